This design comes from an exercise in tuning for small area, a short achievable clock period and few clock cycles per item on the open sky130 flow, not from production work.
At most, simulation tests tie the RTL to the original design; equivalence was not proved.
Runs are listed by start time; runs that overlapped did not see each other's results, and the first one shown may already differ from the original design.
The series may have gaps, and a smaller design here may also do less where the tests do not look.
No functional check of the RTL was part of runs 1 and 2.
Power is estimated from default activity; no workload was simulated.

### flow/config.mk
export PLATFORM = sky130hd
export DESIGN_NAME = hsl_band_column_zone_detector_top
export DESIGN_NICKNAME = hsl_band_column_zone_detector_top
export VERILOG_FILES = /design/flow/design.v
export SDC_FILE = /design/flow/constraint.sdc
export NUM_CORES = 4
export LEC_CHECK = 0
export CAP_MARGIN = 20
export CORE_MARGIN = 2
export CORE_UTILIZATION = 55
export SETUP_SLACK_MARGIN = 4.3
export SLEW_MARGIN = 20
### flow/constraint.sdc
create_clock -name core_clock -period 7.5 [get_ports {clk_i}]
set_input_delay 1.5000 -clock core_clock [delete_from_list [all_inputs] [get_ports {clk_i}]]
set_output_delay 1.5000 -clock core_clock [all_outputs]
set_load 0.01 [all_outputs]
### flow/design.v
package hbcz_pkg;
  localparam int IMAGE_WIDTH = 320;
  localparam int COL_W       = 10;
  localparam int ROW_W       = 9;
  localparam int IDX_W       = 9;
  localparam int CNT_W       = 10;
  localparam int HSL_W       = 8;
  localparam int BAND_W      = 9;
  localparam int CFG_IDX_W   = 3;
  localparam int CFG_DATA_W  = 9;
  localparam logic [HSL_W-1:0]  RST_HUE_LOW  = 8'd220;
  localparam logic [HSL_W-1:0]  RST_HUE_HIGH = 8'd255;
  localparam logic [HSL_W-1:0]  RST_SAT_LOW  = 8'd75;
  localparam logic [HSL_W-1:0]  RST_LUM_LOW  = 8'd85;
  localparam logic [BAND_W-1:0] RST_TOP      = 9'd160;
  localparam logic [BAND_W-1:0] RST_BOT      = 9'd80;
endpackage
module hbcz_ram #(
  parameter int WIDTH = 10,
  parameter int DEPTH = 320
) (
  input  logic             clk_i,
  input  logic [WIDTH-1:0] wdata_i,
  output logic [WIDTH-1:0] rdata_o
);
  logic [DEPTH*WIDTH-1:0] ring_q;
  always_ff @(posedge clk_i) begin
    ring_q <= {wdata_i, ring_q[DEPTH*WIDTH-1:WIDTH]};
  end
  assign rdata_o = ring_q[WIDTH-1:0];
endmodule
import hbcz_pkg::*;
module hsl_band_column_zone_detector_top (
  input  logic                  clk_i,
  input  logic                  rst_ni,
  input  logic                  s_axis_tvalid,
  output logic                  s_axis_tready,
  input  logic [47:0]           s_axis_tdata,   
  input  logic                  s_axis_tlast,   
  output logic                  m_axis_tvalid,
  input  logic                  m_axis_tready,
  output logic [7:0]            m_axis_tdata,   
  output logic                  m_axis_tuser,   
  input  logic                  cfg_we_i,
  input  logic [CFG_IDX_W-1:0]  cfg_addr_i,
  input  logic [CFG_DATA_W-1:0] cfg_wdata_i
);
  logic [HSL_W-1:0]  hue_low_q, hue_high_q, sat_low_q, lum_low_q;
  logic [BAND_W-1:0] top_left_q, top_right_q, bot_left_q, bot_right_q;
  always_ff @(posedge clk_i or negedge rst_ni) begin
    if (!rst_ni) begin
      hue_low_q   <= RST_HUE_LOW;
      hue_high_q  <= RST_HUE_HIGH;
      sat_low_q   <= RST_SAT_LOW;
      lum_low_q   <= RST_LUM_LOW;
      top_left_q  <= RST_TOP;
      top_right_q <= RST_TOP;
      bot_left_q  <= RST_BOT;
      bot_right_q <= RST_BOT;
    end else if (cfg_we_i) begin
      case (cfg_addr_i)
        3'd0: hue_low_q   <= cfg_wdata_i[HSL_W-1:0];
        3'd1: hue_high_q  <= cfg_wdata_i[HSL_W-1:0];
        3'd2: sat_low_q   <= cfg_wdata_i[HSL_W-1:0];
        3'd3: lum_low_q   <= cfg_wdata_i[HSL_W-1:0];
        3'd4: top_left_q  <= cfg_wdata_i[BAND_W-1:0];
        3'd5: top_right_q <= cfg_wdata_i[BAND_W-1:0];
        3'd6: bot_left_q  <= cfg_wdata_i[BAND_W-1:0];
        3'd7: bot_right_q <= cfg_wdata_i[BAND_W-1:0];
        default: ;
      endcase
    end
  end
  logic [BAND_W-1:0] d_top_q, d_bot_q;
  logic [BAND_W+1:0] d3_top_q, d3_bot_q;
  logic [BAND_W+2:0] d5_top_q, d5_bot_q, d7_top_q, d7_bot_q;
  always_ff @(posedge clk_i) begin
    d_top_q  <= (top_left_q >= top_right_q) ? top_left_q - top_right_q
                                            : top_right_q - top_left_q;
    d_bot_q  <= (bot_left_q >= bot_right_q) ? bot_left_q - bot_right_q
                                            : bot_right_q - bot_left_q;
    d3_top_q <= 11'(d_top_q) + {d_top_q, 1'b0};
    d3_bot_q <= 11'(d_bot_q) + {d_bot_q, 1'b0};
    d5_top_q <= 12'(d_top_q) + {d_top_q, 2'b0};
    d5_bot_q <= 12'(d_bot_q) + {d_bot_q, 2'b0};
    d7_top_q <= {d_top_q, 3'b0} - 12'(d_top_q);
    d7_bot_q <= {d_bot_q, 3'b0} - 12'(d_bot_q);
  end
  function automatic logic [11:0] dig_mul(input logic [2:0] dig, input logic [8:0] d,
                                          input logic [10:0] d3, input logic [11:0] d5,
                                          input logic [11:0] d7);
    case (dig)
      3'd0:    dig_mul = '0;
      3'd1:    dig_mul = 12'(d);
      3'd2:    dig_mul = {2'b0, d, 1'b0};
      3'd3:    dig_mul = 12'(d3);
      3'd4:    dig_mul = {1'b0, d, 2'b0};
      3'd5:    dig_mul = d5;
      3'd6:    dig_mul = {d3, 1'b0};
      default: dig_mul = d7;
    endcase
  endfunction
  logic [COL_W-1:0] in_col;
  logic [ROW_W-1:0] in_row;
  logic [HSL_W-1:0] in_hue, in_sat, in_lum;
  logic             in_match, in_inr;
  assign in_col   = s_axis_tdata[9:0];
  assign in_row   = s_axis_tdata[18:10];
  assign in_hue   = s_axis_tdata[26:19];
  assign in_sat   = s_axis_tdata[34:27];
  assign in_lum   = s_axis_tdata[42:35];
  assign in_match = (in_hue >= hue_low_q) && (in_hue <= hue_high_q) &&
                    (in_sat >= sat_low_q) && (in_lum >= lum_low_q);
  assign in_inr   = (in_col < COL_W'(IMAGE_WIDTH));
  logic             ready_q;
  logic             in_fire;
  logic             out_pop;
  logic [1:0]       owed_q, owed_d;
  logic             q0_vld_q, q1_vld_q;
  logic [IDX_W-1:0] q0_col_q, q1_col_q;
  logic [ROW_W-1:0] q0_row_q, q1_row_q;
  logic             q0_match_q, q1_match_q, q0_inr_q, q1_inr_q, q0_fend_q, q1_fend_q;
  logic [IDX_W-1:0] due_q, due_d;
  logic             aligned_q;
  logic             q_go;
  logic [1:0]       q_cnt, q_cnt_d;
  assign in_fire       = s_axis_tvalid && ready_q;
  assign s_axis_tready = ready_q;
  assign q_go = q0_vld_q && (!q0_inr_q || !aligned_q || (q0_col_q == due_q));
  always_comb begin
    due_d = (due_q == IDX_W'(IMAGE_WIDTH - 1)) ? '0 : due_q + IDX_W'(1);
    if (!aligned_q && q0_vld_q && q0_inr_q) begin
      due_d = (q0_col_q == IDX_W'(IMAGE_WIDTH - 1)) ? '0 : q0_col_q + IDX_W'(1);
    end
  end
  always_comb begin
    owed_d = owed_q;
    if (in_fire && s_axis_tlast && !out_pop) owed_d = owed_q + 2'd1;
    if (!(in_fire && s_axis_tlast) && out_pop) owed_d = owed_q - 2'd1;
  end
  assign q_cnt   = {q1_vld_q, q0_vld_q && !q1_vld_q};
  assign q_cnt_d = q_cnt + 2'(in_fire) - 2'(q_go);
  always_ff @(posedge clk_i) begin
    due_q <= due_d;
  end
  always_ff @(posedge clk_i or negedge rst_ni) begin
    if (!rst_ni) begin
      owed_q    <= 2'd0;
      ready_q   <= 1'b0;
      aligned_q <= 1'b0;
      q0_vld_q  <= 1'b0;
      q1_vld_q  <= 1'b0;
    end else begin
      owed_q  <= owed_d;
      ready_q <= !owed_d[1] && !q_cnt_d[1] && !cfg_we_i;
      if (q0_vld_q && q0_inr_q) aligned_q <= 1'b1;
      if (q_go || !q0_vld_q) begin
        q0_vld_q <= q1_vld_q || in_fire;
        q1_vld_q <= q1_vld_q && in_fire;
      end else if (in_fire) begin
        q1_vld_q <= 1'b1;
      end
    end
  end
  always_ff @(posedge clk_i) begin
    if (q_go || !q0_vld_q) begin
      if (q1_vld_q) begin
        q0_col_q   <= q1_col_q;
        q0_row_q   <= q1_row_q;
        q0_match_q <= q1_match_q;
        q0_inr_q   <= q1_inr_q;
        q0_fend_q  <= q1_fend_q;
      end else begin
        q0_col_q   <= in_col[IDX_W-1:0];
        q0_row_q   <= in_row;
        q0_match_q <= in_match;
        q0_inr_q   <= in_inr;
        q0_fend_q  <= s_axis_tlast;
      end
    end
    if (!q1_vld_q || q_go) begin
      q1_col_q   <= in_col[IDX_W-1:0];
      q1_row_q   <= in_row;
      q1_match_q <= in_match;
      q1_inr_q   <= in_inr;
      q1_fend_q  <= s_axis_tlast;
    end
  end
  logic             s1_vld_q;
  logic [IDX_W-1:0] s1_col_q;
  logic             s1_rz_q, s1_match_q, s1_inr_q, s1_fend_q;
  logic [11:0]      s1_yt_q, s1_yb_q;
  logic [13:0]      s1_et_q, s1_eb_q;
  logic [17:0]      s1_xt, s1_xb;
  assign s1_xt = 18'(dig_mul(q0_col_q[2:0], d_top_q, d3_top_q, d5_top_q, d7_top_q)) +
                 {3'b0, dig_mul(q0_col_q[5:3], d_top_q, d3_top_q, d5_top_q, d7_top_q), 3'b0} +
                 {dig_mul(q0_col_q[8:6], d_top_q, d3_top_q, d5_top_q, d7_top_q), 6'b0};
  assign s1_xb = 18'(dig_mul(q0_col_q[2:0], d_bot_q, d3_bot_q, d5_bot_q, d7_bot_q)) +
                 {3'b0, dig_mul(q0_col_q[5:3], d_bot_q, d3_bot_q, d5_bot_q, d7_bot_q), 3'b0} +
                 {dig_mul(q0_col_q[8:6], d_bot_q, d3_bot_q, d5_bot_q, d7_bot_q), 6'b0};
  always_ff @(posedge clk_i) begin
    s1_col_q   <= q0_col_q;
    s1_rz_q    <= (q0_row_q == '0);
    s1_match_q <= q0_match_q;
    s1_inr_q   <= q0_inr_q;
    s1_fend_q  <= q0_fend_q;
    s1_yt_q    <= s1_xt[17:6];
    s1_yb_q    <= s1_xb[17:6];
    s1_et_q    <= 14'(5) * (14'(q0_row_q) - 14'(top_left_q));
    s1_eb_q    <= 14'(5) * (14'(q0_row_q) - 14'(bot_left_q) + 14'(1));
  end
  logic               a_vld_q;
  logic               a_wen_q, a_first_q, a_last_q, a_match_q, a_fend_q;
  logic [12:0]        a_g_q;
  logic [4:0]         a_seg_q;
  logic signed [13:0] s1_f, s1_g;
  assign s1_f = $signed(14'(s1_yt_q) + s1_et_q);
  assign s1_g = $signed(14'(s1_yb_q) + s1_eb_q);
  always_ff @(posedge clk_i) begin
    a_wen_q    <= s1_vld_q && s1_inr_q && (s1_f < 0) && (s1_g >= 14'sd5);
    a_first_q  <= (s1_g >= 14'sd5) && (s1_rz_q || (s1_g < 14'sd10));
    a_last_q   <= (s1_f >= -14'sd5);
    a_g_q      <= s1_g[12:0];
    a_match_q  <= s1_match_q;
    a_fend_q   <= s1_fend_q;
    a_seg_q[0] <= (s1_col_q <= 9'd150);
    a_seg_q[1] <= (s1_col_q >= 9'd151) && (s1_col_q <= 9'd200);
    a_seg_q[2] <= (s1_col_q >= 9'd201) && (s1_col_q <= 9'd300);
    a_seg_q[3] <= (s1_col_q >= 9'd301) && (s1_col_q <= 9'd310);
    a_seg_q[4] <= (s1_col_q >= 9'd311);
  end
  logic [CNT_W-1:0] ring_head, ring_tail, a_cnt;
  logic             a_flag;
  hbcz_ram #(
    .WIDTH (CNT_W),
    .DEPTH (IMAGE_WIDTH)
  ) u_count_ram (
    .clk_i   (clk_i),
    .wdata_i (ring_tail),
    .rdata_o (ring_head)
  );
  assign a_cnt     = a_first_q ? CNT_W'(a_match_q) : ring_head + CNT_W'(a_match_q);
  assign ring_tail = a_wen_q ? a_cnt : ring_head;
  assign a_flag    = a_wen_q && a_last_q && (14'(a_cnt) * 14'd10 > 14'(a_g_q));
  logic [4:0] d_hit_q;
  logic       d_vld_q, d_fend_q;
  always_ff @(posedge clk_i) begin
    d_fend_q <= a_fend_q;
    for (int s = 0; s < 5; s++) d_hit_q[s] <= a_flag && a_seg_q[s];
  end
  always_ff @(posedge clk_i or negedge rst_ni) begin
    if (!rst_ni) begin
      s1_vld_q <= 1'b0;
      a_vld_q  <= 1'b0;
      d_vld_q  <= 1'b0;
    end else begin
      s1_vld_q <= q_go;
      a_vld_q  <= s1_vld_q;
      d_vld_q  <= a_vld_q;
    end
  end
  logic [6:0] hits0_q;
  logic [4:0] hits1_q;
  logic [5:0] hits2_q;
  logic [2:0] hits3_q, hits4_q;
  logic [4:0] full, near, found;
  logic       frame_done;
  assign full[0] = (hits0_q == 7'd76);
  assign full[1] = (hits1_q == 5'd25);
  assign full[2] = (hits2_q == 6'd50);
  assign full[3] = (hits3_q == 3'd5);
  assign full[4] = (hits4_q == 3'd5);
  assign near[0] = (hits0_q == 7'd75);
  assign near[1] = (hits1_q == 5'd24);
  assign near[2] = (hits2_q == 6'd49);
  assign near[3] = (hits3_q == 3'd4);
  assign near[4] = (hits4_q == 3'd4);
  assign found   = full | (near & d_hit_q);
  assign frame_done = d_vld_q && d_fend_q;
  always_ff @(posedge clk_i or negedge rst_ni) begin
    if (!rst_ni) begin
      hits0_q <= '0;
      hits1_q <= '0;
      hits2_q <= '0;
      hits3_q <= '0;
      hits4_q <= '0;
    end else if (frame_done) begin
      hits0_q <= '0;
      hits1_q <= '0;
      hits2_q <= '0;
      hits3_q <= '0;
      hits4_q <= '0;
    end else begin
      if (d_vld_q && d_hit_q[0] && !full[0]) hits0_q <= hits0_q + 7'd1;
      if (d_vld_q && d_hit_q[1] && !full[1]) hits1_q <= hits1_q + 5'd1;
      if (d_vld_q && d_hit_q[2] && !full[2]) hits2_q <= hits2_q + 6'd1;
      if (d_vld_q && d_hit_q[3] && !full[3]) hits3_q <= hits3_q + 3'd1;
      if (d_vld_q && d_hit_q[4] && !full[4]) hits4_q <= hits4_q + 3'd1;
    end
  end
  logic       res_found;
  logic [2:0] res_zone;
  always_comb begin
    res_found = |found;
    res_zone  = found[0] ? 3'd0 :
                found[1] ? 3'd1 :
                found[2] ? 3'd2 :
                found[3] ? 3'd3 :
                found[4] ? 3'd4 : 3'd0;
  end
  logic       hd_vld_q, hd_found_q;
  logic [2:0] hd_zone_q;
  logic       tl_vld_q, tl_found_q;
  logic [2:0] tl_zone_q;
  assign out_pop = hd_vld_q && m_axis_tready;
  always_ff @(posedge clk_i or negedge rst_ni) begin
    if (!rst_ni) begin
      hd_vld_q <= 1'b0;
      tl_vld_q <= 1'b0;
    end else begin
      if (!hd_vld_q || out_pop) begin
        hd_vld_q <= tl_vld_q || frame_done;
        tl_vld_q <= tl_vld_q && frame_done;
      end else if (frame_done) begin
        tl_vld_q <= 1'b1;
      end
    end
  end
  always_ff @(posedge clk_i) begin
    if (!hd_vld_q || out_pop) begin
      if (tl_vld_q) begin
        hd_found_q <= tl_found_q;
        hd_zone_q  <= tl_zone_q;
      end else if (frame_done) begin
        hd_found_q <= res_found;
        hd_zone_q  <= res_zone;
      end
    end
    if (frame_done) begin
      tl_found_q <= res_found;
      tl_zone_q  <= res_zone;
    end
  end
  assign m_axis_tvalid = hd_vld_q;
  assign m_axis_tdata  = {5'd0, hd_zone_q};
  assign m_axis_tuser  = hd_found_q;
endmodule
### flow/run.sh
#!/bin/bash
# synth_recipe.tcl (not shown) runs the flow's synth.tcl, then flattens the netlist and writes it again
# the make line also repeats each setting of config.mk as NAME=value (left out here)
make -C /OpenROAD-flow-scripts/flow DESIGN_CONFIG=/design/flow/config.mk WORK_HOME=/design/flow/orfs CLKGATE_MAP_FILE= SYNTH_SCRIPT=/design/flow/synth_recipe.tcl finish
==> impl_metrics.tcl, run 1 <==
set metrics [dict create \
    io-pin-count 77 \
    setup.worst_path.start "q0_col_q[0]" \
    drive_above_1_share 0.160 \
    wl_per_cell_um 15.2 \
    worstRegToRegCells 18 \
    dp_hpwl_um 72700 \
    die_area_um2 162000 \
    die_h_um 402 \
    drt_wl_total_um 128000 \
    pre_cts_ws_ps 2860 \
    ys.flop_type "dfxtp_1" \
    synth_seq_area_share 0.825 \
    path_max_fanout 5 \
    clk_latency_ps 910 \
    rsz0062_at_grt "yes" \
    drt-initial-drc-count 2096 \
    antenna_found_initial 4 \
    path_clk_slew_ps 60 \
    grt-ovfl-total 0 \
    antenna_left 0 \
    rr_startpoint "q0_col_q[0]" \
    grt_pass1_vias 39500 \
    tns_ps 0 \
    gp_routability_congestion 0.847 \
    slew_headroom 0.389 \
    clock_sinks 3538 \
    initial_core_util 0.552 \
    post-place-cells 7764 \
    ys_warn_count 2 \
    final_cell_mix "dfxtp_1, clkbuf_16, ha_1, inv_1, nand2_1" \
    cts_tree "done" \
    cp.arrival_ps 5080 \
    skew_ps 86.0 \
    required_ps 8300 \
    hold_viol_final 0 \
    coreArea_um2 158000 \
    tightest_slew_ps 915 \
    status "finished clean" \
    grt_pass1_wl_um 209000 \
    row_count 146 \
    n_antenna_cell 0 \
    nNetsFinal 6500 \
    final_common_cell "dfxtp_1" \
    grtUsageTotal 0.160 \
    hold_class "register to register" \
    clockBufferDepth 4 \
    setup_ws_ps 3210 \
    synthCells 5688 \
    cts_htree_levels 5 \
    async_reset_ff_frac 0.0291 \
    area_growth_pct 19.1 \
    dr.pass1.iters 8 \
    die-width_um 402 \
    instances_no_fill 8444 \
    worst_hold_startpoint "u_count_ram.ring_q[407]" \
    leakagePower_nw 42.9 \
    critical_path_class "register to register" \
    maxCapViolCount 0 \
    clockRootBuffer "clkbuf_16" \
    setup_violations 0 \
    crit_path_start_kind "register" \
    port_buffers 66 \
    fmax_ghz 0.233 \
    p_per_area_nw_per_um2 440 \
    worst_ir_drop_vdd_mv 0.294 \
    cts_buffers 330 \
    finalPower_w 0.0456 \
    yosysUniqueCellTypes 77 \
    vias 39300 \
    via_per_inst 4.65 \
    crit_path_end_kind "register" \
    min_path_cells 0 \
    slew_violations 0 \
    finalCritPeriodShare 0.572 \
    syn_avg_cell_area_um2 15.3 \
    grt_max_degree 75 \
    fin_crit_ps 4290 \
    drc 0 \
    ys_seq_elements 3538 \
    synth_edf_count 50 \
    synth.cell_area_um2 87100 \
]
cell type report:
type	count	area [um2]
multi-input cells	1849	15500
inverters	213	808
flip-flops and latches	3538	71900
fillers	11300	54100
repair buffers	194	1800
clock buffers	468	9690
clock inverters	110	1400
well taps	2072	2590
synthesized netlist by cell type (8+ instances only):
cell | count | area, um2
o22ai_1 | 15 | 93.8
inv_1 | 210 | 788
nand2_1 | 175 | 657
dfstp_2 | 29 | 762
o21a_1 | 26 | 195
and2_1 | 18 | 113
nor2b_1 | 37 | 231
ha_1 | 281 | 3520
a221oi_1 | 22 | 193
nor2_1 | 167 | 627
nand4_1 | 14 | 87.6
mux2_2 | 85 | 957
fa_1 | 27 | 541
o211ai_1 | 19 | 143
and3_1 | 9 | 56.3
nand2b_1 | 23 | 144
clkbuf_1 | 70 | 263
xor2_1 | 73 | 639
a21boi_0 | 13 | 97.6
nor3_1 | 29 | 145
dfrtp_1 | 74 | 1850
a211o_1 | 8 | 70.1
edfxtp_1 | 50 | 1500
a21oi_1 | 155 | 776
xnor2_1 | 109 | 955
a22oi_1 | 13 | 97.6
or3_1 | 9 | 56.3
a21o_1 | 55 | 413
a211oi_1 | 22 | 165
a222oi_1 | 14 | 140
nor3b_1 | 9 | 67.6
nand3_1 | 49 | 245
dfxtp_1 | 3385 | 67800
a31oi_1 | 18 | 113
mux4_2 | 14 | 315
o21bai_1 | 20 | 150
buf_1 | 16 | 60.1
mux2i_1 | 22 | 220
o21ai_0 | 189 | 946
path summary, 6_finish.rpt:
kind | to | slack, ps
min reg2reg | u_count_ram.ring_q[397] | 240
min | u_count_ram.ring_q[397] | 240
max in group asynchronous | hue_low_q[7] | 5880
min in group asynchronous | owed_q[1] | 560
max reg2reg | s1_yb_q[11] | 3210
max | s1_yb_q[11] | 3210
metrics by stage:
stage	area [um2]	hold WS, ps	utilization
floorplan	87500	310	-
global placement	90600	310	0.574
detailed placement	90600	312	0.574
CTS	103000	242	0.651
global route	104000	247	0.657
finish	104000	244	0.657
registers in the layout (all words and copies together) (netlist names), 9 cells and up:
register and cells:
u_count_ram.ring_q 3200, s1_eb_q 14, s1_et_q 14, a_g_q 13
d7_bot_q 12, d7_top_q 12, s1_yb_q 12, s1_yt_q 12
d5_bot_q 11, d5_top_q 11, bot_left_q 9, bot_right_q 9
d3_bot_q 9, d3_top_q 9, d_bot_q 9, d_top_q 9
due_q 9, q0_col_q 9, q0_row_q 9, q1_col_q 9
q1_row_q 9, s1_col_q 9, top_left_q 9, top_right_q 9
metal layers:
metal	global-route usage	wire length, um	vias to the layer above	part of all wire
met1	0.238	65600	18400	0.51
met4	0.0683	4790	2	0.037
met3	0.0348	6410	352	0.050
li1	-	-	19600	-
met2	0.224	51600	864	0.40
met5	0	13	-	0.00010
power breakdown:
group	leakage (nW)	internal [W]	switching, W
combinational	8.27	0.00423	0.00454
sequential	29.1	0.0196	0.000699
clock	5.49	0.0100	0.00656
cells by family (layout without fill, tap and decap cells):
group / Yosys count / in the layout / synth area share
other: 1 / 5 / 0.0000431
buffers and inverters: 305 / 985 / 0.0134
DFF: 3538 / 3538 / 0.825
xor gates and xnor gates: 182 / 182 / 0.0183
AOI/OAI and AO/OA: 659 / 659 / 0.0482
adders and majority gates: 308 / 308 / 0.0466
and+or+nand+nor: 574 / 574 / 0.0310
muxes: 121 / 121 / 0.0171
critical path, stage by stage (launching register included):
cell and delay [ps]:
edfxtp_1 470, buf_6 160, ha_4 160, buf_12 130, or4_4 550, buf_12 150
buf_8 120, mux2i_2 150, fa_1 580, inv_2 50, ha_4 210, a21o_1 160
a21oi_2 180, a21boi_1 90, o21ai_1 190, o21a_1 180, nor2_2 50, or4_4 520
nand4b_1 90
repair_timing:
item / 4_1_cts / 5_1_grt
setup buffers: 60 / 39
pin swaps: 89 / 89
cloned: 2 / 0
endpoints found under the setup margin: 79 / 57
hold buffers: 0 / 0
gates resized for setup: 135 / 108
==> inputs of run 2 (changes only) <==
--- a/flow/design.v
+++ b/flow/design.v
@@ -16,18 +16,33 @@
   localparam logic [BAND_W-1:0] RST_BOT      = 9'd80;
 endpackage
 module hbcz_ram #(
-  parameter int WIDTH = 10,
-  parameter int DEPTH = 320
+  parameter int WIDTH   = 10,
+  parameter int DEPTH   = 320,
+  parameter int NTAP    = 10,
+  parameter int SPACING = 32
 ) (
   input  logic             clk_i,
-  input  logic [WIDTH-1:0] wdata_i,
-  output logic [WIDTH-1:0] rdata_o
+  input  logic [NTAP-1:0]  rsel_i,    
+  output logic [WIDTH-1:0] rdata_o,
+  input  logic [NTAP-1:0]  wsel_i,    
+  input  logic [WIDTH-1:0] wdata_i
 );
-  logic [DEPTH*WIDTH-1:0] ring_q;
+  logic [DEPTH*WIDTH-1:0] ring_q, ring_d;
+  always_comb begin
+    ring_d = {ring_q[WIDTH-1:0], ring_q[DEPTH*WIDTH-1:WIDTH]};
+    for (int k = 0; k < NTAP; k++) begin
+      if (wsel_i[k]) ring_d[((k * SPACING + DEPTH - 1) % DEPTH) * WIDTH +: WIDTH] = wdata_i;
+    end
+  end
   always_ff @(posedge clk_i) begin
-    ring_q <= {wdata_i, ring_q[DEPTH*WIDTH-1:WIDTH]};
+    ring_q <= ring_d;
+  end
+  always_comb begin
+    rdata_o = '0;
+    for (int k = 0; k < NTAP; k++) begin
+      rdata_o = rdata_o | (ring_q[(k * SPACING + 1) * WIDTH +: WIDTH] & {WIDTH{rsel_i[k]}});
+    end
   end
-  assign rdata_o = ring_q[WIDTH-1:0];
 endmodule
 import hbcz_pkg::*;
 module hsl_band_column_zone_detector_top (
@@ -72,33 +87,34 @@
     end
   end
   logic [BAND_W-1:0] d_top_q, d_bot_q;
-  logic [BAND_W+1:0] d3_top_q, d3_bot_q;
-  logic [BAND_W+2:0] d5_top_q, d5_bot_q, d7_top_q, d7_bot_q;
+  logic [11:0]       tl5_q, bl5_q;
+  logic [13:0]       k_top_q, k_bot_q;    
   always_ff @(posedge clk_i) begin
-    d_top_q  <= (top_left_q >= top_right_q) ? top_left_q - top_right_q
-                                            : top_right_q - top_left_q;
-    d_bot_q  <= (bot_left_q >= bot_right_q) ? bot_left_q - bot_right_q
-                                            : bot_right_q - bot_left_q;
-    d3_top_q <= 11'(d_top_q) + {d_top_q, 1'b0};
-    d3_bot_q <= 11'(d_bot_q) + {d_bot_q, 1'b0};
-    d5_top_q <= 12'(d_top_q) + {d_top_q, 2'b0};
-    d5_bot_q <= 12'(d_bot_q) + {d_bot_q, 2'b0};
-    d7_top_q <= {d_top_q, 3'b0} - 12'(d_top_q);
-    d7_bot_q <= {d_bot_q, 3'b0} - 12'(d_bot_q);
-  end
-  function automatic logic [11:0] dig_mul(input logic [2:0] dig, input logic [8:0] d,
-                                          input logic [10:0] d3, input logic [11:0] d5,
-                                          input logic [11:0] d7);
-    case (dig)
-      3'd0:    dig_mul = '0;
-      3'd1:    dig_mul = 12'(d);
-      3'd2:    dig_mul = {2'b0, d, 1'b0};
-      3'd3:    dig_mul = 12'(d3);
-      3'd4:    dig_mul = {1'b0, d, 2'b0};
-      3'd5:    dig_mul = d5;
-      3'd6:    dig_mul = {d3, 1'b0};
-      default: dig_mul = d7;
-    endcase
+    d_top_q <= (top_left_q >= top_right_q) ? top_left_q - top_right_q
+                                           : top_right_q - top_left_q;
+    d_bot_q <= (bot_left_q >= bot_right_q) ? bot_left_q - bot_right_q
+                                           : bot_right_q - bot_left_q;
+    tl5_q   <= {1'b0, top_left_q, 2'b0} + 12'(top_left_q);
+    bl5_q   <= {1'b0, bot_left_q, 2'b0} + 12'(bot_left_q);
+    k_top_q <= 14'd0 - 14'(tl5_q);
+    k_bot_q <= 14'd5 - 14'(bl5_q);
+  end
+  function automatic logic [39:0] csa20(input logic [19:0] a, input logic [19:0] b,
+                                        input logic [19:0] c);
+    csa20 = {a ^ b ^ c, ((a & b) | (a & c) | (b & c)) << 1};
+  endfunction
+  function automatic logic [35:0] mul_cs(input logic [8:0] d, input logic [8:0] c);
+    logic [17:0] r [9];
+    logic [17:0] s1, c1, s2, c2, s3, c3, s4, c4, s5, c5, s6, c6, s7, c7;
+    for (int i = 0; i < 9; i++) r[i] = c[i] ? (18'(d) << i) : '0;
+    s1 = r[0] ^ r[1] ^ r[2]; c1 = ((r[0] & r[1]) | (r[0] & r[2]) | (r[1] & r[2])) << 1;
+    s2 = r[3] ^ r[4] ^ r[5]; c2 = ((r[3] & r[4]) | (r[3] & r[5]) | (r[4] & r[5])) << 1;
+    s3 = r[6] ^ r[7] ^ r[8]; c3 = ((r[6] & r[7]) | (r[6] & r[8]) | (r[7] & r[8])) << 1;
+    s4 = s1 ^ c1 ^ s2;       c4 = ((s1 & c1) | (s1 & s2) | (c1 & s2)) << 1;
+    s5 = c2 ^ s3 ^ c3;       c5 = ((c2 & s3) | (c2 & c3) | (s3 & c3)) << 1;
+    s6 = s4 ^ c4 ^ s5;       c6 = ((s4 & c4) | (s4 & s5) | (c4 & s5)) << 1;
+    s7 = s6 ^ c6 ^ c5;       c7 = ((s6 & c6) | (s6 & c5) | (c6 & c5)) << 1;
+    mul_cs = {s7, c7};
   endfunction
   logic [COL_W-1:0] in_col;
   logic [ROW_W-1:0] in_row;
@@ -120,17 +136,27 @@
   logic [IDX_W-1:0] q0_col_q, q1_col_q;
   logic [ROW_W-1:0] q0_row_q, q1_row_q;
   logic             q0_match_q, q1_match_q, q0_inr_q, q1_inr_q, q0_fend_q, q1_fend_q;
-  logic [IDX_W-1:0] due_q, due_d;
+  logic [3:0]       due_hi_q, due_hi_d;
+  logic [4:0]       due_lo_q, due_lo_d;
   logic             aligned_q;
   logic             q_go;
   logic [1:0]       q_cnt, q_cnt_d;
+  logic [4:0]       q_tap_diff;
+  logic [3:0]       q_tap;
   assign in_fire       = s_axis_tvalid && ready_q;
   assign s_axis_tready = ready_q;
-  assign q_go = q0_vld_q && (!q0_inr_q || !aligned_q || (q0_col_q == due_q));
+  assign q_go = q0_vld_q && (!q0_inr_q || !aligned_q || (q0_col_q[4:0] == due_lo_q));
+  assign q_tap_diff = {1'b0, q0_col_q[8:5]} - {1'b0, due_hi_q};
+  assign q_tap      = !aligned_q ? 4'd0 :
+                      q_tap_diff[4] ? q_tap_diff[3:0] + 4'd10 : q_tap_diff[3:0];
   always_comb begin
-    due_d = (due_q == IDX_W'(IMAGE_WIDTH - 1)) ? '0 : due_q + IDX_W'(1);
+    due_lo_d = due_lo_q + 5'd1;
+    due_hi_d = (due_lo_q != 5'd31) ? due_hi_q :
+               (due_hi_q == 4'd9) ? 4'd0 : due_hi_q + 4'd1;
     if (!aligned_q && q0_vld_q && q0_inr_q) begin
-      due_d = (q0_col_q == IDX_W'(IMAGE_WIDTH - 1)) ? '0 : q0_col_q + IDX_W'(1);
+      due_lo_d = q0_col_q[4:0] + 5'd1;
+      due_hi_d = (q0_col_q[4:0] != 5'd31) ? q0_col_q[8:5] :
+                 (q0_col_q[8:5] == 4'd9) ? 4'd0 : q0_col_q[8:5] + 4'd1;
     end
   end
   always_comb begin
@@ -141,7 +167,8 @@
   assign q_cnt   = {q1_vld_q, q0_vld_q && !q1_vld_q};
   assign q_cnt_d = q_cnt + 2'(in_fire) - 2'(q_go);
   always_ff @(posedge clk_i) begin
-    due_q <= due_d;
+    due_hi_q <= due_hi_d;
+    due_lo_q <= due_lo_d;
   end
   always_ff @(posedge clk_i or negedge rst_ni) begin
     if (!rst_ni) begin
@@ -188,39 +215,45 @@
   end
   logic             s1_vld_q;
   logic [IDX_W-1:0] s1_col_q;
+  logic [3:0]       s1_tap_q;
   logic             s1_rz_q, s1_match_q, s1_inr_q, s1_fend_q;
-  logic [11:0]      s1_yt_q, s1_yb_q;
+  logic [17:0]      s1_st_q, s1_ct_q, s1_sb_q, s1_cb_q;
   logic [13:0]      s1_et_q, s1_eb_q;
-  logic [17:0]      s1_xt, s1_xb;
-  assign s1_xt = 18'(dig_mul(q0_col_q[2:0], d_top_q, d3_top_q, d5_top_q, d7_top_q)) +
-                 {3'b0, dig_mul(q0_col_q[5:3], d_top_q, d3_top_q, d5_top_q, d7_top_q), 3'b0} +
-                 {dig_mul(q0_col_q[8:6], d_top_q, d3_top_q, d5_top_q, d7_top_q), 6'b0};
-  assign s1_xb = 18'(dig_mul(q0_col_q[2:0], d_bot_q, d3_bot_q, d5_bot_q, d7_bot_q)) +
-                 {3'b0, dig_mul(q0_col_q[5:3], d_bot_q, d3_bot_q, d5_bot_q, d7_bot_q), 3'b0} +
-                 {dig_mul(q0_col_q[8:6], d_bot_q, d3_bot_q, d5_bot_q, d7_bot_q), 6'b0};
-  always_ff @(posedge clk_i) begin
-    s1_col_q   <= q0_col_q;
-    s1_rz_q    <= (q0_row_q == '0);
-    s1_match_q <= q0_match_q;
-    s1_inr_q   <= q0_inr_q;
-    s1_fend_q  <= q0_fend_q;
-    s1_yt_q    <= s1_xt[17:6];
-    s1_yb_q    <= s1_xb[17:6];
-    s1_et_q    <= 14'(5) * (14'(q0_row_q) - 14'(top_left_q));
-    s1_eb_q    <= 14'(5) * (14'(q0_row_q) - 14'(bot_left_q) + 14'(1));
+  logic [39:0]      s1_et_cs, s1_eb_cs;
+  assign s1_et_cs = csa20(20'(q0_row_q) << 2, 20'(q0_row_q), {{6{k_top_q[13]}}, k_top_q});
+  assign s1_eb_cs = csa20(20'(q0_row_q) << 2, 20'(q0_row_q), {{6{k_bot_q[13]}}, k_bot_q});
+  always_ff @(posedge clk_i) begin
+    s1_col_q               <= q0_col_q;
+    s1_tap_q               <= q_tap;
+    s1_rz_q                <= (q0_row_q == '0);
+    s1_match_q             <= q0_match_q;
+    s1_inr_q               <= q0_inr_q;
+    s1_fend_q              <= q0_fend_q;
+    {s1_st_q, s1_ct_q}     <= mul_cs(d_top_q, q0_col_q);
+    {s1_sb_q, s1_cb_q}     <= mul_cs(d_bot_q, q0_col_q);
+    s1_et_q                <= 14'(s1_et_cs[39:20] + s1_et_cs[19:0]);
+    s1_eb_q                <= 14'(s1_eb_cs[39:20] + s1_eb_cs[19:0]);
   end
   logic               a_vld_q;
-  logic               a_wen_q, a_first_q, a_last_q, a_match_q, a_fend_q;
+  logic               a_wen_q, a_first_q, a_last_q, a_match_q, a_fend_q, a_fflag_q;
   logic [12:0]        a_g_q;
   logic [4:0]         a_seg_q;
+  logic [9:0]         a_tap_q;
+  logic [19:0]        s1_ft, s1_gt;
   logic signed [13:0] s1_f, s1_g;
-  assign s1_f = $signed(14'(s1_yt_q) + s1_et_q);
-  assign s1_g = $signed(14'(s1_yb_q) + s1_eb_q);
+  logic [39:0]        s1_ft_cs, s1_gt_cs;
+  assign s1_ft_cs = csa20(20'(s1_st_q), 20'(s1_ct_q), {s1_et_q, 6'd0});
+  assign s1_gt_cs = csa20(20'(s1_sb_q), 20'(s1_cb_q), {s1_eb_q, 6'd0});
+  assign s1_ft    = s1_ft_cs[39:20] + s1_ft_cs[19:0];
+  assign s1_gt    = s1_gt_cs[39:20] + s1_gt_cs[19:0];
+  assign s1_f  = $signed(s1_ft[19:6]);
+  assign s1_g  = $signed(s1_gt[19:6]);
   always_ff @(posedge clk_i) begin
     a_wen_q    <= s1_vld_q && s1_inr_q && (s1_f < 0) && (s1_g >= 14'sd5);
     a_first_q  <= (s1_g >= 14'sd5) && (s1_rz_q || (s1_g < 14'sd10));
     a_last_q   <= (s1_f >= -14'sd5);
     a_g_q      <= s1_g[12:0];
+    a_fflag_q  <= s1_match_q && (s1_g < 14'sd10);
     a_match_q  <= s1_match_q;
     a_fend_q   <= s1_fend_q;
     a_seg_q[0] <= (s1_col_q <= 9'd150);
@@ -228,35 +261,67 @@
     a_seg_q[2] <= (s1_col_q >= 9'd201) && (s1_col_q <= 9'd300);
     a_seg_q[3] <= (s1_col_q >= 9'd301) && (s1_col_q <= 9'd310);
     a_seg_q[4] <= (s1_col_q >= 9'd311);
+    for (int k = 0; k < 10; k++) a_tap_q[k] <= (s1_tap_q == 4'(k));
   end
-  logic [CNT_W-1:0] ring_head, ring_tail, a_cnt;
-  logic             a_flag;
+  logic [CNT_W-1:0] ram_rdata;
+  logic [9:0]       u_wsel_q;
+  logic [CNT_W-1:0] u_cnt;
   hbcz_ram #(
-    .WIDTH (CNT_W),
-    .DEPTH (IMAGE_WIDTH)
+    .WIDTH   (CNT_W),
+    .DEPTH   (IMAGE_WIDTH),
+    .NTAP    (10),
+    .SPACING (32)
   ) u_count_ram (
     .clk_i   (clk_i),
-    .wdata_i (ring_tail),
-    .rdata_o (ring_head)
+    .rsel_i  (a_tap_q),
+    .rdata_o (ram_rdata),
+    .wsel_i  (u_wsel_q),
+    .wdata_i (u_cnt)
   );
-  assign a_cnt     = a_first_q ? CNT_W'(a_match_q) : ring_head + CNT_W'(a_match_q);
-  assign ring_tail = a_wen_q ? a_cnt : ring_head;
-  assign a_flag    = a_wen_q && a_last_q && (14'(a_cnt) * 14'd10 > 14'(a_g_q));
+  logic             u_vld_q;
+  logic             u_wen_q, u_first_q, u_last_q, u_match_q, u_fend_q, u_fflag_q;
+  logic [39:0]      u_cs1, u_cs2;
+  logic [19:0]      u_diff;
+  logic [12:0]      u_g_q;
+  logic [4:0]       u_seg_q;
+  logic [CNT_W-1:0] u_old_q;
+  logic             u_flag;
+  always_ff @(posedge clk_i) begin
+    u_wen_q   <= a_wen_q;
+    u_first_q <= a_first_q;
+    u_last_q  <= a_last_q;
+    u_match_q <= a_match_q;
+    u_fend_q  <= a_fend_q;
+    u_g_q     <= a_g_q;
+    u_fflag_q <= a_fflag_q;
+    u_seg_q   <= a_seg_q;
+    u_old_q   <= ram_rdata;
+    u_wsel_q  <= a_tap_q & {10{a_vld_q && a_wen_q}};
+  end
+  assign u_cnt  = u_first_q ? CNT_W'(u_match_q) : u_old_q + CNT_W'(u_match_q);
+  assign u_cs1  = csa20(20'(u_old_q) << 3, 20'(u_old_q) << 1, u_match_q ? 20'd10 : 20'd0);
+  assign u_cs2  = csa20(u_cs1[39:20], u_cs1[19:0], ~(20'(u_g_q)));
+  assign u_diff = u_cs2[39:20] + u_cs2[19:0];
+  assign u_flag = u_wen_q && u_last_q &&
+                  (u_first_q ? u_fflag_q
+                             : (!u_diff[19] && !(u_match_q && (u_old_q == '1))));
   logic [4:0] d_hit_q;
   logic       d_vld_q, d_fend_q;
   always_ff @(posedge clk_i) begin
-    d_fend_q <= a_fend_q;
-    for (int s = 0; s < 5; s++) d_hit_q[s] <= a_flag && a_seg_q[s];
+    d_fend_q <= u_fend_q;
+    for (int s = 0; s < 5; s++) d_hit_q[s] <= u_flag && u_seg_q[s];
   end
   always_ff @(posedge clk_i or negedge rst_ni) begin
     if (!rst_ni) begin
       s1_vld_q <= 1'b0;
       a_vld_q  <= 1'b0;
+      u_vld_q  <= 1'b0;
       d_vld_q  <= 1'b0;
     end else begin
       s1_vld_q <= q_go;
       a_vld_q  <= s1_vld_q;
-      d_vld_q  <= a_vld_q;
+      u_vld_q  <= a_vld_q;
+      d_vld_q  <= u_vld_q;
     end
   end
   logic [6:0] hits0_q;
--- a/flow/config.mk
+++ b/flow/config.mk
@@ -7,6 +7,6 @@
 export LEC_CHECK = 0
 export CAP_MARGIN = 20
 export CORE_MARGIN = 2
-export CORE_UTILIZATION = 55
-export SETUP_SLACK_MARGIN = 4.3
+export CORE_UTILIZATION = 60
+export SETUP_SLACK_MARGIN = 4.7
 export SLEW_MARGIN = 20
==> impl_metrics.tcl, run 2 <==
set metrics [dict create \
    status "finished clean" \
    wl_per_cell_um 16.8 \
    crit_path_end "a_wen_q" \
    row_count 141 \
    synth_common_cells "dfxtp_1, inv_1, ha_1, and2_1, fa_1" \
    path_clk_slew_ps 60 \
    port_buffers 66 \
    worst_ir_drop_vdd_mv 0.293 \
    cts_tree "done" \
    synth.cell_area_um2 89200 \
    crit_path_start_kind "register" \
    ys.flop_type "dfxtp_1" \
    final_area_um2 105000 \
    clock_sinks 3610 \
    slew_violations 0 \
    p_sw_w 0.0112 \
    cts_buffers 333 \
    synth.area.top_cells "dfxtp_1, fa_1, ha_1" \
    hold_viol_final 0 \
    leakagePower_nw 43.9 \
    final_cell_mix "dfxtp_1, clkbuf_16, inv_1, ha_1, mux2_2" \
    antenna_left 0 \
    critical_path_class "register to register" \
    die_area_um2 152000 \
    holdWs_ps 268 \
    rsz0062_at_grt "yes" \
    finalPower_w 0.0444 \
    swShare 0.251 \
    finalCritPeriodShare 0.415 \
    async_reset_ff_frac 0.0288 \
    tns_ps 0 \
    ys_seq_elements 3610 \
    grtUsageTotal 0.184 \
    ys_warn_count 4 \
    p_per_area_nw_per_um2 422 \
    gp_routability_congestion 0.774 \
    clockRootBuffer "clkbuf_16" \
    power.internal_w 0.0333 \
    drt_wl_total_um 138000 \
    slew_headroom 0.282 \
    skew_ps 90.5 \
    synthCells 5575 \
    path_max_fanout 5 \
    die-width_um 390 \
    drt-initial-drc-count 1433 \
    grt-ovfl-total 0 \
    seqPwrFrac 0.464 \
    r2r-end "a_wen_q" \
    fmax_ghz 0.321 \
    yosysTopAreaCell "dfxtp_1" \
    yosysUniqueCellTypes 78 \
    initial_core_util 0.604 \
    hold_class "register to register" \
    antenna_found_initial 17 \
    drive_above_1_share 0.177 \
    worstRegToRegCells 12 \
    coreArea_um2 148000 \
    postPlaceCellArea_um2 92400 \
    clkPwrFrac 0.365 \
    nNetsFinal 6500 \
    n_fill_cell 9720 \
    dr.pass1.iters 5 \
    synth_top_area_share 0.775 \
    syn_avg_cell_area_um2 16.0 \
    regMostFlops "u_count_ram.ring_q" \
    io-pin-count 77 \
    synth_seq_area_share 0.823 \
    drc 0 \
    final_common_cell "dfxtp_1" \
    crit_path_end_kind "register" \
    dp_hpwl_um 80100 \
    die_h_um 390 \
    via_per_inst 4.65 \
    cts_htree_levels 5 \
    tightest_slew_ps 1080 \
    combPwrFrac 0.172 \
    grt_pass1_vias 39300 \
    clk_latency_ps 900 \
    required_ps 8210 \
    cp.arrival_ps 3830 \
    area_growth_pct 18.1 \
    synth_most_common_cell "dfxtp_1" \
    grt_most_used_layer "met2" \
    setup_violations 0 \
    maxCapViolCount 0 \
    largestRegisters "u_count_ram.ring_q x3200, s1_eb_q x14, s1_et_q x14" \
    r2r_slack_ps 4390 \
    fin_crit_ps 3110 \
    grt_max_degree 65 \
    grtUsageMet3 0.0378 \
    vias 38300 \
    setup.worst_path.start "s1_sb_q[6]" \
    rr_startpoint "s1_sb_q[6]" \
    grt.met2_usage 0.282 \
    gr-usage-met1 0.260 \
    clockBufferDepth 4 \
    grt_pass1_wl_um 216000 \
    largest_register_ffs 3200 \
    synth_edf_count 54 \
]
-- run 2: cell count changes after synthesis, moves of 65 or more --
cell	before	now
mux2_2	85	158
fa_1	27	159
and2_1	18	165
o21ai_0	189	88
nand2_1	175	108
dfxtp_1	3385	3452
ha_1	281	216
-- run 2: worst min-delay path by stage --
stage                             start                        to  slack [ps]  cells past startpoint
6_report       u_count_ram.ring_q[2529]  u_count_ram.ring_q[2519]         270                      0
3_3_place_gp   u_count_ram.ring_q[1490]  u_count_ram.ring_q[1480]         310                      0
5_1_grt        u_count_ram.ring_q[1187]  u_count_ram.ring_q[1177]         280                      0
4_1_cts        u_count_ram.ring_q[2529]  u_count_ram.ring_q[2519]         260                      0
2_1_floorplan                 s1_fend_q                  a_fend_q         310                      0
3_5_place_dp   u_count_ram.ring_q[1209]  u_count_ram.ring_q[1199]         310                      0
-- run 2: power groups by stage --
stage	sequential [W]	combinational [W]	clock, W
after floorplan	0.0208	0.00499	0
after global placement	0.0210	0.00629	0
after detailed placement	0.0210	0.00639	0
after CTS	0.0206	0.00730	0.0166
after global routing	0.0207	0.00867	0.0174
final	0.0206	0.00763	0.0162
-- run 2: layer usage --
layer | routed length (um) | vias to the layer above | part of all wire
li1 | - | 19000 | -
met1 | 67000 | 18400 | 0.49
met2 | 60500 | 618 | 0.44
met3 | 5720 | 314 | 0.041
met4 | 4590 | 12 | 0.033
met5 | 69 | - | 0.00050
-- run 2: layout make-up --
| type | count | area, um2 | share of cell area |
|---|---|---|---|
| Sequential cell | 3610 | 73400 | 0.697 |
| Multi-Input combinational cell | 1666 | 15700 | 0.149 |
| Clock buffer | 477 | 9710 | 0.0922 |
| Tap cell | 1930 | 2410 | 0.0229 |
| Timing Repair Buffer | 216 | 2210 | 0.0210 |
| Clock inverter | 94 | 1000 | 0.00952 |
| Inverter | 232 | 895 | 0.00849 |
| Antenna cell | 2 | 5.00 | 0.0000475 |
-- run 2: logic make-up after synthesis --
kind of cell / synth area share
xor+xnor: 0.0115
compound gates: 0.0274
other cells: 0.0000420
flops: 0.823
buf+inv: 0.0133
simple gates: 0.0367
mux: 0.0225
fa+ha+maj: 0.0660
-- run 2: critical path, stage by stage (launching register included) --
cell,delay (ps)
dfxtp_2,320
fa_1,540
ha_2,190
inv_2,40
fa_2,360
nor2b_4,130
o2111ai_2,160
nand3_2,160
and3_4,220
o311ai_2,150
nor4b_4,320
nor3b_4,310
nor4b_2,80
-- run 2: timing repair --
action                                  in CTS  in global routing
gates resized for setup                    215                104
gates cloned                                 9                  1
hold buffers                                 0                  0
pin swaps                                  109                 72
endpoints found under the setup margin     106                 72
setup buffers                               77                 36
-- run 2: metrics by stage --
step	instances	utilization	setup slack, ps
after floorplan	5579	-	4330
after global placement	7531	0.626	2920
after detailed placement	7531	0.626	2910
after CTS	8188	0.709	4370
after global routing	8225	0.713	4260
final	8227	0.714	4390
==> inputs of run 3 (changes only) <==
--- a/flow/design.v
+++ b/flow/design.v
@@ -87,22 +87,15 @@
     end
   end
   logic [BAND_W-1:0] d_top_q, d_bot_q;
-  logic [11:0]       tl5_q, bl5_q;
   logic [13:0]       k_top_q, k_bot_q;    
   always_ff @(posedge clk_i) begin
     d_top_q <= (top_left_q >= top_right_q) ? top_left_q - top_right_q
                                            : top_right_q - top_left_q;
     d_bot_q <= (bot_left_q >= bot_right_q) ? bot_left_q - bot_right_q
                                            : bot_right_q - bot_left_q;
-    tl5_q   <= {1'b0, top_left_q, 2'b0} + 12'(top_left_q);
-    bl5_q   <= {1'b0, bot_left_q, 2'b0} + 12'(bot_left_q);
-    k_top_q <= 14'd0 - 14'(tl5_q);
-    k_bot_q <= 14'd5 - 14'(bl5_q);
-  end
-  function automatic logic [39:0] csa20(input logic [19:0] a, input logic [19:0] b,
-                                        input logic [19:0] c);
-    csa20 = {a ^ b ^ c, ((a & b) | (a & c) | (b & c)) << 1};
-  endfunction
+    k_top_q <= 14'd0 - 14'(top_left_q) * 14'd5;
+    k_bot_q <= 14'd5 - 14'(bot_left_q) * 14'd5;
+  end
   function automatic logic [35:0] mul_cs(input logic [8:0] d, input logic [8:0] c);
     logic [17:0] r [9];
     logic [17:0] s1, c1, s2, c2, s3, c3, s4, c4, s5, c5, s6, c6, s7, c7;
@@ -219,9 +212,6 @@
   logic             s1_rz_q, s1_match_q, s1_inr_q, s1_fend_q;
   logic [17:0]      s1_st_q, s1_ct_q, s1_sb_q, s1_cb_q;
   logic [13:0]      s1_et_q, s1_eb_q;
-  logic [39:0]      s1_et_cs, s1_eb_cs;
-  assign s1_et_cs = csa20(20'(q0_row_q) << 2, 20'(q0_row_q), {{6{k_top_q[13]}}, k_top_q});
-  assign s1_eb_cs = csa20(20'(q0_row_q) << 2, 20'(q0_row_q), {{6{k_bot_q[13]}}, k_bot_q});
   always_ff @(posedge clk_i) begin
     s1_col_q               <= q0_col_q;
     s1_tap_q               <= q_tap;
@@ -231,21 +221,18 @@
     s1_fend_q              <= q0_fend_q;
     {s1_st_q, s1_ct_q}     <= mul_cs(d_top_q, q0_col_q);
     {s1_sb_q, s1_cb_q}     <= mul_cs(d_bot_q, q0_col_q);
-    s1_et_q                <= 14'(s1_et_cs[39:20] + s1_et_cs[19:0]);
-    s1_eb_q                <= 14'(s1_eb_cs[39:20] + s1_eb_cs[19:0]);
+    s1_et_q                <= 14'(q0_row_q) * 14'd5 + k_top_q;
+    s1_eb_q                <= 14'(q0_row_q) * 14'd5 + k_bot_q;
   end
   logic               a_vld_q;
-  logic               a_wen_q, a_first_q, a_last_q, a_match_q, a_fend_q, a_fflag_q;
+  logic               a_wen_q, a_first_q, a_last_q, a_match_q, a_fend_q;
   logic [12:0]        a_g_q;
   logic [4:0]         a_seg_q;
   logic [9:0]         a_tap_q;
   logic [19:0]        s1_ft, s1_gt;
   logic signed [13:0] s1_f, s1_g;
-  logic [39:0]        s1_ft_cs, s1_gt_cs;
-  assign s1_ft_cs = csa20(20'(s1_st_q), 20'(s1_ct_q), {s1_et_q, 6'd0});
-  assign s1_gt_cs = csa20(20'(s1_sb_q), 20'(s1_cb_q), {s1_eb_q, 6'd0});
-  assign s1_ft    = s1_ft_cs[39:20] + s1_ft_cs[19:0];
-  assign s1_gt    = s1_gt_cs[39:20] + s1_gt_cs[19:0];
+  assign s1_ft = 20'(s1_st_q) + 20'(s1_ct_q) + {s1_et_q, 6'd0};
+  assign s1_gt = 20'(s1_sb_q) + 20'(s1_cb_q) + {s1_eb_q, 6'd0};
   assign s1_f  = $signed(s1_ft[19:6]);
   assign s1_g  = $signed(s1_gt[19:6]);
   always_ff @(posedge clk_i) begin
@@ -253,7 +240,6 @@
     a_first_q  <= (s1_g >= 14'sd5) && (s1_rz_q || (s1_g < 14'sd10));
     a_last_q   <= (s1_f >= -14'sd5);
     a_g_q      <= s1_g[12:0];
-    a_fflag_q  <= s1_match_q && (s1_g < 14'sd10);
     a_match_q  <= s1_match_q;
     a_fend_q   <= s1_fend_q;
     a_seg_q[0] <= (s1_col_q <= 9'd150);
@@ -279,9 +265,7 @@
     .wdata_i (u_cnt)
   );
   logic             u_vld_q;
-  logic             u_wen_q, u_first_q, u_last_q, u_match_q, u_fend_q, u_fflag_q;
-  logic [39:0]      u_cs1, u_cs2;
-  logic [19:0]      u_diff;
+  logic             u_wen_q, u_first_q, u_last_q, u_match_q, u_fend_q;
   logic [12:0]      u_g_q;
   logic [4:0]       u_seg_q;
   logic [CNT_W-1:0] u_old_q;
@@ -293,18 +277,12 @@
     u_match_q <= a_match_q;
     u_fend_q  <= a_fend_q;
     u_g_q     <= a_g_q;
-    u_fflag_q <= a_fflag_q;
     u_seg_q   <= a_seg_q;
     u_old_q   <= ram_rdata;
     u_wsel_q  <= a_tap_q & {10{a_vld_q && a_wen_q}};
   end
   assign u_cnt  = u_first_q ? CNT_W'(u_match_q) : u_old_q + CNT_W'(u_match_q);
-  assign u_cs1  = csa20(20'(u_old_q) << 3, 20'(u_old_q) << 1, u_match_q ? 20'd10 : 20'd0);
-  assign u_cs2  = csa20(u_cs1[39:20], u_cs1[19:0], ~(20'(u_g_q)));
-  assign u_diff = u_cs2[39:20] + u_cs2[19:0];
-  assign u_flag = u_wen_q && u_last_q &&
-                  (u_first_q ? u_fflag_q
-                             : (!u_diff[19] && !(u_match_q && (u_old_q == '1))));
+  assign u_flag = u_wen_q && u_last_q && (14'(u_cnt) * 14'd10 > 14'(u_g_q));
   logic [4:0] d_hit_q;
   logic       d_vld_q, d_fend_q;
   always_ff @(posedge clk_i) begin
--- a/flow/config.mk
+++ b/flow/config.mk
@@ -8,5 +8,5 @@
 export CAP_MARGIN = 20
 export CORE_MARGIN = 2
 export CORE_UTILIZATION = 60
-export SETUP_SLACK_MARGIN = 4.7
+export SETUP_SLACK_MARGIN = 4.6
 export SLEW_MARGIN = 20
==> impl_metrics.tcl, run 3 <==
set metrics [dict create \
    r2r_slack_ps 3530 \
    ys_seq_elements 3586 \
    r2r-end "d_hit_q[0]" \
    ys_warn_count 4 \
    synth.cell_area_um2 88900 \
    seqPwrFrac 0.460 \
    synth_common_cells "dfxtp_1, inv_1, ha_1, and2_1, mux2_2" \
    syn_avg_cell_area_um2 15.8 \
    setup.worst_path.start "u_match_q" \
    rsz0062_at_grt "yes" \
    synth_edf_count 54 \
    cts_hold_buffers 0 \
    dr.pass1.iters 5 \
    postPlaceCellArea_um2 92100 \
    drive_above_1_share 0.176 \
    clkPwrFrac 0.366 \
    worst_ir_drop_vdd_mv 0.240 \
    clockBufferDepth 4 \
    synth.area.top_cells "dfxtp_1, ha_1, fa_1" \
    die-width_um 389 \
    async_reset_ff_frac 0.0290 \
    power.internal_w 0.0334 \
    pre_cts_ws_ps 2590 \
    io-pin-count 77 \
    path_max_fanout 5 \
    yosysUniqueCellTypes 67 \
    cts_buffers 334 \
    tns_ps 0 \
    antenna_left 0 \
    largest_register_ffs 3200 \
    maxCapViolCount 0 \
    tightest_slew_ps 1120 \
    p_per_area_nw_per_um2 422 \
    slew_violations 0 \
    coreArea_um2 147000 \
    grt_pass1_wl_um 211000 \
    synth_seq_area_share 0.820 \
    regMostFlops "u_count_ram.ring_q" \
    grtUsageTotal 0.181 \
    finalCritPeriodShare 0.530 \
    port_buffers 66 \
    cts_htree_levels 5 \
    area_growth_pct 18.5 \
    setup_violations 0 \
    finalPower_w 0.0445 \
    via_per_inst 4.61 \
    leakagePower_nw 44.0 \
    p_sw_w 0.0111 \
    holdWs_ps 278 \
    slew_headroom 0.254 \
    worstRegToRegCells 22 \
    crit_path_end "d_hit_q[0]" \
    final_area_um2 105000 \
    required_ps 8230 \
    grt_pass1_vias 38400 \
    setup_ws_ps 3530 \
    clk_latency_ps 880 \
    hold_class "register to register" \
    clock_sinks 3586 \
    grt_max_degree 62 \
    clockRootBuffer "clkbuf_16" \
    drt_wl_total_um 137000 \
    fin_crit_ps 3970 \
    ys.flop_type "dfxtp_1" \
    nNetsFinal 6546 \
    yosysTopAreaCell "dfxtp_1" \
    gp_routability_congestion 0.795 \
    path_clk_slew_ps 60 \
    crit_path_start_kind "register" \
    drt-initial-drc-count 1255 \
    status "finished clean" \
    dp_hpwl_um 80400 \
    initial_core_util 0.603 \
    cp.arrival_ps 4700 \
    die_area_um2 151000 \
    crit_path_end_kind "register" \
    skew_ps 66.2 \
    drc 0 \
    synthCells 5613 \
    die_h_um 389 \
    critical_path_class "register to register" \
    final_cell_mix "dfxtp_1, clkbuf_16, inv_1, ha_1, mux2_2" \
    synth_top_area_share 0.772 \
    wl_per_cell_um 16.6 \
    row_count 141 \
    largestRegisters "u_count_ram.ring_q x3200, s1_eb_q x14, s1_et_q x14" \
    combPwrFrac 0.174 \
    fmax_ghz 0.252 \
    grt-ovfl-total 0 \
    vias 38100 \
    hold_viol_final 0 \
    rr_startpoint "u_match_q" \
    antenna_found_initial 10 \
    swShare 0.250 \
    final_common_cell "dfxtp_1" \
    synth_most_common_cell "dfxtp_1" \
    cts_tree "done" \
]
[run 3: cell count changes after synthesis, moves of 6 or more]
cell      previous run  this run
nor2_1             103       120
o21a_1              24        13
a211oi_1             6        15
ha_1               216       264
fa_1               159       137
nor2b_1             25        31
nor3_1              37        29
dfxtp_1           3452      3428
inv_1              232       271
and3_1              30        22
clkbuf_1            62        72
[run 3: worst min-delay path by stage]
stage	depth (start not counted)	to	slack, ps	start
final	0	u_count_ram.ring_q[2692]	280	u_count_ram.ring_q[2702]
after global routing	0	u_count_ram.ring_q[2692]	280	u_count_ram.ring_q[2702]
after CTS	0	u_count_ram.ring_q[1850]	280	u_count_ram.ring_q[1860]
after detailed placement	0	u_count_ram.ring_q[101]	310	u_count_ram.ring_q[111]
after global placement	0	u_count_ram.ring_q[256]	310	u_count_ram.ring_q[266]
after floorplan	0	u_match_q	310	a_match_q
[run 3: final cells by class]
type | count | area [um2]
sequential | 3586 | 72900
fill | 9704 | 42100
multi-input combinational | 1681 | 16100
clock buffer | 474 | 9770
tap | 1930 | 2410
timing repair buffer | 205 | 2080
clock inverter | 101 | 1090
inverter | 271 | 1030
antenna | 5 | 12.5
[run 3: worst max-delay path, cell delays in order, from the launching register on]
cell	delay (ps)
dfxtp_2	330
ha_2	170
and3_4	190
xnor2_2	120
nor2_1	120
buf_6	130
ha_4	200
ha_4	160
fa_2	340
a21oi_2	120
nor2_1	50
nor2_1	130
o21bai_1	90
a21oi_2	150
o21bai_1	100
a21oi_2	150
xnor2_1	80
ha_1	310
nand3_2	60
or4_4	420
o21ai_2	70
o32a_4	250
nor3b_1	70
[run 3: repair_timing]
| item | 4_1_cts | 5_1_grt |
|---|---|---|
| gates cloned | 7 | 2 |
| setup buffers | 76 | 34 |
| resized for setup | 155 | 178 |
| endpoints found under the setup margin | 107 | 72 |
| pin swaps | 91 | 90 |
[run 3: through the flow]
stage | std cells | utilization
after detailed placement | 7554 | 0.624
final | 8253 | 0.714
after CTS | 8212 | 0.707
after global placement | 7552 | 0.624
after floorplan | 5617 | -
after global routing | 8248 | 0.714
[run 3: power groups by stage]
stage          combinational, W  clock (W)  sequential, W
2_1_floorplan           0.00499          0         0.0205
3_3_place_gp            0.00624          0         0.0209
3_5_place_dp            0.00630          0         0.0209
4_1_cts                 0.00711     0.0167         0.0204
5_1_grt                 0.00875     0.0175         0.0205
6_report                0.00772     0.0163         0.0204
[run 3: kinds of logic after synthesis]
group | after synthesis | share of synthesized area
compound gates | 376 | 0.0275
other cells | 1 | 0.0000422
buf+inv | 350 | 0.0150
fa+ha+maj | 401 | 0.0680
simple gates | 602 | 0.0357
mux | 176 | 0.0220
xor+xnor | 121 | 0.0119
flops | 3586 | 0.820
[run 3: routing by layer]
| metal | part of all wire | GRT usage | up-vias | wire (um) |
|---|---|---|---|---|
| li1 | - | - | 19000 | - |
| met4 | 0.030 | 0.0653 | 0 | 4150 |
| met5 | 0 | 0 | - | 0 |
| met1 | 0.48 | 0.253 | 18200 | 66300 |
| met3 | 0.036 | 0.0332 | 279 | 4960 |
| met2 | 0.45 | 0.286 | 584 | 61700 |
Testbench counts for the RTL of run 3, summed over its fixed seeds: cycles 491,568, pixels 491,520.
==> inputs of run 4 (changes only) <==
--- a/flow/design.v
+++ b/flow/design.v
@@ -62,6 +62,20 @@
 );
   logic [HSL_W-1:0]  hue_low_q, hue_high_q, sat_low_q, lum_low_q;
   logic [BAND_W-1:0] top_left_q, top_right_q, bot_left_q, bot_right_q;
+  logic                  cfg_we_q;
+  logic [CFG_IDX_W-1:0]  cfg_addr_q;
+  logic [CFG_DATA_W-1:0] cfg_wdata_q;
+  always_ff @(posedge clk_i or negedge rst_ni) begin
+    if (!rst_ni) begin
+      cfg_we_q <= 1'b0;
+    end else begin
+      cfg_we_q <= cfg_we_i;
+    end
+  end
+  always_ff @(posedge clk_i) begin
+    cfg_addr_q  <= cfg_addr_i;
+    cfg_wdata_q <= cfg_wdata_i;
+  end
   always_ff @(posedge clk_i or negedge rst_ni) begin
     if (!rst_ni) begin
       hue_low_q   <= RST_HUE_LOW;
@@ -72,55 +86,66 @@
       top_right_q <= RST_TOP;
       bot_left_q  <= RST_BOT;
       bot_right_q <= RST_BOT;
-    end else if (cfg_we_i) begin
-      case (cfg_addr_i)
-        3'd0: hue_low_q   <= cfg_wdata_i[HSL_W-1:0];
-        3'd1: hue_high_q  <= cfg_wdata_i[HSL_W-1:0];
-        3'd2: sat_low_q   <= cfg_wdata_i[HSL_W-1:0];
-        3'd3: lum_low_q   <= cfg_wdata_i[HSL_W-1:0];
-        3'd4: top_left_q  <= cfg_wdata_i[BAND_W-1:0];
-        3'd5: top_right_q <= cfg_wdata_i[BAND_W-1:0];
-        3'd6: bot_left_q  <= cfg_wdata_i[BAND_W-1:0];
-        3'd7: bot_right_q <= cfg_wdata_i[BAND_W-1:0];
+    end else if (cfg_we_q) begin
+      case (cfg_addr_q)
+        3'd0: hue_low_q   <= cfg_wdata_q[HSL_W-1:0];
+        3'd1: hue_high_q  <= cfg_wdata_q[HSL_W-1:0];
+        3'd2: sat_low_q   <= cfg_wdata_q[HSL_W-1:0];
+        3'd3: lum_low_q   <= cfg_wdata_q[HSL_W-1:0];
+        3'd4: top_left_q  <= cfg_wdata_q[BAND_W-1:0];
+        3'd5: top_right_q <= cfg_wdata_q[BAND_W-1:0];
+        3'd6: bot_left_q  <= cfg_wdata_q[BAND_W-1:0];
+        3'd7: bot_right_q <= cfg_wdata_q[BAND_W-1:0];
         default: ;
       endcase
     end
   end
   logic [BAND_W-1:0] d_top_q, d_bot_q;
+  logic [BAND_W+1:0] d3_top_q, d3_bot_q;
+  logic [11:0]       tl5_q, bl5_q;
   logic [13:0]       k_top_q, k_bot_q;    
   always_ff @(posedge clk_i) begin
     d_top_q <= (top_left_q >= top_right_q) ? top_left_q - top_right_q
                                            : top_right_q - top_left_q;
     d_bot_q <= (bot_left_q >= bot_right_q) ? bot_left_q - bot_right_q
                                            : bot_right_q - bot_left_q;
-    k_top_q <= 14'd0 - 14'(top_left_q) * 14'd5;
-    k_bot_q <= 14'd5 - 14'(bot_left_q) * 14'd5;
-  end
-  function automatic logic [35:0] mul_cs(input logic [8:0] d, input logic [8:0] c);
-    logic [17:0] r [9];
-    logic [17:0] s1, c1, s2, c2, s3, c3, s4, c4, s5, c5, s6, c6, s7, c7;
-    for (int i = 0; i < 9; i++) r[i] = c[i] ? (18'(d) << i) : '0;
-    s1 = r[0] ^ r[1] ^ r[2]; c1 = ((r[0] & r[1]) | (r[0] & r[2]) | (r[1] & r[2])) << 1;
-    s2 = r[3] ^ r[4] ^ r[5]; c2 = ((r[3] & r[4]) | (r[3] & r[5]) | (r[4] & r[5])) << 1;
-    s3 = r[6] ^ r[7] ^ r[8]; c3 = ((r[6] & r[7]) | (r[6] & r[8]) | (r[7] & r[8])) << 1;
-    s4 = s1 ^ c1 ^ s2;       c4 = ((s1 & c1) | (s1 & s2) | (c1 & s2)) << 1;
-    s5 = c2 ^ s3 ^ c3;       c5 = ((c2 & s3) | (c2 & c3) | (s3 & c3)) << 1;
-    s6 = s4 ^ c4 ^ s5;       c6 = ((s4 & c4) | (s4 & s5) | (c4 & s5)) << 1;
-    s7 = s6 ^ c6 ^ c5;       c7 = ((s6 & c6) | (s6 & c5) | (c6 & c5)) << 1;
-    mul_cs = {s7, c7};
+    d3_top_q <= {1'b0, d_top_q, 1'b0} + 11'(d_top_q);
+    d3_bot_q <= {1'b0, d_bot_q, 1'b0} + 11'(d_bot_q);
+    tl5_q   <= {1'b0, top_left_q, 2'b0} + 12'(top_left_q);
+    bl5_q   <= {1'b0, bot_left_q, 2'b0} + 12'(bot_left_q);
+    k_top_q <= 14'd0 - 14'(tl5_q);
+    k_bot_q <= 14'd5 - 14'(bl5_q);
+  end
+  function automatic logic [39:0] csa20(input logic [19:0] a, input logic [19:0] b,
+                                        input logic [19:0] c);
+    csa20 = {a ^ b ^ c, ((a & b) | (a & c) | (b & c)) << 1};
   endfunction
-  logic [COL_W-1:0] in_col;
-  logic [ROW_W-1:0] in_row;
-  logic [HSL_W-1:0] in_hue, in_sat, in_lum;
-  logic             in_match, in_inr;
-  assign in_col   = s_axis_tdata[9:0];
-  assign in_row   = s_axis_tdata[18:10];
-  assign in_hue   = s_axis_tdata[26:19];
-  assign in_sat   = s_axis_tdata[34:27];
-  assign in_lum   = s_axis_tdata[42:35];
-  assign in_match = (in_hue >= hue_low_q) && (in_hue <= hue_high_q) &&
-                    (in_sat >= sat_low_q) && (in_lum >= lum_low_q);
-  assign in_inr   = (in_col < COL_W'(IMAGE_WIDTH));
+  function automatic logic [35:0] mul_cs(input logic [8:0] d, input logic [10:0] d3,
+                                         input logic [8:0] c);
+    logic [17:0] r0, r1, r2, r3, s1, c1;
+    logic [10:0] m0, m1, m2, m3;
+    m0 = c[1:0] == 2'd0 ? '0 : c[1:0] == 2'd1 ? 11'(d) : c[1:0] == 2'd2 ? {1'b0, d, 1'b0} : d3;
+    m1 = c[3:2] == 2'd0 ? '0 : c[3:2] == 2'd1 ? 11'(d) : c[3:2] == 2'd2 ? {1'b0, d, 1'b0} : d3;
+    m2 = c[5:4] == 2'd0 ? '0 : c[5:4] == 2'd1 ? 11'(d) : c[5:4] == 2'd2 ? {1'b0, d, 1'b0} : d3;
+    m3 = c[8]          ? {d, 2'b0} :
+         c[7:6] == 2'd0 ? '0 : c[7:6] == 2'd1 ? 11'(d) : c[7:6] == 2'd2 ? {1'b0, d, 1'b0} : d3;
+    r0 = 18'(m0);
+    r1 = 18'(m1) << 2;
+    r2 = 18'(m2) << 4;
+    r3 = 18'(m3) << 6;
+    s1 = r0 ^ r1 ^ r2;
+    c1 = ((r0 & r1) | (r0 & r2) | (r1 & r2)) << 1;
+    mul_cs = {s1 ^ c1 ^ r3, ((s1 & c1) | (s1 & r3) | (c1 & r3)) << 1};
+  endfunction
+  logic             i0_vld_q;
+  logic [COL_W-1:0] i0_col_q;
+  logic [ROW_W-1:0] i0_row_q;
+  logic [HSL_W-1:0] i0_hue_q, i0_sat_q, i0_lum_q;
+  logic             i0_fend_q;
+  logic             i0_match, i0_inr;
+  assign i0_match = (i0_hue_q >= hue_low_q) && (i0_hue_q <= hue_high_q) &&
+                    (i0_sat_q >= sat_low_q) && (i0_lum_q >= lum_low_q);
+  assign i0_inr   = (i0_col_q < COL_W'(IMAGE_WIDTH));
   logic             ready_q;
   logic             in_fire;
   logic             out_pop;
@@ -157,8 +182,11 @@
     if (in_fire && s_axis_tlast && !out_pop) owed_d = owed_q + 2'd1;
     if (!(in_fire && s_axis_tlast) && out_pop) owed_d = owed_q - 2'd1;
   end
+  logic i0_mv, i0_load;
+  assign i0_mv   = i0_vld_q && (!q1_vld_q || q_go);
+  assign i0_load = !i0_vld_q || i0_mv;
   assign q_cnt   = {q1_vld_q, q0_vld_q && !q1_vld_q};
-  assign q_cnt_d = q_cnt + 2'(in_fire) - 2'(q_go);
+  assign q_cnt_d = q_cnt + 2'(i0_mv) - 2'(q_go);
   always_ff @(posedge clk_i) begin
     due_hi_q <= due_hi_d;
     due_lo_q <= due_lo_d;
@@ -168,21 +196,34 @@
       owed_q    <= 2'd0;
       ready_q   <= 1'b0;
       aligned_q <= 1'b0;
+      i0_vld_q  <= 1'b0;
       q0_vld_q  <= 1'b0;
       q1_vld_q  <= 1'b0;
     end else begin
       owed_q  <= owed_d;
-      ready_q <= !owed_d[1] && !q_cnt_d[1] && !cfg_we_i;
+      ready_q <= !owed_d[1] && (2'(q_cnt_d) + 2'(i0_load ? in_fire : i0_vld_q) <= 2'd2) &&
+                 !cfg_we_i;
       if (q0_vld_q && q0_inr_q) aligned_q <= 1'b1;
+      if (i0_load) i0_vld_q <= in_fire;
       if (q_go || !q0_vld_q) begin
-        q0_vld_q <= q1_vld_q || in_fire;
-        q1_vld_q <= q1_vld_q && in_fire;
-      end else if (in_fire) begin
+        q0_vld_q <= q1_vld_q || i0_mv;
+        q1_vld_q <= q1_vld_q && i0_mv;
+      end else if (i0_mv) begin
         q1_vld_q <= 1'b1;
       end
     end
   end
   always_ff @(posedge clk_i) begin
+    if (i0_load) begin
+      i0_col_q  <= s_axis_tdata[9:0];
+      i0_row_q  <= s_axis_tdata[18:10];
+      i0_hue_q  <= s_axis_tdata[26:19];
+      i0_sat_q  <= s_axis_tdata[34:27];
+      i0_lum_q  <= s_axis_tdata[42:35];
+      i0_fend_q <= s_axis_tlast;
+    end
+  end
+  always_ff @(posedge clk_i) begin
     if (q_go || !q0_vld_q) begin
       if (q1_vld_q) begin
         q0_col_q   <= q1_col_q;
@@ -191,19 +232,19 @@
         q0_inr_q   <= q1_inr_q;
         q0_fend_q  <= q1_fend_q;
       end else begin
-        q0_col_q   <= in_col[IDX_W-1:0];
-        q0_row_q   <= in_row;
-        q0_match_q <= in_match;
-        q0_inr_q   <= in_inr;
-        q0_fend_q  <= s_axis_tlast;
+        q0_col_q   <= i0_col_q[IDX_W-1:0];
+        q0_row_q   <= i0_row_q;
+        q0_match_q <= i0_match;
+        q0_inr_q   <= i0_inr;
+        q0_fend_q  <= i0_fend_q;
       end
     end
     if (!q1_vld_q || q_go) begin
-      q1_col_q   <= in_col[IDX_W-1:0];
-      q1_row_q   <= in_row;
-      q1_match_q <= in_match;
-      q1_inr_q   <= in_inr;
-      q1_fend_q  <= s_axis_tlast;
+      q1_col_q   <= i0_col_q[IDX_W-1:0];
+      q1_row_q   <= i0_row_q;
+      q1_match_q <= i0_match;
+      q1_inr_q   <= i0_inr;
+      q1_fend_q  <= i0_fend_q;
     end
   end
   logic             s1_vld_q;
@@ -212,42 +253,61 @@
   logic             s1_rz_q, s1_match_q, s1_inr_q, s1_fend_q;
   logic [17:0]      s1_st_q, s1_ct_q, s1_sb_q, s1_cb_q;
   logic [13:0]      s1_et_q, s1_eb_q;
+  logic [39:0]      s1_et_cs, s1_eb_cs;
+  assign s1_et_cs = csa20(20'(q0_row_q) << 2, 20'(q0_row_q), {{6{k_top_q[13]}}, k_top_q});
+  assign s1_eb_cs = csa20(20'(q0_row_q) << 2, 20'(q0_row_q), {{6{k_bot_q[13]}}, k_bot_q});
   always_ff @(posedge clk_i) begin
-    s1_col_q               <= q0_col_q;
-    s1_tap_q               <= q_tap;
-    s1_rz_q                <= (q0_row_q == '0);
-    s1_match_q             <= q0_match_q;
-    s1_inr_q               <= q0_inr_q;
-    s1_fend_q              <= q0_fend_q;
-    {s1_st_q, s1_ct_q}     <= mul_cs(d_top_q, q0_col_q);
-    {s1_sb_q, s1_cb_q}     <= mul_cs(d_bot_q, q0_col_q);
-    s1_et_q                <= 14'(q0_row_q) * 14'd5 + k_top_q;
-    s1_eb_q                <= 14'(q0_row_q) * 14'd5 + k_bot_q;
+    s1_col_q           <= q0_col_q;
+    s1_tap_q           <= q_tap;
+    s1_rz_q            <= (q0_row_q == '0);
+    s1_match_q         <= q0_match_q;
+    s1_inr_q           <= q0_inr_q;
+    s1_fend_q          <= q0_fend_q;
+    {s1_st_q, s1_ct_q} <= mul_cs(d_top_q, d3_top_q, q0_col_q);
+    {s1_sb_q, s1_cb_q} <= mul_cs(d_bot_q, d3_bot_q, q0_col_q);
+    s1_et_q            <= 14'(s1_et_cs[39:20] + s1_et_cs[19:0]);
+    s1_eb_q            <= 14'(s1_eb_cs[39:20] + s1_eb_cs[19:0]);
+  end
+  logic               s2_vld_q;
+  logic [IDX_W-1:0]   s2_col_q;
+  logic [3:0]         s2_tap_q;
+  logic               s2_rz_q, s2_match_q, s2_inr_q, s2_fend_q;
+  logic signed [13:0] s2_f_q, s2_g_q;
+  logic [39:0]        s1_ft_cs, s1_gt_cs;
+  logic [19:0]        s1_ft, s1_gt;
+  assign s1_ft_cs = csa20(20'(s1_st_q), 20'(s1_ct_q), {s1_et_q, 6'd0});
+  assign s1_gt_cs = csa20(20'(s1_sb_q), 20'(s1_cb_q), {s1_eb_q, 6'd0});
+  assign s1_ft    = s1_ft_cs[39:20] + s1_ft_cs[19:0];
+  assign s1_gt    = s1_gt_cs[39:20] + s1_gt_cs[19:0];
+  always_ff @(posedge clk_i) begin
+    s2_col_q   <= s1_col_q;
+    s2_tap_q   <= s1_tap_q;
+    s2_rz_q    <= s1_rz_q;
+    s2_match_q <= s1_match_q;
+    s2_inr_q   <= s1_inr_q;
+    s2_fend_q  <= s1_fend_q;
+    s2_f_q     <= $signed(s1_ft[19:6]);
+    s2_g_q     <= $signed(s1_gt[19:6]);
   end
   logic               a_vld_q;
-  logic               a_wen_q, a_first_q, a_last_q, a_match_q, a_fend_q;
-  logic [12:0]        a_g_q;
+  logic               a_wen_q, a_first_q, a_last_q, a_match_q, a_fend_q, a_fflag_q;
+  logic signed [14:0] a_gm_q;
   logic [4:0]         a_seg_q;
   logic [9:0]         a_tap_q;
-  logic [19:0]        s1_ft, s1_gt;
-  logic signed [13:0] s1_f, s1_g;
-  assign s1_ft = 20'(s1_st_q) + 20'(s1_ct_q) + {s1_et_q, 6'd0};
-  assign s1_gt = 20'(s1_sb_q) + 20'(s1_cb_q) + {s1_eb_q, 6'd0};
-  assign s1_f  = $signed(s1_ft[19:6]);
-  assign s1_g  = $signed(s1_gt[19:6]);
-  always_ff @(posedge clk_i) begin
-    a_wen_q    <= s1_vld_q && s1_inr_q && (s1_f < 0) && (s1_g >= 14'sd5);
-    a_first_q  <= (s1_g >= 14'sd5) && (s1_rz_q || (s1_g < 14'sd10));
-    a_last_q   <= (s1_f >= -14'sd5);
-    a_g_q      <= s1_g[12:0];
-    a_match_q  <= s1_match_q;
-    a_fend_q   <= s1_fend_q;
-    a_seg_q[0] <= (s1_col_q <= 9'd150);
-    a_seg_q[1] <= (s1_col_q >= 9'd151) && (s1_col_q <= 9'd200);
-    a_seg_q[2] <= (s1_col_q >= 9'd201) && (s1_col_q <= 9'd300);
-    a_seg_q[3] <= (s1_col_q >= 9'd301) && (s1_col_q <= 9'd310);
-    a_seg_q[4] <= (s1_col_q >= 9'd311);
-    for (int k = 0; k < 10; k++) a_tap_q[k] <= (s1_tap_q == 4'(k));
+  always_ff @(posedge clk_i) begin
+    a_wen_q    <= s2_vld_q && s2_inr_q && (s2_f_q < 0) && (s2_g_q >= 14'sd5);
+    a_first_q  <= (s2_g_q >= 14'sd5) && (s2_rz_q || (s2_g_q < 14'sd10));
+    a_last_q   <= (s2_f_q >= -14'sd5);
+    a_gm_q     <= 15'(s2_g_q) - (s2_match_q ? 15'sd10 : 15'sd0);
+    a_fflag_q  <= s2_match_q && (s2_g_q < 14'sd10);
+    a_match_q  <= s2_match_q;
+    a_fend_q   <= s2_fend_q;
+    a_seg_q[0] <= (s2_col_q <= 9'd150);
+    a_seg_q[1] <= (s2_col_q >= 9'd151) && (s2_col_q <= 9'd200);
+    a_seg_q[2] <= (s2_col_q >= 9'd201) && (s2_col_q <= 9'd300);
+    a_seg_q[3] <= (s2_col_q >= 9'd301) && (s2_col_q <= 9'd310);
+    a_seg_q[4] <= (s2_col_q >= 9'd311);
+    for (int k = 0; k < 10; k++) a_tap_q[k] <= (s2_tap_q == 4'(k));
   end
   logic [CNT_W-1:0] ram_rdata;
   logic [9:0]       u_wsel_q;
@@ -264,25 +324,32 @@
     .wsel_i  (u_wsel_q),
     .wdata_i (u_cnt)
   );
-  logic             u_vld_q;
-  logic             u_wen_q, u_first_q, u_last_q, u_match_q, u_fend_q;
-  logic [12:0]      u_g_q;
-  logic [4:0]       u_seg_q;
-  logic [CNT_W-1:0] u_old_q;
-  logic             u_flag;
+  logic               u_vld_q;
+  logic               u_wen_q, u_first_q, u_last_q, u_match_q, u_fend_q, u_fflag_q;
+  logic signed [14:0] u_gm_q;
+  logic [39:0]        u_cs;
+  logic [19:0]        u_diff;
+  logic [4:0]         u_seg_q;
+  logic [CNT_W-1:0]   u_old_q;
+  logic               u_flag;
   always_ff @(posedge clk_i) begin
     u_wen_q   <= a_wen_q;
     u_first_q <= a_first_q;
     u_last_q  <= a_last_q;
     u_match_q <= a_match_q;
     u_fend_q  <= a_fend_q;
-    u_g_q     <= a_g_q;
+    u_gm_q    <= a_gm_q;
+    u_fflag_q <= a_fflag_q;
     u_seg_q   <= a_seg_q;
     u_old_q   <= ram_rdata;
     u_wsel_q  <= a_tap_q & {10{a_vld_q && a_wen_q}};
   end
   assign u_cnt  = u_first_q ? CNT_W'(u_match_q) : u_old_q + CNT_W'(u_match_q);
-  assign u_flag = u_wen_q && u_last_q && (14'(u_cnt) * 14'd10 > 14'(u_g_q));
+  assign u_cs   = csa20(20'(u_old_q) << 3, 20'(u_old_q) << 1, ~{{5{u_gm_q[14]}}, u_gm_q});
+  assign u_diff = u_cs[39:20] + u_cs[19:0];
+  assign u_flag = u_wen_q && u_last_q &&
+                  (u_first_q ? u_fflag_q
+                             : (!u_diff[19] && !(u_match_q && (u_old_q == '1))));
   logic [4:0] d_hit_q;
   logic       d_vld_q, d_fend_q;
   always_ff @(posedge clk_i) begin
@@ -292,12 +359,14 @@
   always_ff @(posedge clk_i or negedge rst_ni) begin
     if (!rst_ni) begin
       s1_vld_q <= 1'b0;
+      s2_vld_q <= 1'b0;
       a_vld_q  <= 1'b0;
       u_vld_q  <= 1'b0;
       d_vld_q  <= 1'b0;
     end else begin
       s1_vld_q <= q_go;
-      a_vld_q  <= s1_vld_q;
+      s2_vld_q <= s1_vld_q;
+      a_vld_q  <= s2_vld_q;
       u_vld_q  <= a_vld_q;
       d_vld_q  <= u_vld_q;
     end
--- a/flow/config.mk
+++ b/flow/config.mk
@@ -8,5 +8,5 @@
 export CAP_MARGIN = 20
 export CORE_MARGIN = 2
 export CORE_UTILIZATION = 60
-export SETUP_SLACK_MARGIN = 4.6
+export SETUP_SLACK_MARGIN = 4.7
 export SLEW_MARGIN = 20
==> impl_metrics.tcl, run 4 <==
set metrics [dict create \
    p_per_area_nw_per_um2 418 \
    hold_class "register to register" \
    crit_path_end_kind "output pin" \
    status "finished clean" \
    rsz0062_at_grt "yes" \
    largest_register_ffs 3200 \
    finalCritPeriodShare 0.390 \
    n_fill_cell 10200 \
    drt-initial-drc-count 1830 \
    rr_startpoint "q0_col_q[3]" \
    critical_path_class "register to output pin" \
    r2r-end "ready_q" \
    clockRootBuffer "clkbuf_16" \
    cts_buffers 345 \
    clock_sinks 3738 \
    slew_headroom 0.214 \
    ys.flop_type "dfxtp_1" \
    path_cells "buf_6" \
    dp_hpwl_um 86500 \
    synth_most_common_cell "dfxtp_1" \
    grt_pass1_vias 39500 \
    final_cell_mix "dfxtp_1, clkbuf_16, ha_1, mux2_2, inv_1" \
    row_count 143 \
    final_util 0.703 \
    worst_ir_drop_vdd_mv 0.268 \
    max_stage_delay_ps 410 \
    wl_per_cell_um 16.6 \
    crit_path_start_kind "register" \
    min_path_cells 0 \
    skew_ps 101 \
    nNetsFinal 6471 \
    path_clk_slew_ps 60 \
    async_reset_ff_frac 0.0286 \
    coreArea_um2 152000 \
    drc 0 \
    drt_wl_total_um 139000 \
    finalPower_w 0.0446 \
    synth_top_area_share 0.773 \
    via_per_inst 4.68 \
    area_growth_pct 16.7 \
    clk_latency_ps 930 \
    antenna_found_initial 13 \
    r2r_slack_ps 4650 \
    tns_ps 0 \
    grt_max_degree 58 \
    vias 39300 \
    final_common_cell "dfxtp_1" \
    yosysTopAreaCell "dfxtp_1" \
    fin_crit_ps 2930 \
    synth_common_cells "dfxtp_1, ha_1, mux2_2, inv_1, nand2_1" \
    ys_seq_elements 3738 \
    slew_violations 0 \
    required_ps 6000 \
    synthCells 5700 \
    drive_above_1_share 0.145 \
    grt_pass1_wl_um 216000 \
    yosysUniqueCellTypes 80 \
    grt-ovfl-total 0 \
    regMostFlops "u_count_ram.ring_q" \
    synth.area.top_cells "dfxtp_1, edfxtp_1, ha_1" \
    die-width_um 394 \
    tightest_slew_ps 1170 \
    initial_core_util 0.603 \
    path_max_fanout 2 \
    worst_hold_startpoint "u_count_ram.ring_q[2653]" \
    cts_tree "done" \
    leakagePower_nw 44.3 \
    synth.cell_area_um2 91500 \
    crit_family "flip-flops" \
    synth_edf_count 98 \
    cp.arrival_ps 1430 \
    hold_viol_final 0 \
    critPathBufInv 1 \
    synth_seq_area_share 0.835 \
    maxCapViolCount 0 \
    die_area_um2 156000 \
    cts_htree_levels 5 \
    fmax_ghz 0.342 \
    setup_violations 0 \
    grtUsageTotal 0.180 \
    die_h_um 394 \
    gp_routability_congestion 0.801 \
    cp_slowest_cell "dfrtp_1" \
    syn_avg_cell_area_um2 16.0 \
    hold_end "u_count_ram.ring_q[2643]" \
    port_buffers 66 \
    antenna_left 0 \
    ys_warn_count 2 \
    dr.pass1.iters 5 \
    clockBufferDepth 4 \
    io-pin-count 77 \
    worstRegToRegCells 13 \
]
==> run 4: cell types whose count changed in the layout (fill, tap and decap cells not counted), moves of 37 or more <==
cell | before | now
and2_1 | 124 | 12
dfxtp_1 | 3421 | 3531
inv_1 | 244 | 180
o21ai_0 | 68 | 122
nand2_1 | 106 | 155
edfxtp_1 | 54 | 98
and2_4 | 40 | 0
mux2_2 | 155 | 192
==> run 4: cell type report <==
type                    count  area, um2  share of cell area
diodes                      6       15.0            0.000141
clock buffers             499      10300              0.0964
clock inverters           109       1170              0.0109
inverters                 181        679             0.00637
multi-input cells        1695      14300               0.134
flip-flops and latches   3738      76400               0.716
well taps                2030       2540              0.0238
repair buffers            144       1310              0.0123
==> run 4: what timing repair did <==
item | CTS | global route
setup buffers | 30 | 11
cloned | 4 | 1
endpoints found under the setup margin | 41 | 36
gates resized for setup | 51 | 31
hold buffers | 0 | 0
hold endpoints to repair | 0 | 0
pin swaps | 24 | 20
==> run 4: where the power goes <==
part	internal [W]	leakage, nW	switching [W]
clock network	0.0103	5.69	0.00683
registers	0.0209	30.9	0.000754
logic	0.00277	7.73	0.00305
total	0.0340	44.3	0.0106
==> run 4: how the worst max path moves through the flow <==
stage	startpoint	endpoint	slack (ps)	cells after the start
detailed placement	q0_col_q[3]	ready_q	4160	11
global placement	q0_col_q[3]	ready_q	4210	11
finish	ready_q	s_axis_tready	4570	1
floorplan	q0_col_q[3]	ready_q	4680	13
global route	ready_q	s_axis_tready	4500	1
CTS	hd_zone_q[1]	m_axis_tdata[1]	4500	1
==> run 4: metrics by stage <==
step                area [um2]  worst slack [ps]  cells  hold slack (ps)
finish                  107000              4570   8402              264
global route            107000              4500   8396              260
CTS                     106000              4500   8384              262
detailed placement       94600              4160   7742              312
global placement         94600              4210   7742              310
floorplan                91500              4680   5704              310
==> run 4: cells by family (layout without fill, tap and decap cells) <==
family	count (synthesis)	in the layout	synth area share
flops	3738	3738	0.835
simple gates	516	519	0.0272
compound gates	504	504	0.0372
fa+ha+maj	300	300	0.0481
buf+inv	274	933	0.0116
mux	221	221	0.0269
xor+xnor	146	146	0.0140
other cells	1	11	0.0000410
==> run 4: layer usage <==
layer | up-vias | track usage | share of wire
met3 | 291 | 0.0400 | 0.044
met4 | 0 | 0.0754 | 0.033
met2 | 695 | 0.276 | 0.44
met5 | - | 0 | 0
li1 | 19500 | - | -
met1 | 18800 | 0.250 | 0.48
Testbench counts for the RTL of run 4, summed over its fixed seeds: cycles 491,584, pixels 491,520.
==> inputs of run 5 (changes only) <==
--- a/flow/design.v
+++ b/flow/design.v
@@ -143,16 +143,18 @@
   logic [HSL_W-1:0] i0_hue_q, i0_sat_q, i0_lum_q;
   logic             i0_fend_q;
   logic             i0_match, i0_inr;
+  logic [11:0]      i0_r5;
   assign i0_match = (i0_hue_q >= hue_low_q) && (i0_hue_q <= hue_high_q) &&
                     (i0_sat_q >= sat_low_q) && (i0_lum_q >= lum_low_q);
   assign i0_inr   = (i0_col_q < COL_W'(IMAGE_WIDTH));
+  assign i0_r5    = {1'b0, i0_row_q, 2'b0} + 12'(i0_row_q);
   logic             ready_q;
   logic             in_fire;
   logic             out_pop;
-  logic [1:0]       owed_q, owed_d;
+  logic [1:0]       owed_q, owed_d;    
   logic             q0_vld_q, q1_vld_q;
   logic [IDX_W-1:0] q0_col_q, q1_col_q;
-  logic [ROW_W-1:0] q0_row_q, q1_row_q;
+  logic [11:0]      q0_r5_q, q1_r5_q;    
   logic             q0_match_q, q1_match_q, q0_inr_q, q1_inr_q, q0_fend_q, q1_fend_q;
   logic [3:0]       due_hi_q, due_hi_d;
   logic [4:0]       due_lo_q, due_lo_d;
@@ -201,8 +203,8 @@
       q1_vld_q  <= 1'b0;
     end else begin
       owed_q  <= owed_d;
-      ready_q <= !owed_d[1] && (2'(q_cnt_d) + 2'(i0_load ? in_fire : i0_vld_q) <= 2'd2) &&
-                 !cfg_we_i;
+      ready_q <= (3'(owed_q) + 3'(ready_q) <= 3'd2) &&
+                 (2'(q_cnt_d) + 2'(i0_load ? ready_q : i0_vld_q) <= 2'd2) && !cfg_we_i;
       if (q0_vld_q && q0_inr_q) aligned_q <= 1'b1;
       if (i0_load) i0_vld_q <= in_fire;
       if (q_go || !q0_vld_q) begin
@@ -227,13 +229,13 @@
     if (q_go || !q0_vld_q) begin
       if (q1_vld_q) begin
         q0_col_q   <= q1_col_q;
-        q0_row_q   <= q1_row_q;
+        q0_r5_q    <= q1_r5_q;
         q0_match_q <= q1_match_q;
         q0_inr_q   <= q1_inr_q;
         q0_fend_q  <= q1_fend_q;
       end else begin
         q0_col_q   <= i0_col_q[IDX_W-1:0];
-        q0_row_q   <= i0_row_q;
+        q0_r5_q    <= i0_r5;
         q0_match_q <= i0_match;
         q0_inr_q   <= i0_inr;
         q0_fend_q  <= i0_fend_q;
@@ -241,7 +243,7 @@
     end
     if (!q1_vld_q || q_go) begin
       q1_col_q   <= i0_col_q[IDX_W-1:0];
-      q1_row_q   <= i0_row_q;
+      q1_r5_q    <= i0_r5;
       q1_match_q <= i0_match;
       q1_inr_q   <= i0_inr;
       q1_fend_q  <= i0_fend_q;
@@ -253,20 +255,17 @@
   logic             s1_rz_q, s1_match_q, s1_inr_q, s1_fend_q;
   logic [17:0]      s1_st_q, s1_ct_q, s1_sb_q, s1_cb_q;
   logic [13:0]      s1_et_q, s1_eb_q;
-  logic [39:0]      s1_et_cs, s1_eb_cs;
-  assign s1_et_cs = csa20(20'(q0_row_q) << 2, 20'(q0_row_q), {{6{k_top_q[13]}}, k_top_q});
-  assign s1_eb_cs = csa20(20'(q0_row_q) << 2, 20'(q0_row_q), {{6{k_bot_q[13]}}, k_bot_q});
   always_ff @(posedge clk_i) begin
     s1_col_q           <= q0_col_q;
     s1_tap_q           <= q_tap;
-    s1_rz_q            <= (q0_row_q == '0);
+    s1_rz_q            <= (q0_r5_q == '0);
     s1_match_q         <= q0_match_q;
     s1_inr_q           <= q0_inr_q;
     s1_fend_q          <= q0_fend_q;
     {s1_st_q, s1_ct_q} <= mul_cs(d_top_q, d3_top_q, q0_col_q);
     {s1_sb_q, s1_cb_q} <= mul_cs(d_bot_q, d3_bot_q, q0_col_q);
-    s1_et_q            <= 14'(s1_et_cs[39:20] + s1_et_cs[19:0]);
-    s1_eb_q            <= 14'(s1_eb_cs[39:20] + s1_eb_cs[19:0]);
+    s1_et_q            <= 14'(q0_r5_q) + k_top_q;
+    s1_eb_q            <= 14'(q0_r5_q) + k_bot_q;
   end
   logic               s2_vld_q;
   logic [IDX_W-1:0]   s2_col_q;
@@ -420,40 +419,42 @@
                 found[3] ? 3'd3 :
                 found[4] ? 3'd4 : 3'd0;
   end
-  logic       hd_vld_q, hd_found_q;
-  logic [2:0] hd_zone_q;
-  logic       tl_vld_q, tl_found_q;
-  logic [2:0] tl_zone_q;
-  assign out_pop = hd_vld_q && m_axis_tready;
+  logic [2:0] rq_vld_q, rq_vld_d;
+  logic [2:0][3:0] rq_q;    
+  logic [2:0][3:0] rq_d;
+  assign out_pop = rq_vld_q[0] && m_axis_tready;
+  always_comb begin
+    rq_vld_d = rq_vld_q;
+    rq_d     = rq_q;
+    if (out_pop) begin
+      rq_vld_d = {1'b0, rq_vld_q[2:1]};
+      rq_d[0]  = rq_q[1];
+      rq_d[1]  = rq_q[2];
+    end
+    if (frame_done) begin
+      if (!rq_vld_d[0]) begin
+        rq_vld_d[0] = 1'b1;
+        rq_d[0]     = {res_found, res_zone};
+      end else if (!rq_vld_d[1]) begin
+        rq_vld_d[1] = 1'b1;
+        rq_d[1]     = {res_found, res_zone};
+      end else begin
+        rq_vld_d[2] = 1'b1;
+        rq_d[2]     = {res_found, res_zone};
+      end
+    end
+  end
   always_ff @(posedge clk_i or negedge rst_ni) begin
     if (!rst_ni) begin
-      hd_vld_q <= 1'b0;
-      tl_vld_q <= 1'b0;
+      rq_vld_q <= '0;
     end else begin
-      if (!hd_vld_q || out_pop) begin
-        hd_vld_q <= tl_vld_q || frame_done;
-        tl_vld_q <= tl_vld_q && frame_done;
-      end else if (frame_done) begin
-        tl_vld_q <= 1'b1;
-      end
+      rq_vld_q <= rq_vld_d;
     end
   end
   always_ff @(posedge clk_i) begin
-    if (!hd_vld_q || out_pop) begin
-      if (tl_vld_q) begin
-        hd_found_q <= tl_found_q;
-        hd_zone_q  <= tl_zone_q;
-      end else if (frame_done) begin
-        hd_found_q <= res_found;
-        hd_zone_q  <= res_zone;
-      end
-    end
-    if (frame_done) begin
-      tl_found_q <= res_found;
-      tl_zone_q  <= res_zone;
-    end
+    rq_q <= rq_d;
   end
-  assign m_axis_tvalid = hd_vld_q;
-  assign m_axis_tdata  = {5'd0, hd_zone_q};
-  assign m_axis_tuser  = hd_found_q;
+  assign m_axis_tvalid = rq_vld_q[0];
+  assign m_axis_tdata  = {5'd0, rq_q[0][2:0]};
+  assign m_axis_tuser  = rq_q[0][3];
 endmodule
--- a/flow/config.mk
+++ b/flow/config.mk
@@ -7,6 +7,8 @@
 export LEC_CHECK = 0
 export CAP_MARGIN = 20
 export CORE_MARGIN = 2
-export CORE_UTILIZATION = 60
+export CORE_UTILIZATION = 70
+export CTS_CLUSTER_DIAMETER = 80
+export CTS_CLUSTER_SIZE = 28
 export SETUP_SLACK_MARGIN = 4.7
 export SLEW_MARGIN = 20
==> impl_metrics.tcl, run 5 <==
set metrics [dict create \
    grt_max_degree 60 \
    rr_startpoint "q0_col_q[4]" \
    yosysTopAreaCell "dfxtp_1" \
    die_area_um2 134000 \
    drc 0 \
    ys.flop_type "dfxtp_1" \
    n_fill_cell 7445 \
    r2r_slack_ps 4760 \
    critPathBufInv 1 \
    status "finished clean" \
    antenna_found_initial 13 \
    synth_most_common_cell "dfxtp_1" \
    maxCapViolCount 0 \
    path_cells "buf_6" \
    area_growth_pct 8.57 \
    grt-ovfl-total 0 \
    crit_path_start_kind "register" \
    initial_core_util 0.703 \
    grt_pass1_vias 40400 \
    synth_edf_count 100 \
    crit_family "flip-flops" \
    synth_seq_area_share 0.832 \
    vias 39100 \
    grtUsageTotal 0.225 \
    ys_seq_elements 3749 \
    finalPower_w 0.0370 \
    worst_ir_drop_vdd_mv 0.275 \
    syn_avg_cell_area_um2 15.8 \
    setup.worst_path.start "ready_q" \
    finalCritPeriodShare 0.382 \
    synthCells 5819 \
    cts_buffers 158 \
    cp.arrival_ps 1360 \
    die-width_um 367 \
    hold_viol_final 0 \
    critical_path_class "register to output pin" \
    coreArea_um2 131000 \
    via_per_inst 5.01 \
    async_reset_ff_frac 0.0288 \
    cp_slowest_cell "dfrtp_1" \
    dp_hpwl_um 87200 \
    required_ps 6000 \
    synth.cell_area_um2 92100 \
    p_per_area_nw_per_um2 370 \
    synth_top_area_share 0.770 \
    gp_routability_congestion 0.817 \
    io-pin-count 77 \
    synth.area.top_cells "dfxtp_1, edfxtp_1, ha_1" \
    cts_tree "done" \
    slew_violations 0 \
    skew_ps 34.7 \
    largest_register_ffs 3200 \
    regMostFlops "u_count_ram.ring_q" \
    synth_common_cells "dfxtp_1, ha_1, inv_1, mux2_2, nand2_1" \
    row_count 133 \
    leakagePower_nw 41.0 \
    drt_wl_total_um 148000 \
    slew_headroom 0.245 \
    fmax_ghz 0.349 \
    drt-initial-drc-count 2097 \
    setup_ws_ps 4640 \
    tns_ps 0 \
    path_max_fanout 2 \
    grt_pass1_wl_um 231000 \
    cts_htree_levels 4 \
    worst_hold_startpoint "u_count_ram.ring_q[1237]" \
    rsz0062_at_grt "yes" \
    dr.pass1.iters 5 \
    max_stage_delay_ps 430 \
    drive_above_1_share 0.0901 \
    pre_cts_ws_ps 4220 \
    setup_violations 0 \
    port_buffers 66 \
    ys_warn_count 2 \
    die_h_um 367 \
    yosysUniqueCellTypes 73 \
    final_common_cell "dfxtp_1" \
    clockRootBuffer "clkbuf_16" \
    fin_crit_ps 2860 \
    antenna_left 0 \
    tightest_slew_ps 1130 \
    clock_sinks 3749 \
    clockBufferDepth 3 \
    crit_path_end_kind "output pin" \
    final_cell_mix "dfxtp_1, ha_1, inv_1, mux2_2, nand2_1" \
    hold_class "register to register" \
    path_clk_slew_ps 100 \
    nNetsFinal 6382 \
    clk_latency_ps 810 \
    wl_per_cell_um 19.0 \
]
## run 5: repair_timing
action,CTS,global route
gates resized for setup,56,28
endpoints found under the setup margin,54,58
hold buffers,0,0
gates cloned,6,0
setup buffers,17,15
pin swaps,8,15
## run 5: cell type report
cell class | instances | area, um2 | share of cell area
diodes | 3 | 7.51 | 0.0000751
clock buffers | 165 | 4030 | 0.0403
clock inverters | 28 | 452 | 0.00452
inverters | 196 | 739 | 0.00740
multi-input cells | 1786 | 14600 | 0.146
flip-flops and latches | 3749 | 76600 | 0.767
well taps | 1755 | 2200 | 0.0220
repair buffers | 135 | 1330 | 0.0133
## run 5: cells by family after synthesis
group / Yosys count / share of synthesized area
AND/OR/NAND/NOR: 568 / 0.0300
AO/OA/AOI/OAI: 544 / 0.0384
other: 1 / 0.0000407
adder cells (fa/ha/maj): 290 / 0.0454
XOR/XNOR: 151 / 0.0144
flip-flops: 3749 / 0.832
buffers and inverters: 291 / 0.0124
multiplexers: 225 / 0.0271
## run 5: per-stage QoR
step	area, um2	utilization	hold slack, ps	std cells
after floorplan	92100	-	310	5823
final	100000	0.763	307	7817
after global placement	94800	0.724	309	7582
after CTS	99700	0.761	303	7798
after global routing	99900	0.763	301	7814
after detailed placement	94800	0.724	312	7582
## run 5: worst paths after layout
path | to | cells after the start
min in group asynchronous | rq_vld_q[1] | 1
max in group asynchronous | bot_left_q[1] | 2
worst min-delay path | u_count_ram.ring_q[1227] | 0
worst min register to register | u_count_ram.ring_q[1227] | 0
worst max-delay path | s_axis_tready | 1
worst max register to register | ready_q | 13
## run 5: routing by layer
| layer | track usage | wire (um) | up-vias |
|---|---|---|---|
| li1 | - | - | 19300 |
| met1 | 0.304 | 67300 | 19000 |
| met2 | 0.376 | 71600 | 636 |
| met3 | 0.0301 | 4810 | 240 |
| met4 | 0.0772 | 4710 | 0 |
| met5 | 0 | 0 | - |
## run 5: report_power, final
| group | total, W | leakage, nW | internal [W] | switching, W |
|---|---|---|---|---|
| registers | 0.0218 | 31.0 | 0.0210 | 0.000780 |
| clock network | 0.00982 | 2.18 | 0.00401 | 0.00581 |
| logic | 0.00540 | 7.84 | 0.00255 | 0.00285 |
Testbench counts for the RTL of run 5, summed over its fixed seeds: cycles 491,584, pixels 491,520.
==> inputs of run 6 (changes only) <==
--- a/flow/design.v
+++ b/flow/design.v
@@ -100,9 +100,15 @@
       endcase
     end
   end
+  function automatic logic [39:0] csa20(input logic [19:0] a, input logic [19:0] b,
+                                        input logic [19:0] c);
+    csa20 = {a ^ b ^ c, ((a & b) | (a & c) | (b & c)) << 1};
+  endfunction
+  logic [39:0] k_top_cs, k_bot_cs;
+  assign k_top_cs = csa20(~(20'(top_left_q) << 2), ~(20'(top_left_q)), 20'd2);
+  assign k_bot_cs = csa20(~(20'(bot_left_q) << 2), ~(20'(bot_left_q)), 20'd7);
   logic [BAND_W-1:0] d_top_q, d_bot_q;
   logic [BAND_W+1:0] d3_top_q, d3_bot_q;
-  logic [11:0]       tl5_q, bl5_q;
   logic [13:0]       k_top_q, k_bot_q;    
   always_ff @(posedge clk_i) begin
     d_top_q <= (top_left_q >= top_right_q) ? top_left_q - top_right_q
@@ -111,15 +117,9 @@
                                            : bot_right_q - bot_left_q;
     d3_top_q <= {1'b0, d_top_q, 1'b0} + 11'(d_top_q);
     d3_bot_q <= {1'b0, d_bot_q, 1'b0} + 11'(d_bot_q);
-    tl5_q   <= {1'b0, top_left_q, 2'b0} + 12'(top_left_q);
-    bl5_q   <= {1'b0, bot_left_q, 2'b0} + 12'(bot_left_q);
-    k_top_q <= 14'd0 - 14'(tl5_q);
-    k_bot_q <= 14'd5 - 14'(bl5_q);
+    k_top_q <= 14'(k_top_cs[39:20] + k_top_cs[19:0]);
+    k_bot_q <= 14'(k_bot_cs[39:20] + k_bot_cs[19:0]);
   end
-  function automatic logic [39:0] csa20(input logic [19:0] a, input logic [19:0] b,
-                                        input logic [19:0] c);
-    csa20 = {a ^ b ^ c, ((a & b) | (a & c) | (b & c)) << 1};
-  endfunction
   function automatic logic [35:0] mul_cs(input logic [8:0] d, input logic [10:0] d3,
                                          input logic [8:0] c);
     logic [17:0] r0, r1, r2, r3, s1, c1;
@@ -192,19 +192,18 @@
   always_ff @(posedge clk_i) begin
     due_hi_q <= due_hi_d;
     due_lo_q <= due_lo_d;
+    ready_q  <= (3'(owed_q) + 3'(ready_q) <= 3'd2) &&
+                (2'(q_cnt_d) + 2'(i0_load ? ready_q : i0_vld_q) <= 2'd2) && !cfg_we_i;
   end
   always_ff @(posedge clk_i or negedge rst_ni) begin
     if (!rst_ni) begin
       owed_q    <= 2'd0;
-      ready_q   <= 1'b0;
       aligned_q <= 1'b0;
       i0_vld_q  <= 1'b0;
       q0_vld_q  <= 1'b0;
       q1_vld_q  <= 1'b0;
     end else begin
       owed_q  <= owed_d;
-      ready_q <= (3'(owed_q) + 3'(ready_q) <= 3'd2) &&
-                 (2'(q_cnt_d) + 2'(i0_load ? ready_q : i0_vld_q) <= 2'd2) && !cfg_we_i;
       if (q0_vld_q && q0_inr_q) aligned_q <= 1'b1;
       if (i0_load) i0_vld_q <= in_fire;
       if (q_go || !q0_vld_q) begin
--- a/flow/config.mk
+++ b/flow/config.mk
@@ -8,7 +8,7 @@
 export CAP_MARGIN = 20
 export CORE_MARGIN = 2
 export CORE_UTILIZATION = 70
-export CTS_CLUSTER_DIAMETER = 80
-export CTS_CLUSTER_SIZE = 28
+export CTS_CLUSTER_DIAMETER = 60
+export CTS_CLUSTER_SIZE = 20
 export SETUP_SLACK_MARGIN = 4.7
 export SLEW_MARGIN = 20
==> impl_metrics.tcl, run 6 <==
set metrics [dict create \
    worstRegToRegCells 13 \
    dp_hpwl_um 83800 \
    skew_ps 45.1 \
    grt.met2_usage 0.384 \
    finalCritPeriodShare 0.381 \
    slew_headroom 0.229 \
    setup_violations 0 \
    hold_viol_final 0 \
    clock_sinks 3727 \
    fin_crit_ps 2860 \
    synth.cell_area_um2 91700 \
    final_common_cell "dfxtp_1" \
    path_cells "buf_2" \
    slew_violations 0 \
    fmax_ghz 0.350 \
    gp_routability_congestion 0.835 \
    coreArea_um2 130000 \
    hold_class "register to register" \
    synth_seq_area_share 0.831 \
    crit_path_start_kind "register" \
    crit_family "flip-flops" \
    p_per_area_nw_per_um2 382 \
    grt_pass1_wl_um 236000 \
    drc 0 \
    die_area_um2 134000 \
    worst_ir_drop_vdd_mv 0.257 \
    grtUsageMet3 0.0355 \
    maxCapViolCount 0 \
    yosysUniqueCellTypes 78 \
    critPathBufInv 1 \
    r2r_slack_ps 4720 \
    yosysTopAreaCell "dfxtp_1" \
    grt-ovfl-total 0 \
    tightest_slew_ps 1150 \
    area_growth_pct 10.1 \
    grt_most_used_layer "met2" \
    instances_no_fill 7818 \
    cp_slowest_cell "dfrtp_1" \
    wl_per_cell_um 19.4 \
    n_fill_cell 6967 \
    drive_above_1_share 0.0967 \
    final_cell_mix "dfxtp_1, ha_1, clkbuf_16, inv_1, mux2_2" \
    synth_edf_count 100 \
    gr-usage-met1 0.313 \
    post-place-cells 7523 \
    nNetsFinal 6396 \
    initial_core_util 0.707 \
    cts_buffers 217 \
    ys.flop_type "dfxtp_1" \
    crit_path_end_kind "output pin" \
    port_buffers 66 \
    synth_most_common_cell "dfxtp_1" \
    cts_hold_buffers 0 \
    rsz0062_at_grt "yes" \
    max_stage_delay_ps 390 \
    synthCells 5784 \
    regMostFlops "u_count_ram.ring_q" \
    ys_warn_count 2 \
    io-pin-count 77 \
    synth_top_area_share 0.769 \
    cts_tree "done" \
    grt_max_degree 60 \
    path_clk_slew_ps 80 \
    synth.area.top_cells "dfxtp_1, edfxtp_1, ha_1" \
    tns_ps 0 \
    ys_seq_elements 3727 \
    dr.pass1.iters 5 \
    path_max_fanout 2 \
    final_area_um2 101000 \
    row_count 132 \
    min_path_cells 0 \
    required_ps 6000 \
    grt_pass1_vias 41300 \
    via_per_inst 5.00 \
    die_h_um 366 \
    critical_path_class "register to output pin" \
    cts_htree_levels 4 \
    vias 39100 \
    cp.arrival_ps 1360 \
    drt-initial-drc-count 2249 \
    holdWs_ps 305 \
    clk_latency_ps 840 \
    setup_ws_ps 4640 \
    clockRootBuffer "clkbuf_16" \
    clockBufferDepth 3 \
    largest_register_ffs 3200 \
    leakagePower_nw 41.6 \
    syn_avg_cell_area_um2 15.8 \
    drt_wl_total_um 151000 \
    status "finished clean" \
    die-width_um 366 \
    hold_end "u_gm_q[12]" \
    antenna_found_initial 13 \
    async_reset_ff_frac 0.0287 \
    rr_startpoint "q0_col_q[4]" \
    postPlaceCellArea_um2 94300 \
    grtUsageTotal 0.229 \
    r2r-end "ready_q" \
    synth_common_cells "dfxtp_1, ha_1, inv_1, mux2_2, nand2_1" \
    pre_cts_ws_ps 4240 \
    worst_hold_startpoint "a_gm_q[12]" \
    antenna_left 0 \
]
## run 6: changes by cell type after synthesis, moves of 10 or more
cell      before   now
inv_1        196   208
dfxtp_1     3541  3520
ha_1         217   236
o21a_1        24    14
o21ai_0      140   152
a21oi_1      128   104
xor2_1        57    47
o21bai_1      13     0
a21boi_0       6    21
## run 6: area by class of cell
| cell class | instances | area (um2) | share of cell area |
|---|---|---|---|
| inverter | 208 | 781 | 0.00774 |
| clock buffer | 227 | 5570 | 0.0553 |
| clock inverter | 41 | 636 | 0.00630 |
| antenna | 4 | 10.0 | 0.0000992 |
| tap | 1742 | 2180 | 0.0216 |
| timing repair buffer | 111 | 1080 | 0.0107 |
| multi-input combinational | 1758 | 14400 | 0.143 |
| sequential | 3727 | 76200 | 0.755 |
## run 6: worst max path at each step
stage,slack [ps],to,start,cells past startpoint
detailed placement,4240,ready_q,q0_col_q[0],13
global route,4570,m_axis_tvalid,rq_vld_q[0],1
global placement,4290,owed_q[1],m_axis_tready,6
floorplan,4720,ready_q,q0_col_q[1],13
CTS,4580,m_axis_tvalid,rq_vld_q[0],1
finish,4640,m_axis_tvalid,rq_vld_q[0],1
## run 6: layer usage
metal / up-vias / wire [um]
met1: 19000 / 69600
met5: - / 0
met4: 0 / 3520
li1: 19200 / -
met3: 246 / 5060
met2: 627 / 73200
## run 6: logic make-up after synthesis
| logic type | synth area share |
|---|---|
| AOI/OAI and AO/OA | 0.0381 |
| xor gates and xnor gates | 0.0130 |
| adders and majority gates | 0.0477 |
| buffers and inverters | 0.0131 |
| DFF | 0.831 |
| muxes | 0.0274 |
| other | 0.0000409 |
| and+or+nand+nor | 0.0294 |
## run 6: report_power, final
part           switching (W)  leakage [nW]  internal, W
logic                0.00283          7.75      0.00248
registers           0.000719          30.8       0.0208
clock network        0.00624          3.02      0.00549
total                0.00978          41.6       0.0288
## run 6: per-stage QoR
step                total power, W   util
detailed placement          0.0271  0.727
global route                0.0403  0.778
global placement            0.0269  0.727
floorplan                   0.0258      -
CTS                         0.0388  0.777
finish                      0.0386  0.778
## run 6: repair_timing
action	4_1_cts	5_1_grt
setup buffers	9	9
pin swaps	3	5
endpoints found under the setup margin	19	26
hold endpoints to repair	0	0
cloned	5	0
resized for setup	52	10
Testbench counts for the RTL of run 6, summed over its fixed seeds: cycles 491,584, pixels 491,520.
==> inputs of run 7 (changes only) <==
--- a/flow/config.mk
+++ b/flow/config.mk
@@ -8,7 +8,7 @@
 export CAP_MARGIN = 20
 export CORE_MARGIN = 2
 export CORE_UTILIZATION = 70
-export CTS_CLUSTER_DIAMETER = 60
-export CTS_CLUSTER_SIZE = 20
+export CTS_CLUSTER_DIAMETER = 70
+export CTS_CLUSTER_SIZE = 24
 export SETUP_SLACK_MARGIN = 4.7
 export SLEW_MARGIN = 20
==> impl_metrics.tcl, run 7 <==
set metrics [dict create \
    tightest_slew_ps 1120 \
    leakagePower_nw 41.0 \
    drive_above_1_share 0.0896 \
    cts_htree_levels 4 \
    critical_path_class "register to output pin" \
    grtUsageTotal 0.222 \
    ff_latch_area_um2 76200 \
    nNetsFinal 6360 \
    die-width_um 366 \
    regMostFlops "u_count_ram.ring_q" \
    path_max_fanout 2 \
    critPathBufInv 1 \
    path_cells "buf_2" \
    initial_core_util 0.707 \
    grt_pass1_vias 40300 \
    syn_avg_cell_area_um2 15.8 \
    setup_violations 0 \
    min_path_cells 0 \
    yosysUniqueCellTypes 78 \
    clockRootBuffer "clkbuf_16" \
    grt_pass1_wl_um 229000 \
    crit_path_end_kind "output pin" \
    grt-ovfl-total 0 \
    maxCapViolCount 0 \
    synth.area.top_cells "dfxtp_1, edfxtp_1, ha_1" \
    ys_warn_count 2 \
    required_ps 6000 \
    coreArea_um2 130000 \
    worst_hold_startpoint "u_count_ram.ring_q[1438]" \
    die_area_um2 134000 \
    path_clk_slew_ps 90 \
    finalPower_w 0.0372 \
    skew_ps 42.3 \
    status "finished clean" \
    antenna_left 0 \
    cts_buffers 179 \
    wl_per_cell_um 18.9 \
    clockBufferDepth 3 \
    ys.flop_type "dfxtp_1" \
    r2r_slack_ps 4710 \
    largest_register_ffs 3200 \
    fin_crit_ps 2840 \
    dr.pass1.iters 5 \
    final_common_cell "dfxtp_1" \
    tns_ps 0 \
    io-pin-count 77 \
    slew_violations 0 \
    area_growth_pct 8.80 \
    cts_tree "done" \
    antenna_found_initial 14 \
    fmax_ghz 0.352 \
    grt_max_degree 60 \
    clock_sinks 3727 \
    port_buffers 66 \
    max_stage_delay_ps 390 \
    vias 38700 \
    worstRegToRegCells 13 \
    hold_viol_final 0 \
    cp_slowest_cell "dfrtp_1" \
    hold_class "register to register" \
    async_reset_ff_frac 0.0287 \
    n_fill_cell 7155 \
    slew_headroom 0.255 \
    gp_routability_congestion 0.835 \
    pre_cts_ws_ps 4240 \
    rsz0062_at_grt "yes" \
    synthCells 5784 \
    synth.cell_area_um2 91700 \
    yosysTopAreaCell "dfxtp_1" \
    crit_path_start_kind "register" \
    multiInputGateArea_um2 14400 \
    rr_startpoint "q0_col_q[4]" \
    synth_seq_area_share 0.831 \
    setup_ws_ps 4660 \
    cp.arrival_ps 1340 \
    finalCritPeriodShare 0.379 \
    drc 0 \
    r2r-end "ready_q" \
    synth_common_cells "dfxtp_1, ha_1, inv_1, mux2_2, nand2_1" \
    row_count 132 \
    synth_top_area_share 0.769 \
    worst_ir_drop_vdd_mv 0.267 \
    ys_seq_elements 3727 \
    drt-initial-drc-count 2003 \
    clk_latency_ps 810 \
    die_h_um 366 \
    drt_wl_total_um 146000 \
    dp_hpwl_um 83800 \
    crit_family "flip-flops" \
    via_per_inst 4.98 \
    synth_edf_count 100 \
    p_per_area_nw_per_um2 373 \
    hold_end "u_count_ram.ring_q[1428]" \
    synth_most_common_cell "dfxtp_1" \
    final_cell_mix "dfxtp_1, ha_1, inv_1, mux2_2, clkbuf_16" \
]
## run 7: cell counts after synthesis
No cell type changed its count.
## run 7: kinds of logic (layout without fill, tap and decap cells)
family / count (synthesis) / count (layout) / share of synthesized area
multiplexers: 227 / 227 / 0.0274
AO/OA/AOI/OAI: 527 / 527 / 0.0381
adder cells (fa/ha/maj): 307 / 307 / 0.0477
buffers and inverters: 306 / 540 / 0.0131
XOR/XNOR: 136 / 136 / 0.0130
AND/OR/NAND/NOR: 553 / 556 / 0.0294
other: 1 / 6 / 0.0000409
flip-flops: 3727 / 3727 / 0.831
## run 7: metrics by stage
stage / util / hold slack [ps] / area [um2] / instances
CTS: 0.768 / 303 / 99600 / 7757
detailed placement: 0.727 / 312 / 94300 / 7523
global route: 0.769 / 304 / 99700 / 7767
floorplan: - / 310 / 91700 / 5788
global placement: 0.727 / 310 / 94300 / 7523
finish: 0.769 / 296 / 99700 / 7768
## run 7: timing repair
item / 4_1_cts / 5_1_grt
pin swaps: 4 / 5
cloned: 5 / 0
hold buffers: 0 / 0
endpoints found under the setup margin: 21 / 27
gates resized for setup: 53 / 12
setup buffers: 10 / 10
## run 7: layout make-up
class	instances	share of cell area
Antenna cell	1	0.0000251
Clock buffer	189	0.0465
Clock inverter	30	0.00391
Inverter	208	0.00783
Multi-Input combinational cell	1758	0.145
Sequential cell	3727	0.764
Tap cell	1742	0.0219
Timing Repair Buffer	113	0.0109
## run 7: report_power, final
part | switching (W) | internal, W
registers | 0.000710 | 0.0208
logic | 0.00282 | 0.00249
clock network | 0.00590 | 0.00450
## run 7: per-layer routing
layer,vias up,wire [um],track usage
met5,-,0,0
met4,0,3390,0.0599
met3,245,4880,0.0331
met2,571,69900,0.371
met1,18700,68300,0.307
li1,19200,-,-
## run 7: worst max-delay path by stage
stage                  startpoint       endpoint  slack [ps]  cells past startpoint
finish                rq_vld_q[0]  m_axis_tvalid        4660                      1
global placement    m_axis_tready      owed_q[1]        4290                      6
global route          q0_col_q[4]        ready_q        4570                     13
CTS                   rq_vld_q[0]  m_axis_tvalid        4600                      1
floorplan             q0_col_q[1]        ready_q        4720                     13
detailed placement    q0_col_q[0]        ready_q        4240                     13

## port drivers added, routing unchanged
In the flow no input, the clock included, has a driving cell. The finished layouts below were timed again as built, in two steps. Step 1: set_driving_cell puts a clkbuf_16 on clk_i and a buf_2 on each other input, an assumption about the parent block. Step 2, shift: input delay + t, output delay - t, t = (earliest + latest rising clock arrival at the registers) / 2. This alone moves slack from input paths to output paths. a / b / c = ideal / step 1 / step 2; a / b = the first two.
run | t (ns) | setup WS [ns] | pins driven straight from the clock port
run 1 | 0.953 | 3.213 / 3.213 / 3.213 | 1
run 2 | 0.938 | 4.389 / 4.389 / 3.829 | 1
run 3 | 0.920 | 3.525 / 3.525 / 3.525 | 1
run 4 | 0.955 | 4.573 / 4.494 / 4.344 | 1
run 5 | 0.873 | 4.635 / 4.558 / 4.275 | 1
run 6 | 0.904 | 4.642 / 4.558 / 4.283 | 1
run 7 | 0.869 | 4.661 / 4.585 / 4.299 | 1
After both steps setup and hold are still met in every run listed. For run 2, which loses most, drivers alone change the setup slack by 0.000 ns; drivers and shift together by -0.560 ns.
